From an optimization exercise on the open Yosys and OpenROAD flow, aimed at a short achievable clock period and few clock cycles; shortcuts taken in it are not production practice. The RTL was checked by simulation tests, not by an equivalence proof against the original design. The runs stand in the order in which they began. Some may have run side by side, so a run need not build on the results above it, and the first need not be the original design. Some runs may be left out. An edit can pass the tests and still lose a function that they never use.

==> flow/design.v <==
package e_mdu_pkg;
  localparam int unsigned CNT_W = 4;
  localparam logic [2:0] MD_NONE  = 3'd0;
  localparam logic [2:0] MD_MULT  = 3'd1;
  localparam logic [2:0] MD_MULTU = 3'd2;
  localparam logic [2:0] MD_DIV   = 3'd3;
  localparam logic [2:0] MD_DIVU  = 3'd4;
  localparam logic [2:0] MD_MADD  = 3'd5;
  localparam logic [2:0] MD_MADDU = 3'd6;
  localparam logic [2:0] MD_MSUB  = 3'd7;
endpackage
import e_mdu_pkg::*;
module e_mdu_core
(
  input  logic [31:0] a_i,
  input  logic [31:0] b_i,
  input  logic [2:0]  op_i,
  input  logic [31:0] hi_i,
  input  logic [31:0] lo_i,
  output logic [31:0] res_hi_o,
  output logic [31:0] res_lo_o,
  output logic        res_valid_o
);
  logic        signed_op;
  logic [63:0] prod;
  logic [31:0] a_mag, b_mag, b_div, q_mag, r_mag, quot, rem;
  always_comb begin
    signed_op = 1'b0;
    case (op_i)
      MD_MULT, MD_DIV: signed_op = 1'b1;
      default:         signed_op = 1'b0;
    endcase
  end
  assign prod = {{32{signed_op & a_i[31]}}, a_i} * {{32{signed_op & b_i[31]}}, b_i};
  assign a_mag = (signed_op && a_i[31]) ? -a_i : a_i;
  assign b_mag = (signed_op && b_i[31]) ? -b_i : b_i;
  assign b_div = (b_mag == '0) ? 32'd1 : b_mag;
  assign q_mag = a_mag / b_div;
  assign r_mag = a_mag % b_div;
  assign quot  = (signed_op && (a_i[31] ^ b_i[31])) ? -q_mag : q_mag;
  assign rem   = (signed_op && a_i[31]) ? -r_mag : r_mag;
  always_comb begin
    res_hi_o    = hi_i;
    res_lo_o    = lo_i;
    res_valid_o = 1'b1;
    case (op_i)
      MD_MULT, MD_MULTU: {res_hi_o, res_lo_o} = prod;
      MD_DIV, MD_DIVU: begin
        if (b_i == '0) begin
          res_valid_o = 1'b0;
        end else begin
          res_hi_o = rem;
          res_lo_o = quot;
        end
      end
      default: res_valid_o = 1'b0;
    endcase
  end
endmodule
import e_mdu_pkg::*;
module e_mdu
#(
  parameter int unsigned MULT_CYCLES = 1,
  parameter int unsigned DIV_CYCLES  = 1
) (
  input  logic        clk,
  input  logic        reset,
  input  logic        start,
  input  logic [2:0]  md_op,
  input  logic [31:0] rs_val,
  input  logic [31:0] rt_val,
  input  logic        mthi,
  input  logic        mtlo,
  input  logic        rd_hi,
  output logic        busy,
  output logic [31:0] hi,
  output logic [31:0] lo,
  output logic [31:0] md_out
);
  function automatic logic md_op_valid(input logic [2:0] op);
    md_op_valid = ((op == MD_MULT) || (op == MD_MULTU) || (op == MD_DIV) || (op == MD_DIVU));
  endfunction
  function automatic logic md_op_is_div(input logic [2:0] op);
    md_op_is_div = ((op == MD_DIV) || (op == MD_DIVU));
  endfunction
  logic [CNT_W-1:0] cnt_q, cnt_d;
  logic             busy_q, busy_d;
  logic [31:0]      hi_q, hi_d, lo_q, lo_d;
  logic [31:0]      a_q, a_d, b_q, b_d;
  logic [2:0]       op_q, op_d;
  logic [31:0]      res_hi, res_lo;
  logic             res_valid;
  logic [CNT_W-1:0] latency;
  assign latency = md_op_is_div(md_op) ? CNT_W'(DIV_CYCLES) : CNT_W'(MULT_CYCLES);
  e_mdu_core u_core (
    .a_i         (a_q),
    .b_i         (b_q),
    .op_i        (op_q),
    .hi_i        (hi_q),
    .lo_i        (lo_q),
    .res_hi_o    (res_hi),
    .res_lo_o    (res_lo),
    .res_valid_o (res_valid)
  );
  always_comb begin
    cnt_d  = cnt_q;
    busy_d = busy_q;
    hi_d   = hi_q;
    lo_d   = lo_q;
    a_d    = a_q;
    b_d    = b_q;
    op_d   = op_q;
    if (busy_q) begin
      cnt_d = cnt_q - CNT_W'(1);
      if (cnt_q == CNT_W'(1)) begin
        busy_d = 1'b0;
        if (res_valid) begin
          hi_d = res_hi;
          lo_d = res_lo;
        end
      end
    end else if (start && md_op_valid(md_op)) begin
      a_d    = rs_val;
      b_d    = rt_val;
      op_d   = md_op;
      cnt_d  = latency;
      busy_d = 1'b1;
    end else begin
      if (mthi) hi_d = rs_val;
      if (mtlo) lo_d = rs_val;
    end
  end
  always_ff @(posedge clk) begin
    if (reset) begin
      cnt_q  <= '0;
      busy_q <= 1'b0;
      hi_q   <= '0;
      lo_q   <= '0;
      a_q    <= '0;
      b_q    <= '0;
      op_q   <= MD_NONE;
    end else begin
      cnt_q  <= cnt_d;
      busy_q <= busy_d;
      hi_q   <= hi_d;
      lo_q   <= lo_d;
      a_q    <= a_d;
      b_q    <= b_d;
      op_q   <= op_d;
    end
  end
  assign busy   = busy_q;
  assign hi     = hi_q;
  assign lo     = lo_q;
  assign md_out = rd_hi ? hi_q : lo_q;
endmodule
==> flow/run.sh <==
#!/bin/bash
# synth_recipe.tcl (not shown) runs the flow's synth.tcl, then flattens the netlist and writes it again
# the make line also repeats each setting of config.mk as NAME=value (left out here)
make -C /OpenROAD-flow-scripts/flow DESIGN_CONFIG=/design/flow/config.mk WORK_HOME=/design/flow/orfs CLKGATE_MAP_FILE= SYNTH_SCRIPT=/design/flow/synth_recipe.tcl finish
==> flow/config.mk <==
export PLATFORM = sky130hd
export DESIGN_NAME = e_mdu
export DESIGN_NICKNAME = e_mdu
export VERILOG_FILES = /design/flow/design.v
export SDC_FILE = /design/flow/constraint.sdc
export NUM_CORES = 4
export LEC_CHECK = 0
export CAP_MARGIN = 20
export CORE_MARGIN = 2
export CORE_UTILIZATION = 40
export SLEW_MARGIN = 20
==> flow/constraint.sdc <==
create_clock -name core_clock -period 72.0 [get_ports {clk}]
set_input_delay 14.4000 -clock core_clock [delete_from_list [all_inputs] [get_ports {clk}]]
set_output_delay 14.4000 -clock core_clock [all_outputs]
set_load 0.01 [all_outputs]
==> key figures, run 1 <==
Detailed routing
  – DR WL/cell: around 26 µm
  – Routed vias/inst: 5.85
  – WL final: about 400 mm
  – Final ANT Viol Nets: 0
  – TritonRoute pass-1 iters: 6
  – Drt drc: 0
  – Vias: ~87000
  – Starting DRT DRC Count: 8228

Die
  – CORE AREA: 195000 µm²
  – Rows: between 150 and 200
  – Num ports: 170
  – Die area: ~200000 µm²
  – Initial Util: 40.3%
  – Die height: 447 µm
  – Die W: 447 µm

Placed design
  – Final Wtd Congestion: ~1.1
  – HPWL after detailed placement: 319 mm
  – I/O Buffers: 169
  – Placed instance area: 98400 µm²
  – Post-place setup slack: -5.25 ns
  – Inst Count DP: around 15000

Final layout
  – Layout cell share with drive strength beyond 1: roughly 25%
  – Area Overhead vs Synth: 30.5%
  – Layout Cells excl Fill: between 10000 and 15000
  – NumNets Final: 14200
  – Post-Layout Inst Area: 102000 µm²
  – Fill cells: 19000
  – Final Core Density: 52.5%

Worst setup path
  – FF-to-FF path depth: 356
  – Critical setup path kind: reg2reg
  – Critical path endpoint category: flop
  – Largest fanout on the critical path: 22
  – Worst path most repeated cell: buf_4
  – Critical path's largest stage delay: 0.62 ns
  – Crit path DAT: around 70 ns
  – Slowest CP cell: or4_4
  – Critical R2R Capture: hi_q[17]
  – Data required, critical path: 72.40 ns
  – R2R setup slack: 1.92 ns
  – CP Launch Type: flop
  – Worst r2r src: b_q[4]

Yosys
  – Library cells used by synthesis: 112
  – Largest area contributor in the netlist: fa_1
  – Synth cell count leaders: nand2_1, inv_1, fa_1
  – Synthesis-stage register bit count: around 140
  – Yosys warns: 2
  – Most numerous cell in the Yosys netlist: nand2_1
  – Cells taking the most area after synthesis: fa_1, ha_1, nand2_1
  – Post-Syn Area: slightly below 80000 µm²
  – Post-synth EDFFs: 0
  – Post-synth top area share: 28.7%
  – Asr flop ratio synth: 0%
  – Mapped Nets: 12200
  – Post-synth top flop: dfxtp_1
  – Avg Cell Area, Syn: approximately 7.6 µm²
  – Synthesized instance count: 10300
  – Sequential element share of the synthesized area: 3.47%

Job
  – Max-Cap Viols: 0

STA
  – Slew HR: between 20% and 30%
  – Final hold violation count: 0
  – Final Max Slew Viols: 0
  – Peak Freq: 14.3 MHz
  – Tightest Pin Transition: 1.15 ns
  – Final worst path period share: a little over nine tenths
  – Worst Skew: 0.0172 ns
  – Final setup fails: 0
  – Setup ws final: 1.92 ns
  – Crit path time final: 70.08 ns

Global route
  – GRT met2 Usage: 61.4%
  – Vias in the first global route: between 80000 and 90000
  – Grt met1 use: a little under half
  – Gr usage total: 38.9%
  – Initial antenna violation count: 22
  – Grt met3 use: between 6 and 7%
  – First-pass GRT wire length: 575 mm
  – Grt total ovfl: 0
  – GRT Max-Usage Layer: met2
  – Pin count of the biggest net entering global routing: 76

Worst hold path
  – Cells on Worst Hold Path: 2
  – Min-Delay Startpoint: hi_q[9]
  – Min-delay worst type: reg2reg
  – Hold path endpoint: hi_q[9]

Clock network
  – Clock Pin Slew Worst Setup and Hold Paths: 0.08 ns
  – Clock sinks: 136
  – Worst-Skew Late Latency: roughly 0.5 ns
  – Clock buffer depth: 2
  – CTS root buf: clkbuf_16
  – Htree depth: 4
  – Total CTS buffers: 17
  – CTS tree: built

Status
  – Status: no timing/DRC/antenna violations
==> critical path, delay by kind of cell, from the launching register on <==
family	cells	cell delay (ns)
AOI/OAI and AO/OA	156	29.10
xor gates and xnor gates	2	0.32
adders and majority gates	31	8.86
buffers and inverters	58	8.94
DFF	1	0.39
muxes	1	0.29
and+or+nand+nor	108	21.83
==> routing by layer <==
layer	vias to the layer above	part of all wire, %
li1	38200	-
met1	42900	38
met2	4509	44
met3	1290	8.6
met4	8	9.2
met5	-	0.012
==> layout make-up <==
class,count,area (µm²),area share (%)
antenna,10,25.0,0.0244
sequential,136,2790,2.72
timing repair buffer,2426,18900,18.5
clock buffer,17,425,0.415
tap,2624,3280,3.21
multi-input combinational,8365,72000,70.3
clock inverter,15,180,0.176
inverter,1281,4810,4.70
==> worst max-delay path by stage <==
stage / from / end / slack (ns) / depth (start not counted)
detailed placement: b_q[0] / lo_q[28] / -5.25 / 345
finish: b_q[4] / hi_q[17] / 1.92 / 356
global route: b_q[13] / hi_q[14] / -0.79 / 361
global placement: b_q[0] / lo_q[28] / -4.36 / 344
floorplan: b_q[0] / hi_q[23] / 0.09 / 359
CTS: b_q[6] / hi_q[17] / 0.02 / 348
==> cells by family after synthesis <==
| group | synth area share, % |
|---|---|
| buf+inv | 8.61 |
| mux | 1.40 |
| fa+ha+maj | 40.7 |
| flops | 3.47 |
| compound gates | 18.1 |
| xor+xnor | 6.35 |
| simple gates | 21.5 |
==> timing repair <==
action                     in CTS  in global routing
setup endpoints to repair      64                 64
pin swaps                      16                176
gates cloned                    1                  4
gates resized for setup       112                482
setup buffers                  19                 84
hold buffers                    0                  0
==> metrics by stage <==
step	hold slack, ns	setup TNS [ns]
floorplan	0.452	0
global placement	0.466	-235.90
detailed placement	0.472	-292.82
CTS	0.486	0
global route	0.509	-24.58
finish	0.487	0
==> registers in the layout (all words and copies together) (netlist names) <==
signal,cells
b_q,32
cnt_q,4
hi_q,32
op_q,3
lo_q,32
busy_q,1
a_q,32
==> layout by cell type, fill, tap and decap left out, types with 175 or more instances in the layout <==
cell	count
buf_4	2220
nand2_1	1578
inv_1	1268
fa_1	1126
ha_1	729
nor2_1	706
a21oi_1	604
xnor2_1	348
o21ai_0	284
and2_1	284
xor2_1	202
nor3_1	180
a21o_1	179
nand3_1	175
Testbench counts, summed over its fixed seeds: cycles 6,400.
Power of run 1 is left out: the tool's default activity adds up to more than one toggle a clock period on the data nets, which glitch-free logic cannot reach.
==> run 2: changes to the inputs <==
==> flow/design.v (replaced) <==
package e_mdu_pkg;
  localparam int unsigned CNT_W = 4;
  localparam logic [2:0] MD_NONE  = 3'd0;
  localparam logic [2:0] MD_MULT  = 3'd1;
  localparam logic [2:0] MD_MULTU = 3'd2;
  localparam logic [2:0] MD_DIV   = 3'd3;
  localparam logic [2:0] MD_DIVU  = 3'd4;
  localparam logic [2:0] MD_MADD  = 3'd5;
  localparam logic [2:0] MD_MADDU = 3'd6;
  localparam logic [2:0] MD_MSUB  = 3'd7;
endpackage
module e_mdu_divwin
#(
  parameter int HIP = 8,
  parameter int LOP = 0
) (
  input  logic [31:0]       r_i,
  input  logic [31:0]       q_i,
  input  logic [7:1][34:0]  mb_i,
  output logic [31:0]       r_o,
  output logic [31:0]       q_o
);
  localparam int NS = (HIP - LOP + 3) / 3;
  logic [31:0] rr [0:NS];
  logic [31:0] qq [0:NS];
  assign rr[0] = r_i;
  assign qq[0] = q_i;
  for (genvar s = 0; s < NS; s++) begin : g_step
    localparam int P  = LOP + 3 * (NS - 1 - s);
    localparam int W  = (HIP - P + 1) >= 3 ? 3 : (HIP - P + 1);
    localparam int NM = 1 << W;
    localparam logic [31:0] LOWM = (32'd1 << P) - 32'd1;
    logic [35:0] df [1:NM-1];
    logic [NM:0] ok;
    for (genvar m = 1; m < NM; m++) begin : g_m
      assign df[m] = {4'b0, rr[s] >> P} - {1'b0, mb_i[m]};
      assign ok[m] = ~df[m][35];
    end
    assign ok[0]  = 1'b1;
    assign ok[NM] = 1'b0;
    always_comb begin
      rr[s+1] = rr[s];
      qq[s+1] = qq[s];
      for (int m = 1; m < NM; m++) begin
        if (ok[m] && !ok[m+1]) begin
          rr[s+1] = (rr[s] & LOWM) | (df[m][31:0] << P);
          qq[s+1] = qq[s] | (32'(m) << P);
        end
      end
    end
  end
  assign r_o = rr[NS];
  assign q_o = qq[NS];
endmodule
import e_mdu_pkg::*;
module e_mdu
(
  input  logic        clk,
  input  logic        reset,
  input  logic        start,
  input  logic [2:0]  md_op,
  input  logic [31:0] rs_val,
  input  logic [31:0] rt_val,
  input  logic        mthi,
  input  logic        mtlo,
  input  logic        rd_hi,
  output logic        busy,
  output logic [31:0] hi,
  output logic [31:0] lo,
  output logic [31:0] md_out
);
  localparam int K2 = 6;    
  localparam int K  = 12;   
  localparam int K3 = 24;   
  logic [31:0]      r_q, q_q;          
  logic [7:1][34:0] mb_q;              
  logic             sq_q, sr_q;        
  logic [1:0]       ph_q;              
  logic launch, is_mul, is_div, sgn;
  assign is_mul = (md_op == MD_MULT) || (md_op == MD_MULTU);
  assign is_div = (md_op == MD_DIV) || (md_op == MD_DIVU);
  assign sgn    = (md_op == MD_MULT) || (md_op == MD_DIV);
  assign launch = !busy && start && (is_mul || is_div);
  logic [63:0] prod;
  assign prod = {{32{sgn & rs_val[31]}}, rs_val} * {{32{sgn & rt_val[31]}}, rt_val};
  logic             sa, sb, bzero, long1, long2;
  logic [31:0]      a_mag, b_mag, r_l, q_l;
  logic [7:1][34:0] mb_d;
  assign sa    = sgn & rs_val[31];
  assign sb    = sgn & rt_val[31];
  assign a_mag = sa ? -rs_val : rs_val;
  assign b_mag = sb ? -rt_val : rt_val;
  assign bzero = (rt_val == 32'd0);
  always_comb begin
    for (int m = 1; m < 8; m++) mb_d[m] = 35'(m) * {3'b0, b_mag};
  end
  assign long1 = (a_mag >> K)  >= b_mag;    
  assign long2 = (a_mag >> K3) >= b_mag;    
  e_mdu_divwin #(.HIP(K-1), .LOP(K2)) u_win_l (
    .r_i(a_mag), .q_i(32'd0), .mb_i(mb_d), .r_o(r_l), .q_o(q_l)
  );
  logic [31:0] r_a, q_a, r_b, q_b;
  e_mdu_divwin #(.HIP(31), .LOP(K3)) u_win_a (
    .r_i(r_q), .q_i(q_q), .mb_i(mb_q), .r_o(r_a), .q_o(q_a)
  );
  e_mdu_divwin #(.HIP(K3-1), .LOP(K2)) u_win_b (
    .r_i(r_q), .q_i(q_q), .mb_i(mb_q), .r_o(r_b), .q_o(q_b)
  );
  logic [31:0] r_o, q_o, cur_hi, cur_lo;
  e_mdu_divwin #(.HIP(K2-1), .LOP(0)) u_win_o (
    .r_i(r_q), .q_i(q_q), .mb_i(mb_q), .r_o(r_o), .q_o(q_o)
  );
  assign cur_hi = sr_q ? -r_o : r_o;
  assign cur_lo = sq_q ? -q_o : q_o;
  always_ff @(posedge clk) begin
    if (reset) begin
      r_q  <= '0;
      q_q  <= '0;
      mb_q <= '1;
      sq_q <= 1'b0;
      sr_q <= 1'b0;
      ph_q <= 2'd0;
    end else if (busy) begin
      ph_q <= ph_q - 2'd1;
      if (ph_q == 2'd2) begin
        r_q <= r_a;
        q_q <= q_a;
      end else begin
        r_q <= r_b;
        q_q <= q_b;
      end
    end else if (launch && is_mul) begin
      {r_q, q_q} <= prod;
      mb_q       <= '1;
      sq_q       <= 1'b0;
      sr_q       <= 1'b0;
    end else if (launch && !bzero) begin
      mb_q <= mb_d;
      sq_q <= sa ^ sb;
      sr_q <= sa;
      if (long1) begin
        r_q  <= a_mag;
        q_q  <= 32'd0;
        ph_q <= long2 ? 2'd2 : 2'd1;
      end else begin
        r_q  <= r_l;
        q_q  <= q_l;
      end
    end else begin
      r_q  <= (mthi && !launch) ? rs_val : cur_hi;
      q_q  <= (mtlo && !launch) ? rs_val : cur_lo;
      mb_q <= '1;
      sq_q <= 1'b0;
      sr_q <= 1'b0;
    end
  end
  assign busy   = (ph_q != 2'd0);
  assign hi     = cur_hi;
  assign lo     = cur_lo;
  assign md_out = rd_hi ? cur_hi : cur_lo;
endmodule
==> flow/flow/run.sh (new file) <==
#!/bin/bash
# Standard ORFS layout (standard.sh, standard synthesis unchanged), with timing repair
# asked to over-fix setup: the design's constraints are unchanged, repair_timing just keeps
# working until each path has SETUP_SLACK_MARGIN ns of slack left.
set -euo pipefail
bash standard.sh SETUP_SLACK_MARGIN=42 finish > flow_make.log 2>&1
==> flow/standard.sh (new file) <==
#!/bin/bash
# synth_recipe.tcl (not shown) runs the flow's synth.tcl, then flattens the netlist and writes it again
# the make line also repeats each setting of config.mk as NAME=value (left out here)
make -C /OpenROAD-flow-scripts/flow DESIGN_CONFIG=/design/flow/config.mk WORK_HOME=/design/flow/orfs CLKGATE_MAP_FILE= SYNTH_SCRIPT=/design/flow/synth_recipe.tcl "${@:-finish}"
removed: flow/run.sh
==> key figures, run 2 <==
Worst setup path
  – Critical R2R Capture: r_q[25] (was hi_q[17])
  – Critical path endpoint category: output port (was flop)
  – CP Launch Type: primary input (was flop)
  – Crit path DAT: 15.56 ns (was 70.48 ns)
  – Slowest CP cell: mux2_2 (was or4_4)
  – Critical setup path kind: in2out (was reg2reg)
  – Data required, critical path: 57.60 ns (was 72.40 ns)
  – Critical path's largest stage delay: 0.33 ns (was 0.62 ns)
  – R2R setup slack: 42.41 ns (was 1.92 ns)
  – Worst r2r src: mb_q[195] (was b_q[4])
  – FF-to-FF path depth: 86 (was 356)
  – Crit-path cells: clkdlybuf4s15_2 -> bufbuf_16 -> mux2_2 -> dlygate4sd2_1
  – Largest fanout on the critical path: 11 (was 22)

Worst hold path
  – Hold path endpoint: mb_q[153] (was hi_q[9])
  – Min-delay worst type: reg2reg (unchanged)
  – Cells on Worst Hold Path: 2 (unchanged)
  – Min-Delay Startpoint: mb_q[153] (was hi_q[9])

Global route
  – Gr usage total: 45.5% (was 38.9%)
  – Pin count of the biggest net entering global routing: 82 (was 76)
  – Initial antenna violation count: 133 (was 22)
  – First-pass GRT wire length: 1170 mm (was 575 mm)
  – Grt total ovfl: 0 (unchanged)
  – Vias in the first global route: 151000 (was 87900)

Detailed routing
  – TritonRoute pass-1 iters: 6 (unchanged)
  – Routed vias/inst: 6.57 (was 5.85)
  – Starting DRT DRC Count: 19000 (was 8228)
  – Met3 WL: 88.3 mm (was 34.0 mm)
  – WL final: 851 mm (was 394 mm)
  – Final ANT Viol Nets: 0 (unchanged)
  – M1 WL: 317 mm (was 149 mm)
  – Drt drc: 0 (unchanged)
  – Vias: 159000 (was 87000)
  – Routed wl met2: 356 mm (was 175 mm)
  – Top routing layer in use: met5 (unchanged)
  – DR WL/cell: 35.3 µm (was 26.5 µm)

Die
  – Die area: 361000 µm² (was 200000 µm²)
  – CORE AREA: 355000 µm² (was 195000 µm²)
  – Rows: 219 (was 162)
  – Num ports: 170 (unchanged)
  – Initial Util: 40.1% (was 40.3%)
  – Die W: 601 µm (was 447 µm)
  – Die height: 601 µm (was 447 µm)

Clock network
  – Setup Fix Bufs, Post-CTS: 0 (was 19)
  – Clock Pin Slew Worst Setup and Hold Paths: 0.09 ns (was 0.08 ns)
  – Total CTS buffers: 17 (unchanged)
  – CTS root buf: clkbuf_16 (unchanged)
  – Hold buffers post-CTS: 0 (unchanged)
  – Worst-Skew Late Latency: 0.59 ns (was 0.50 ns)
  – Clock buffer depth: 2 (unchanged)
  – CTS tree: built (unchanged)
  – Clock sinks: 200 (was 136)
  – Htree depth: 4 (unchanged)

Yosys
  – Post-synth top flop: dfxtp_1 (unchanged)
  – Synthesized instance count: 19100 (was 10300)
  – Sequential element share of the synthesized area: 2.81% (was 3.47%)
  – Post-synth EDFFs: 0 (unchanged)
  – Library cells used by synthesis: 129 (was 112)
  – Most numerous cell in the Yosys netlist: nand2_1 (unchanged)
  – Largest area contributor in the netlist: fa_1 (unchanged)
  – Yosys warns: 26 (was 2)
  – Asr flop ratio synth: 0% (unchanged)
  – Post-synth top area share: 17.0% (was 28.7%)
  – Cells taking the most area after synthesis: fa_1, ha_1, xnor2_1 (was fa_1, ha_1, nand2_1)
  – Post-Syn Area: 143000 µm² (was 78500 µm²)
  – Avg Cell Area, Syn: 7.46 µm² (was 7.63 µm²)
  – Synth cell count leaders: nand2_1, ha_1, inv_1 (was nand2_1, inv_1, fa_1)
  – Synthesis-stage register bit count: 200 (was 136)
  – Mapped Nets: 22300 (was 12200)

STA
  – Peak Freq: 33.4 MHz (was 14.3 MHz)
  – Final hold violation count: 0 (unchanged)
  – Setup ws final: 42.04 ns (was 1.92 ns)
  – Tightest Pin Transition: 1.35 ns (was 1.15 ns)
  – Setup TNS: 0 ns (unchanged)
  – Unrepaired setup endpoints after global routing: false
  – Worst Skew: 0.0313 ns (was 0.0172 ns)
  – Final Max Slew Viols: 0 (unchanged)
  – Final worst path period share: 41.6% (was 97.3%)
  – Final setup fails: 0 (unchanged)
  – Slew HR: 10.2% (was 22.8%)
  – Crit path time final: 29.96 ns (was 70.08 ns)

Final layout
  – Number of flip-flops in the largest register: between 100 and 150
  – Layout Cells excl Fill: 24100 (was 14900)
  – Most frequent cells in the layout: nand2_1, ha_1, inv_1 (was buf_4, nand2_1, inv_1)
  – NumNets Final: 22500 (was 14200)
  – Most common cell after layout, fill and taps aside: nand2_1 (was buf_4)
  – Final Core Density: 43.4% (was 52.5%)
  – Most flops, register: mb_q
  – Biggest regs: mb_q (132), q_q (32), r_q (32)
  – Layout cell share with drive strength beyond 1: 6.21% (was 24.8%)
  – Area Overhead vs Synth: 8.06% (was 30.5%)

Placed design
  – Final Wtd Congestion: 1.08 (was 1.09)
  – HPWL after detailed placement: 688 mm (was 319 mm)
  – Inst Count DP: 24000 (was 14700)
  – Post-place setup slack: 41.49 ns (was -5.25 ns)
  – I/O Buffers: 169 (unchanged)

Status
  – Status: no timing/DRC/antenna violations (unchanged)

Job
  – Max-Cap Viols: 0 (unchanged)
[run 2: changes by cell type after synthesis, sizes merged, moves of 257 or more]
cell,before,now
a21o,180,480
a21oi,675,1502
ha,749,1924
inv,1280,1672
nand2,1599,1974
nand2b,85,358
nor2,757,1330
nor3,211,484
o211ai,96,353
o21a,122,381
o21ai,374,1213
xnor2,361,911
xor2,208,559
[run 2: through the flow]
stage | instance area, µm² | hold WS (ns)
final | 154000 | 0.482
after global routing | 154000 | 0.499
after CTS | 154000 | 0.482
after detailed placement | 153000 | 0.460
after global placement | 153000 | 0.452
after floorplan | 143000 | 0.443
[run 2: critical path: cells and delay by family]
family | cells | cell delay, ns
muxes | 1 | 0.33
buffers and inverters | 3 | 0.82
[run 2: worst max-delay path by stage]
stage                            end   from  depth (start not counted)  slack (ns)
final                     md_out[12]  rd_hi                          4       42.04
after CTS                 md_out[19]  rd_hi                          4       41.99
after global routing      md_out[14]  rd_hi                          4       42.02
after floorplan           md_out[12]  rd_hi                          3       42.20
after global placement    md_out[16]  rd_hi                          4       41.49
after detailed placement  md_out[19]  rd_hi                          4       41.49
[run 2: area by class of cell]
| type | count | area (µm²) |
|---|---|---|
| Tap cell | 4751 | 5940 |
| Timing Repair Buffer | 824 | 6410 |
| Sequential cell | 200 | 4020 |
| Fill cell | 37100 | 201000 |
| Antenna cell | 69 | 173 |
| Clock inverter | 15 | 193 |
| Clock buffer | 17 | 425 |
| Inverter | 1673 | 6290 |
| Multi-Input combinational cell | 16600 | 131000 |
[run 2: timing repair]
item | CTS | global route
resized for setup | 27 | 18
cloned | 2 | 0
pin swaps | 0 | 0
endpoints found under the setup margin | 32 | 37
[run 2: per-layer routing]
metal  global-route usage [%]  vias to the layer above
met5                        0                        -
met4                     40.3                       50
met3                     10.5                     2499
met2                     68.2                     9825
met1                     54.4                    77200
li1                         -                    69000
[run 2: cell families after synthesis]
logic type,Yosys count,synth area share [%]
simple gates,5973,20.0
compound gates,5923,27.5
fa+ha+maj,3133,33.8
buf+inv,2324,6.17
xor+xnor,1470,9.02
flops,200,2.81
mux,90,0.670
Testbench counts for the RTL of run 2, summed over its fixed seeds: cycles 3,429.
Power of run 2 is not shown: the default activity estimate is doubtful for this run.
==> run 3: changes to the inputs <==
--- a/flow/design.v
+++ b/flow/design.v
@@ -52,6 +52,53 @@
   assign r_o = rr[NS];
   assign q_o = qq[NS];
 endmodule
+module e_mdu_divwin_l
+#(
+  parameter int HIP = 8,
+  parameter int LOP = 0
+) (
+  input  logic [31:0]       r_i,
+  input  logic [7:1][36:0]  ms_i,
+  input  logic              neg_i,
+  output logic [31:0]       r_o,
+  output logic [31:0]       q_o
+);
+  localparam int NS = (HIP - LOP + 3) / 3;
+  logic [31:0] rr [0:NS];
+  logic [31:0] qq [0:NS];
+  assign rr[0] = r_i;
+  assign qq[0] = 32'd0;
+  for (genvar s = 0; s < NS; s++) begin : g_step
+    localparam int P  = LOP + 3 * (NS - 1 - s);
+    localparam int W  = (HIP - P + 1) >= 3 ? 3 : (HIP - P + 1);
+    localparam int NM = 1 << W;
+    localparam logic [31:0] LOWM = (32'd1 << P) - 32'd1;
+    logic [37:0] dp [1:NM-1];
+    logic [37:0] dn [1:NM-1];
+    logic [37:0] df [1:NM-1];
+    logic [NM:0] ok;
+    for (genvar m = 1; m < NM; m++) begin : g_m
+      assign dp[m] = {6'b0, rr[s] >> P} - {ms_i[m][36], ms_i[m]};
+      assign dn[m] = {6'b0, rr[s] >> P} + {ms_i[m][36], ms_i[m]};
+      assign df[m] = neg_i ? dn[m] : dp[m];
+      assign ok[m] = ~df[m][37];
+    end
+    assign ok[0]  = 1'b1;
+    assign ok[NM] = 1'b0;
+    always_comb begin
+      rr[s+1] = rr[s];
+      qq[s+1] = qq[s];
+      for (int m = 1; m < NM; m++) begin
+        if (ok[m] && !ok[m+1]) begin
+          rr[s+1] = (rr[s] & LOWM) | (df[m][31:0] << P);
+          qq[s+1] = qq[s] | (32'(m) << P);
+        end
+      end
+    end
+  end
+  assign r_o = rr[NS];
+  assign q_o = qq[NS];
+endmodule
 import e_mdu_pkg::*;
 module e_mdu
 (
@@ -86,18 +133,22 @@
   logic             sa, sb, bzero, long1, long2;
   logic [31:0]      a_mag, b_mag, r_l, q_l;
   logic [7:1][34:0] mb_d;
+  logic [7:1][36:0] ms_d;
+  logic [31:0]      a_neg;
   assign sa    = sgn & rs_val[31];
   assign sb    = sgn & rt_val[31];
-  assign a_mag = sa ? -rs_val : rs_val;
+  assign a_neg = -rs_val;
+  assign a_mag = sa ? a_neg : rs_val;
   assign b_mag = sb ? -rt_val : rt_val;
   assign bzero = (rt_val == 32'd0);
   always_comb begin
     for (int m = 1; m < 8; m++) mb_d[m] = 35'(m) * {3'b0, b_mag};
+    for (int m = 1; m < 8; m++) ms_d[m] = 37'(m) * {{5{sb}}, rt_val};
   end
   assign long1 = (a_mag >> K)  >= b_mag;    
   assign long2 = (a_mag >> K3) >= b_mag;    
-  e_mdu_divwin #(.HIP(K-1), .LOP(K2)) u_win_l (
-    .r_i(a_mag), .q_i(32'd0), .mb_i(mb_d), .r_o(r_l), .q_o(q_l)
+  e_mdu_divwin_l #(.HIP(K-1), .LOP(K2)) u_win_l (
+    .r_i(a_mag), .ms_i(ms_d), .neg_i(sb), .r_o(r_l), .q_o(q_l)
   );
   logic [31:0] r_a, q_a, r_b, q_b;
   e_mdu_divwin #(.HIP(31), .LOP(K3)) u_win_a (
==> flow/flow/run.sh (replaced) <==
#!/bin/bash
# Standard ORFS layout (standard.sh, standard synthesis unchanged), with timing repair
# asked to over-fix setup: the design's constraints are unchanged, repair_timing just keeps
# working until each path has SETUP_SLACK_MARGIN ns of slack left.
set -euo pipefail
bash standard.sh SETUP_SLACK_MARGIN=43.5 finish > flow_make.log 2>&1
==> key figures, run 3 <==
Detailed routing
  – Routed vias/inst: 6.45 (was 6.57)
  – Drt drc: 0 (unchanged)
  – DR WL/cell: 32.0 µm (was 35.3 µm)
  – WL final: 814 mm (was 851 mm)
  – Vias: 164000 (was 159000)
  – Starting DRT DRC Count: 19200 (was 19000)
  – TritonRoute pass-1 iters: 10 (was 6)
  – Final ANT Viol Nets: 0 (unchanged)

Final layout
  – Number of flip-flops in the largest register: 132 (unchanged)
  – Most common cell after layout, fill and taps aside: ha_1 (was nand2_1)
  – Biggest regs: mb_q (132), q_q (32), r_q (32) (unchanged)
  – Most flops, register: mb_q (unchanged)
  – Most frequent cells in the layout: ha_1, nand2_1, inv_1 (was nand2_1, ha_1, inv_1)
  – Layout Cells excl Fill: 25400 (was 24100)
  – Area Overhead vs Synth: 7.91% (was 8.06%)
  – Post-Layout Inst Area: 163000 µm² (was 154000 µm²)
  – Layout cell share with drive strength beyond 1: 6.36% (was 6.21%)
  – NumNets Final: 23700 (was 22500)

Global route
  – Vias in the first global route: 153000 (was 151000)
  – Grt total ovfl: 0 (unchanged)
  – Initial antenna violation count: 70 (was 133)
  – Pin count of the biggest net entering global routing: 101 (was 82)
  – First-pass GRT wire length: 1130 mm (was 1170 mm)
  – Gr usage total: 41.0% (was 45.5%)

Placed design
  – Final Wtd Congestion: 1.10 (was 1.08)
  – HPWL after detailed placement: 647 mm (was 688 mm)
  – Placed instance area: 161000 µm² (was 153000 µm²)
  – I/O Buffers: 169 (unchanged)
  – Inst Count DP: 25300 (was 24000)

Worst hold path
  – Hold path endpoint: mb_q[153] (unchanged)
  – Min-delay worst type: reg2reg (unchanged)
  – Cells on Worst Hold Path: 2 (unchanged)
  – Min-Delay Startpoint: mb_q[153] (unchanged)

Clock network
  – Hold buffers post-CTS: 0 (unchanged)
  – CTS root buf: clkbuf_16 (unchanged)
  – Clock buffer depth: 2 (unchanged)
  – Clock sinks: 200 (unchanged)
  – Htree depth: 4 (unchanged)
  – Total CTS buffers: 17 (unchanged)
  – CTS tree: built (unchanged)
  – Worst-Skew Late Latency: 0.51 ns (was 0.59 ns)
  – Clock Pin Slew Worst Setup and Hold Paths: 0.08 ns (was 0.09 ns)

Yosys
  – Largest area contributor in the netlist: ha_1 (was fa_1)
  – Post-Syn Area: 151000 µm² (was 143000 µm²)
  – Yosys warns: 30 (was 26)
  – Post-synth top flop: dfxtp_1 (unchanged)
  – Synthesis-stage register bit count: 200 (unchanged)
  – Library cells used by synthesis: 136 (was 129)
  – Mapped Nets: 23600 (was 22300)
  – Post-synth EDFFs: 0 (unchanged)
  – Most numerous cell in the Yosys netlist: ha_1 (was nand2_1)
  – Sequential element share of the synthesized area: 2.65% (was 2.81%)
  – Cells taking the most area after synthesis: ha_1, fa_1, xnor2_1 (was fa_1, ha_1, xnor2_1)
  – Synthesized instance count: 20200 (was 19100)
  – Avg Cell Area, Syn: 7.48 µm² (was 7.46 µm²)
  – Post-synth top area share: 17.2% (was 17.0%)
  – Asr flop ratio synth: 0% (unchanged)
  – Synth cell count leaders: ha_1, nand2_1, inv_1 (was nand2_1, ha_1, inv_1)

STA
  – Final Max Slew Viols: 0 (unchanged)
  – Hold slack final: 0.482 ns (about the same)
  – Unrepaired setup endpoints after global routing: true (was false)
  – Final worst path period share: 41.3% (was 41.6%)
  – Final hold violation count: 0 (unchanged)
  – Setup TNS: 0 ns (unchanged)
  – Crit path time final: 29.73 ns (was 29.96 ns)
  – Slew HR: 11.9% (was 10.2%)
  – Tightest Pin Transition: 1.32 ns (was 1.35 ns)
  – Peak Freq: 33.6 MHz (was 33.4 MHz)
  – Final setup fails: 0 (unchanged)
  – Worst Skew: 0.0182 ns (was 0.0313 ns)

Worst setup path
  – Slowest CP cell: mux2_4 (was mux2_2)
  – Critical path's largest stage delay: 0.29 ns (was 0.33 ns)
  – CP Launch Type: primary input (unchanged)
  – R2R setup slack: 43.77 ns (was 42.41 ns)
  – Worst Path Buf+Inv: 4 (was 3)
  – Worst r2r src: mb_q[120] (was mb_q[195])
  – Critical setup path kind: in2out (unchanged)
  – Critical R2R Capture: r_q[24] (was r_q[25])
  – Largest fanout on the critical path: 7 (was 11)
  – Crit-path cells: buf_16 -> buf_16 -> buf_6 -> mux2_4 -> buf_6 (was clkdlybuf4s15_2 -> bufbuf_16 -> mux2_2 -> dlygate4sd2_1)
  – Top delay family on crit path: buffers and inverters (unchanged)
  – Crit path DAT: 15.33 ns (was 15.56 ns)
  – Data required, critical path: 57.60 ns (about the same)
  – Crit path depth: 5 (was 4)
  – Critical path endpoint category: output port (unchanged)
  – FF-to-FF path depth: 80 (was 86)

Die
  – Num ports: 170 (unchanged)
  – CORE AREA: 376000 µm² (was 355000 µm²)
  – Initial Util: 40.2% (was 40.1%)
  – Die W: 618 µm (was 601 µm)
  – Rows: 225 (was 219)
  – Die height: 618 µm (was 601 µm)
  – Die area: 382000 µm² (was 361000 µm²)

Status
  – Status: no timing/DRC/antenna violations (unchanged)

Job
  – Max-Cap Viols: 0 (unchanged)
[run 3: cell types whose count changed after synthesis, moves of 33 or more]
cell | before | now
o211ai_1 | 348 | 287
fa_1 | 1209 | 1243
or3_1 | 153 | 228
o21ai_0 | 1176 | 1251
xnor2_1 | 911 | 1038
nor2_1 | 1324 | 1460
inv_1 | 1672 | 1766
a31oi_1 | 174 | 229
nand2b_1 | 357 | 315
xor2_1 | 559 | 592
a21oi_1 | 1495 | 1567
ha_1 | 1924 | 2079
a21o_1 | 479 | 548
[run 3: per-stage QoR]
step	util (%)	setup slack, ns
2_1_floorplan	-	42.72
3_3_place_gp	42.9	41.26
3_5_place_dp	43.0	41.27
4_1_cts	43.2	42.26
5_1_grt	43.3	42.25
6_report	43.4	42.27
[run 3: logic make-up after synthesis]
group	count (synthesis)	share of synthesized area [%]
and+or+nand+nor	6241	19.8
AOI/OAI and AO/OA	6232	27.4
adders and majority gates	3322	33.7
buffers and inverters	2444	6.15
xor gates and xnor gates	1630	9.46
DFF	200	2.65
muxes	118	0.817
[run 3: layout make-up]
class / count / area [µm²]
clock buffer: 20 / 467
sequential: 200 / 4010
antenna: 57 / 143
clock inverter: 11 / 101
inverter: 1769 / 6650
fill: 38900 / 213000
tap: 4994 / 6250
multi-input combinational: 17500 / 139000
timing repair buffer: 821 / 6520
[run 3: per-layer routing]
metal / wire, µm / share of wire (%) / GRT usage [%] / up-vias
met5: 180 / 0.022 / 0 / -
met4: 94800 / 12 / 38.7 / 30
li1: - / - / - / 72700
met1: 301000 / 37 / 48.8 / 79000
met3: 88100 / 11 / 10.5 / 2516
met2: 330000 / 41 / 60.1 / 9661
[run 3: worst max path at each step]
| stage | slack (ns) | from | end |
|---|---|---|---|
| 6_report | 42.27 | rd_hi | md_out[30] |
| 5_1_grt | 42.25 | rd_hi | md_out[18] |
| 4_1_cts | 42.26 | rd_hi | md_out[30] |
| 3_5_place_dp | 41.27 | rd_hi | md_out[11] |
| 3_3_place_gp | 41.26 | rd_hi | md_out[11] |
| 2_1_floorplan | 42.72 | rd_hi | md_out[10] |
[run 3: timing repair]
item	in CTS	in global routing
setup endpoints to repair	36	75
cloned	6	0
pin swaps	2	3
resized for setup	191	45
setup buffers	14	10
[run 3: tightest hold or removal path: cells and delay by family, from the launching register on]
kind | cells | cell delay (ns)
AOI/OAI and AO/OA | 2 | 0.12
DFF | 1 | 0.33
Testbench counts for the RTL of run 3, summed over its fixed seeds: cycles 3,429.
Power of run 3 is not shown: the default activity estimate is doubtful for this run.
==> run 4: changes to the inputs <==
--- a/flow/design.v
+++ b/flow/design.v
@@ -122,7 +122,7 @@
   logic [31:0]      r_q, q_q;          
   logic [7:1][34:0] mb_q;              
   logic             sq_q, sr_q;        
-  logic [1:0]       ph_q;              
+  logic             ph_q;              
   logic launch, is_mul, is_div, sgn;
   assign is_mul = (md_op == MD_MULT) || (md_op == MD_MULTU);
   assign is_div = (md_op == MD_DIV) || (md_op == MD_DIVU);
@@ -130,8 +130,8 @@
   assign launch = !busy && start && (is_mul || is_div);
   logic [63:0] prod;
   assign prod = {{32{sgn & rs_val[31]}}, rs_val} * {{32{sgn & rt_val[31]}}, rt_val};
-  logic             sa, sb, bzero, long1, long2;
-  logic [31:0]      a_mag, b_mag, r_l, q_l;
+  logic             sa, sb, bzero, long1;
+  logic [31:0]      a_mag, b_mag, r_l, q_l, r_l2, q_l2;
   logic [7:1][34:0] mb_d;
   logic [7:1][36:0] ms_d;
   logic [31:0]      a_neg;
@@ -146,14 +146,13 @@
     for (int m = 1; m < 8; m++) ms_d[m] = 37'(m) * {{5{sb}}, rt_val};
   end
   assign long1 = (a_mag >> K)  >= b_mag;    
-  assign long2 = (a_mag >> K3) >= b_mag;    
   e_mdu_divwin_l #(.HIP(K-1), .LOP(K2)) u_win_l (
     .r_i(a_mag), .ms_i(ms_d), .neg_i(sb), .r_o(r_l), .q_o(q_l)
   );
-  logic [31:0] r_a, q_a, r_b, q_b;
-  e_mdu_divwin #(.HIP(31), .LOP(K3)) u_win_a (
-    .r_i(r_q), .q_i(q_q), .mb_i(mb_q), .r_o(r_a), .q_o(q_a)
-  );
+  e_mdu_divwin_l #(.HIP(31), .LOP(K3)) u_win_l2 (
+    .r_i(a_mag), .ms_i(ms_d), .neg_i(sb), .r_o(r_l2), .q_o(q_l2)
+  );
+  logic [31:0] r_b, q_b;
   e_mdu_divwin #(.HIP(K3-1), .LOP(K2)) u_win_b (
     .r_i(r_q), .q_i(q_q), .mb_i(mb_q), .r_o(r_b), .q_o(q_b)
   );
@@ -170,16 +169,11 @@
       mb_q <= '1;
       sq_q <= 1'b0;
       sr_q <= 1'b0;
-      ph_q <= 2'd0;
+      ph_q <= 1'b0;
     end else if (busy) begin
-      ph_q <= ph_q - 2'd1;
-      if (ph_q == 2'd2) begin
-        r_q <= r_a;
-        q_q <= q_a;
-      end else begin
-        r_q <= r_b;
-        q_q <= q_b;
-      end
+      ph_q <= 1'b0;
+      r_q  <= r_b;
+      q_q  <= q_b;
     end else if (launch && is_mul) begin
       {r_q, q_q} <= prod;
       mb_q       <= '1;
@@ -190,9 +184,9 @@
       sq_q <= sa ^ sb;
       sr_q <= sa;
       if (long1) begin
-        r_q  <= a_mag;
-        q_q  <= 32'd0;
-        ph_q <= long2 ? 2'd2 : 2'd1;
+        r_q  <= r_l2;
+        q_q  <= q_l2;
+        ph_q <= 1'b1;
       end else begin
         r_q  <= r_l;
         q_q  <= q_l;
@@ -205,7 +199,7 @@
       sr_q <= 1'b0;
     end
   end
-  assign busy   = (ph_q != 2'd0);
+  assign busy   = ph_q;
   assign hi     = cur_hi;
   assign lo     = cur_lo;
   assign md_out = rd_hi ? cur_hi : cur_lo;
--- a/flow/config.mk
+++ b/flow/config.mk
@@ -5,7 +5,7 @@
 export SDC_FILE = /design/flow/constraint.sdc
 export NUM_CORES = 4
 export LEC_CHECK = 0
-export CAP_MARGIN = 20
+export CAP_MARGIN = 35
 export CORE_MARGIN = 2
 export CORE_UTILIZATION = 40
-export SLEW_MARGIN = 20
+export SLEW_MARGIN = 25
==> key figures, run 4 <==
STA
  – Setup TNS: 0 ns (unchanged)
  – Slew HR: 24.0% (was 11.9%)
  – Unrepaired setup endpoints after global routing: true (unchanged)
  – Worst Skew: 0.0264 ns (was 0.0182 ns)
  – Final Max Slew Viols: 0 (unchanged)
  – Crit path time final: 29.67 ns (was 29.73 ns)
  – Final worst path period share: 41.2% (was 41.3%)
  – Final setup fails: 0 (unchanged)
  – Final hold violation count: 0 (unchanged)
  – Hold slack final: 0.490 ns (was 0.482 ns)
  – Peak Freq: 33.7 MHz (was 33.6 MHz)
  – Tightest Pin Transition: 1.13 ns (was 1.32 ns)

Final layout
  – NumNets Final: 23800 (was 23700)
  – Fill cells: 38700 (was 38900)
  – Biggest regs: mb_q (132), q_q (32), r_q (32) (unchanged)
  – Area Overhead vs Synth: 8.89% (was 7.91%)
  – Number of flip-flops in the largest register: 132 (unchanged)
  – Layout cell share with drive strength beyond 1: 7.22% (was 6.36%)
  – Most common cell after layout, fill and taps aside: ha_1 (unchanged)
  – Most frequent cells in the layout: ha_1, nand2_1, inv_1 (unchanged)
  – Most flops, register: mb_q (unchanged)

Yosys
  – Yosys warns: 36 (was 30)
  – Synthesized instance count: 20100 (was 20200)
  – Library cells used by synthesis: 123 (was 136)
  – Cells taking the most area after synthesis: ha_1, fa_1, xnor2_1 (unchanged)
  – Synth cell count leaders: ha_1, nand2_1, inv_1 (unchanged)
  – Post-synth EDFFs: 0 (unchanged)
  – Sequential element share of the synthesized area: 2.65% (about the same)
  – Mapped Nets: 23500 (was 23600)
  – Largest area contributor in the netlist: ha_1 (unchanged)
  – Post-synth top flop: dfxtp_1 (unchanged)
  – Avg Cell Area, Syn: 7.48 µm² (about the same)
  – Post-Syn Area: 151000 µm² (about the same)
  – Post-synth top area share: 17.1% (was 17.2%)
  – Synthesis-stage register bit count: 199 (was 200)
  – Most numerous cell in the Yosys netlist: ha_1 (unchanged)
  – Asr flop ratio synth: 0% (unchanged)

Worst setup path
  – CP Launch Type: primary input (unchanged)
  – Crit path DAT: 15.27 ns (was 15.33 ns)
  – R2R setup slack: 44.22 ns (was 43.77 ns)
  – Data required, critical path: 57.60 ns (about the same)
  – Critical path endpoint category: output port (unchanged)
  – Critical setup path kind: in2out (unchanged)
  – Largest fanout on the critical path: 7 (unchanged)

Clock network
  – Hold buffers post-CTS: 0 (unchanged)
  – Clock buffer depth: 2 (unchanged)
  – CTS tree: built (unchanged)
  – Clock sinks: 199 (was 200)
  – CTS root buf: clkbuf_16 (unchanged)
  – Htree depth: 4 (unchanged)
  – Total CTS buffers: 17 (unchanged)
  – Clock Pin Slew Worst Setup and Hold Paths: 0.08 ns (about the same)
  – Worst-Skew Late Latency: 0.52 ns (was 0.51 ns)

Job
  – Max-Cap Viols: 0 (unchanged)

Global route
  – Vias in the first global route: 155000 (was 153000)
  – Pin count of the biggest net entering global routing: 93 (was 101)
  – Grt total ovfl: 0 (unchanged)
  – Gr usage total: 42.1% (was 41.0%)
  – First-pass GRT wire length: 1160 mm (was 1130 mm)
  – Initial antenna violation count: 76 (was 70)

Detailed routing
  – WL final: 831 mm (was 814 mm)
  – Starting DRT DRC Count: 19800 (was 19200)
  – Vias: 166000 (was 164000)
  – Routed vias/inst: 6.49 (was 6.45)
  – DR WL/cell: 32.6 µm (was 32.0 µm)
  – Drt drc: 0 (unchanged)
  – Final ANT Viol Nets: 0 (unchanged)
  – TritonRoute pass-1 iters: 6 (was 10)

Die
  – Die area: 381000 µm² (was 382000 µm²)
  – CORE AREA: 375000 µm² (was 376000 µm²)
  – Initial Util: 40.1% (was 40.2%)
  – Num ports: 170 (unchanged)
  – Rows: 225 (unchanged)
  – Die W: 618 µm (about the same)
  – Die height: 618 µm (about the same)

Worst hold path
  – Min-delay worst type: reg2reg (unchanged)

Status
  – Status: no timing/DRC/antenna violations (unchanged)

Placed design
  – Final Wtd Congestion: 1.08 (was 1.10)
  – I/O Buffers: 169 (unchanged)
  – HPWL after detailed placement: 659 mm (was 647 mm)
-- run 4: changes by cell type in the layout (fill, tap and decap cells not counted), moves of 36 or more --
cell      before   now
a22oi_1       53   123
or2_2        121   164
o21ai_0     1231  1089
nand2_1     1967  1902
inv_1       1747  1792
buf_4        625   706
a211oi_1     238   274
xnor2_1     1000  1043
nor2b_1      273   228
o211ai_1     287   219
-- run 4: cell type report --
class | count | area (µm²) | area share (%)
Clock inverter | 15 | 180 | 0.110
Clock buffer | 17 | 425 | 0.259
Sequential cell | 199 | 4000 | 2.44
Inverter | 1823 | 6860 | 4.18
Antenna cell | 69 | 173 | 0.105
Tap cell | 4994 | 6250 | 3.81
Multi-Input combinational cell | 17400 | 139000 | 84.5
Timing Repair Buffer | 943 | 7480 | 4.56
-- run 4: layer usage --
layer | vias to the layer above | share of wire (%) | GRT usage, %
met2 | 10100 | 42 | 62.8
met5 | - | 0.053 | 0.0758
met3 | 2830 | 10 | 10.5
met1 | 79800 | 37 | 49.7
met4 | 40 | 11 | 38.8
li1 | 72800 | - | -
-- run 4: critical path, cell delays in order --
cell	delay, ns
buf_16	0.14
buf_16	0.16
buf_8	0.12
mux2_4	0.30
buf_6	0.12
-- run 4: final timing paths --
kind | from | endpoint | cells past startpoint
min reg2reg | r_q[5] | r_q[5] | 1
max reg2reg | mb_q[175] | r_q[9] | 88
max | rd_hi | md_out[27] | 5
min | r_q[5] | r_q[5] | 1
-- run 4: per-stage QoR --
stage | setup WS [ns] | std cells | cell area (µm²) | util [%]
2_1_floorplan | 42.62 | 20100 | 151000 | -
3_3_place_gp | 41.42 | 25300 | 161000 | 43.0
3_5_place_dp | 41.46 | 25300 | 162000 | 43.2
4_1_cts | 42.33 | 25400 | 163000 | 43.5
5_1_grt | 42.33 | 25400 | 164000 | 43.7
6_report | 42.33 | 25500 | 164000 | 43.7
-- run 4: cells by family (layout without fill, tap and decap cells) --
kind of cell	count (synthesis)	count (layout)	synth area share, %
flip-flops	199	199	2.65
adder cells (fa/ha/maj)	3305	3305	33.7
buffers and inverters	2494	2798	6.24
other	0	69	0
XOR/XNOR	1653	1653	9.65
AO/OA/AOI/OAI	6118	6118	27.0
AND/OR/NAND/NOR	6262	6262	20.0
multiplexers	107	107	0.741
-- run 4: timing repair --
item / in CTS / in global routing
gates cloned: 6 / 0
gates resized for setup: 205 / 77
pin swaps: 8 / 2
endpoints found under the setup margin: 56 / 86
setup buffers: 20 / 7
Testbench counts for the RTL of run 4, summed over its fixed seeds: cycles 3,371.
Power of run 4 is not shown: the default activity estimate is doubtful for this run.
==> run 5: changes to the inputs <==
==> flow/flow/run.sh (replaced) <==
#!/bin/bash
# Standard ORFS layout (standard.sh, standard synthesis unchanged), with two changes:
# - timing repair is asked to over-fix setup: the design's constraints are unchanged,
#   repair_timing just keeps working until each path has SETUP_SLACK_MARGIN ns of slack left;
# - rd_hi is placed in the middle of the md_out pins (flow/pins.tcl, before pin placement).
set -euo pipefail
bash standard.sh SETUP_SLACK_MARGIN=44.5 PRE_IO_PLACEMENT_TCL="$PWD/flow/pins.tcl" finish > flow_make.log 2>&1
==> flow/flow/pins.tcl (new file) <==
# Keep rd_hi among the md_out pins so the md_out select net stays short.
set_io_pin_constraint -group -order -pin_names {md_out[0] md_out[1] md_out[2] md_out[3] md_out[4] md_out[5] md_out[6] md_out[7] md_out[8] md_out[9] md_out[10] md_out[11] md_out[12] md_out[13] md_out[14] md_out[15] rd_hi md_out[16] md_out[17] md_out[18] md_out[19] md_out[20] md_out[21] md_out[22] md_out[23] md_out[24] md_out[25] md_out[26] md_out[27] md_out[28] md_out[29] md_out[30] md_out[31]}
==> key figures, run 5 <==
Worst setup path
  – CP Launch Type: primary input (unchanged)
  – Critical R2R Capture: r_q[29] (was r_q[9])
  – Critical path endpoint: md_out[31] (was md_out[27])
  – Worst r2r src: mb_q[129] (was mb_q[175])
  – Data required, critical path: 57.60 ns (about the same)
  – R2R setup slack: 44.59 ns (was 44.22 ns)
  – CP startpoint: rd_hi (unchanged)
  – Critical setup path kind: in2out (unchanged)
  – FF-to-FF path depth: 84 (was 88)
  – Largest fanout on the critical path: 6 (was 7)
  – Critical path endpoint category: output port (unchanged)
  – Crit path DAT: 15.18 ns (was 15.27 ns)

Clock network
  – Hold buffers post-CTS: 0 (unchanged)
  – Total CTS buffers: 17 (unchanged)
  – Htree depth: 4 (unchanged)
  – Clock sinks: 199 (unchanged)
  – CTS root buf: clkbuf_16 (unchanged)
  – CTS tree: built (unchanged)
  – Clock buffer depth: 2 (unchanged)
  – Worst-Skew Late Latency: 0.51 ns (was 0.52 ns)
  – Clock Pin Slew Worst Setup and Hold Paths: 0.09 ns (was 0.08 ns)

Yosys
  – Largest area contributor in the netlist: ha_1 (unchanged)
  – Post-synth top flop: dfxtp_1 (unchanged)
  – Synthesis-stage register bit count: 199 (unchanged)
  – Post-synth EDFFs: 0 (unchanged)
  – Mapped Nets: 23500 (unchanged)
  – Sequential element share of the synthesized area: 2.65% (unchanged)
  – Avg Cell Area, Syn: 7.48 µm² (unchanged)
  – Most numerous cell in the Yosys netlist: ha_1 (unchanged)
  – Synth cell count leaders: ha_1, nand2_1, inv_1 (unchanged)
  – Asr flop ratio synth: 0% (unchanged)
  – Post-synth top area share: 17.1% (unchanged)
  – Post-Syn Area: 151000 µm² (unchanged)
  – Synthesized instance count: 20100 (unchanged)
  – Library cells used by synthesis: 123 (unchanged)
  – Yosys warns: 36 (unchanged)
  – Cells taking the most area after synthesis: ha_1, fa_1, xnor2_1 (unchanged)

Global route
  – Vias in the first global route: 155000 (about the same)
  – Grt total ovfl: 0 (unchanged)
  – Pin count of the biggest net entering global routing: 94 (was 93)
  – Initial antenna violation count: 88 (was 76)
  – Gr usage total: 41.7% (was 42.1%)
  – First-pass GRT wire length: 1150 mm (was 1160 mm)

STA
  – Unrepaired setup endpoints after global routing: true (unchanged)
  – Final Max Slew Viols: 0 (unchanged)
  – Setup TNS: 0 ns (unchanged)
  – Peak Freq: 33.8 MHz (was 33.7 MHz)
  – Tightest Pin Transition: 1.17 ns (was 1.13 ns)
  – Setup ws final: 42.42 ns (was 42.33 ns)
  – Worst Skew: 0.0182 ns (was 0.0264 ns)
  – Crit path time final: 29.58 ns (was 29.67 ns)
  – Final hold violation count: 0 (unchanged)
  – Hold slack final: 0.495 ns (was 0.490 ns)
  – Final worst path period share: 41.1% (was 41.2%)
  – Final setup fails: 0 (unchanged)
  – Slew HR: 22.0% (was 24.0%)

Die
  – Num ports: 170 (unchanged)
  – Initial Util: 40.1% (unchanged)
  – Die W: 618 µm (unchanged)
  – Die height: 618 µm (unchanged)
  – Rows: 225 (unchanged)
  – Die area: 381000 µm² (unchanged)
  – CORE AREA: 375000 µm² (unchanged)

Final layout
  – Most common cell after layout, fill and taps aside: ha_1 (unchanged)
  – Post-Layout Inst Area: 164000 µm² (about the same)
  – Most frequent cells in the layout: ha_1, nand2_1, inv_1 (unchanged)
  – Most flops, register: mb_q (unchanged)
  – Biggest regs: mb_q (132), q_q (32), r_q (32) (unchanged)
  – Area Overhead vs Synth: 8.92% (was 8.89%)
  – NumNets Final: 23800 (about the same)
  – Number of flip-flops in the largest register: 132 (unchanged)
  – Layout cell share with drive strength beyond 1: 7.29% (was 7.22%)

Detailed routing
  – Vias: 166000 (about the same)
  – TritonRoute pass-1 iters: 9 (was 6)
  – Starting DRT DRC Count: 19300 (was 19800)
  – WL final: 825 mm (was 831 mm)
  – Drt drc: 0 (unchanged)
  – Final ANT Viol Nets: 0 (unchanged)
  – Routed vias/inst: 6.50 (was 6.49)
  – DR WL/cell: 32.4 µm (was 32.6 µm)

Status
  – Status: no timing/DRC/antenna violations (unchanged)

Placed design
  – I/O Buffers: 169 (unchanged)
  – Placed instance area: 162000 µm² (about the same)
  – Final Wtd Congestion: 1.09 (was 1.08)
  – HPWL after detailed placement: 656 mm (was 659 mm)
  – Post-place setup slack: 41.65 ns (was 41.46 ns)

Worst hold path
  – Min-delay worst type: reg2reg (unchanged)

Job
  – Max-Cap Viols: 0 (unchanged)
-- run 5: cell families (layout without fill, tap and decap cells) --
logic type	count (synthesis)	count (layout)	share of synthesized area, %
xor gates and xnor gates	1653	1653	9.65
DFF	199	199	2.65
other	0	72	0
muxes	107	107	0.741
and+or+nand+nor	6262	6263	20.0
adders and majority gates	3305	3305	33.7
AOI/OAI and AO/OA	6118	6118	27.0
buffers and inverters	2494	2769	6.24
-- run 5: metal layers --
metal / vias to the layer above / GRT usage (%) / routed length [µm]
met5: - / 0 / 412
met4: 62 / 36.7 / 86200
met3: 2892 / 9.76 / 83300
met2: 10100 / 62.9 / 348000
met1: 79900 / 49.5 / 307000
li1: 72800 / - / -
-- run 5: worst min-delay path by stage --
stage / depth (start not counted) / end / startpoint
after floorplan: 2 / mb_q[185] / mb_q[185]
after global placement: 2 / mb_q[185] / mb_q[185]
after detailed placement: 2 / mb_q[185] / mb_q[185]
after CTS: 2 / mb_q[185] / mb_q[185]
after global routing: 2 / mb_q[143] / mb_q[143]
final: 2 / mb_q[143] / mb_q[143]
-- run 5: through the flow --
step                std cells  util (%)
global placement        25300      43.0
global route            25400      43.7
floorplan               20100         -
finish                  25500      43.7
CTS                     25400      43.4
detailed placement      25300      43.1
-- run 5: critical path: stages --
cell and delay (ns):
buf_12 0.12, buf_16 0.13, buf_6 0.11, mux2_4 0.29
buf_6 0.12
-- run 5: cell type report --
class,count,area [µm²]
Antenna cell,72,180
Multi-Input combinational cell,17400,139000
Sequential cell,199,4000
Clock inverter,15,158
Inverter,1823,6890
Fill cell,38700,211000
Clock buffer,17,425
Timing Repair Buffer,914,7210
Tap cell,4994,6250
-- run 5: what timing repair did --
item | CTS | global route
pin swaps | 6 | 14
resized for setup | 236 | 156
gates cloned | 4 | 1
endpoints found under the hold margin | 0 | 0
setup buffers | 6 | 20
setup endpoints to repair | 105 | 96
Power of run 5 is not shown: default switching activity piles up to over one toggle a cycle in this logic, so the estimate is an artifact.
==> run 6: changes to the inputs <==
--- a/flow/design.v
+++ b/flow/design.v
@@ -12,15 +12,16 @@
 module e_mdu_divwin
 #(
   parameter int HIP = 8,
-  parameter int LOP = 0
+  parameter int LOP = 0,
+  parameter int NS  = (HIP - LOP + 3) / 3
 ) (
-  input  logic [31:0]       r_i,
-  input  logic [31:0]       q_i,
-  input  logic [7:1][34:0]  mb_i,
-  output logic [31:0]       r_o,
-  output logic [31:0]       q_o
-);
-  localparam int NS = (HIP - LOP + 3) / 3;
+  input  logic [31:0]         r_i,
+  input  logic [31:0]         q_i,
+  input  logic [7:1][34:0]    mb_i,
+  input  logic [NS-1:0][7:1]  fit_i,
+  output logic [31:0]         r_o,
+  output logic [31:0]         q_o
+);
   logic [31:0] rr [0:NS];
   logic [31:0] qq [0:NS];
   assign rr[0] = r_i;
@@ -30,11 +31,11 @@
     localparam int W  = (HIP - P + 1) >= 3 ? 3 : (HIP - P + 1);
     localparam int NM = 1 << W;
     localparam logic [31:0] LOWM = (32'd1 << P) - 32'd1;
-    logic [35:0] df [1:NM-1];
-    logic [NM:0] ok;
+    logic [32-P:0] df [1:NM-1];
+    logic [NM:0]   ok;
     for (genvar m = 1; m < NM; m++) begin : g_m
-      assign df[m] = {4'b0, rr[s] >> P} - {1'b0, mb_i[m]};
-      assign ok[m] = ~df[m][35];
+      assign df[m] = {1'b0, rr[s][31:P]} - {1'b0, mb_i[m][31-P:0]};
+      assign ok[m] = fit_i[s][m] & ~df[m][32-P];
     end
     assign ok[0]  = 1'b1;
     assign ok[NM] = 1'b0;
@@ -43,7 +44,7 @@
       qq[s+1] = qq[s];
       for (int m = 1; m < NM; m++) begin
         if (ok[m] && !ok[m+1]) begin
-          rr[s+1] = (rr[s] & LOWM) | (df[m][31:0] << P);
+          rr[s+1] = (rr[s] & LOWM) | (32'(df[m]) << P);
           qq[s+1] = qq[s] | (32'(m) << P);
         end
       end
@@ -51,6 +52,22 @@
   end
   assign r_o = rr[NS];
   assign q_o = qq[NS];
+endmodule
+module e_mdu_divfit
+#(
+  parameter int HIP = 8,
+  parameter int LOP = 0,
+  parameter int NS  = (HIP - LOP + 3) / 3
+) (
+  input  logic [7:1][34:0]    mb_i,
+  output logic [NS-1:0][7:1]  fit_o
+);
+  for (genvar s = 0; s < NS; s++) begin : g_step
+    localparam int P = LOP + 3 * (NS - 1 - s);
+    for (genvar m = 1; m < 8; m++) begin : g_m
+      assign fit_o[s][m] = (mb_i[m] >> (32 - P)) == 35'd0;
+    end
+  end
 endmodule
 module e_mdu_divwin_l
 #(
@@ -119,9 +136,13 @@
   localparam int K2 = 6;    
   localparam int K  = 12;   
   localparam int K3 = 24;   
+  localparam int NSB = (K3 - 1 - K2 + 3) / 3;    
+  localparam int NSO = (K2 - 1 + 3) / 3;         
   logic [31:0]      r_q, q_q;          
   logic [7:1][34:0] mb_q;              
   logic             sq_q, sr_q;        
+  logic [NSB-1:0][7:1] fitb_q;         
+  logic [NSO-1:0][7:1] fito_q;         
   logic             ph_q;              
   logic launch, is_mul, is_div, sgn;
   assign is_mul = (md_op == MD_MULT) || (md_op == MD_MULTU);
@@ -132,6 +153,8 @@
   assign prod = {{32{sgn & rs_val[31]}}, rs_val} * {{32{sgn & rt_val[31]}}, rt_val};
   logic             sa, sb, bzero, long1;
   logic [31:0]      a_mag, b_mag, r_l, q_l, r_l2, q_l2;
+  logic [NSB-1:0][7:1] fitb_d;
+  logic [NSO-1:0][7:1] fito_d;
   logic [7:1][34:0] mb_d;
   logic [7:1][36:0] ms_d;
   logic [31:0]      a_neg;
@@ -152,13 +175,15 @@
   e_mdu_divwin_l #(.HIP(31), .LOP(K3)) u_win_l2 (
     .r_i(a_mag), .ms_i(ms_d), .neg_i(sb), .r_o(r_l2), .q_o(q_l2)
   );
+  e_mdu_divfit #(.HIP(K3-1), .LOP(K2)) u_fit_b (.mb_i(mb_d), .fit_o(fitb_d));
+  e_mdu_divfit #(.HIP(K2-1), .LOP(0))  u_fit_o (.mb_i(mb_d), .fit_o(fito_d));
   logic [31:0] r_b, q_b;
   e_mdu_divwin #(.HIP(K3-1), .LOP(K2)) u_win_b (
-    .r_i(r_q), .q_i(q_q), .mb_i(mb_q), .r_o(r_b), .q_o(q_b)
+    .r_i(r_q), .q_i(q_q), .mb_i(mb_q), .fit_i(fitb_q), .r_o(r_b), .q_o(q_b)
   );
   logic [31:0] r_o, q_o, cur_hi, cur_lo;
   e_mdu_divwin #(.HIP(K2-1), .LOP(0)) u_win_o (
-    .r_i(r_q), .q_i(q_q), .mb_i(mb_q), .r_o(r_o), .q_o(q_o)
+    .r_i(r_q), .q_i(q_q), .mb_i(mb_q), .fit_i(fito_q), .r_o(r_o), .q_o(q_o)
   );
   assign cur_hi = sr_q ? -r_o : r_o;
   assign cur_lo = sq_q ? -q_o : q_o;
@@ -166,7 +191,9 @@
     if (reset) begin
       r_q  <= '0;
       q_q  <= '0;
-      mb_q <= '1;
+      mb_q   <= '1;
+      fitb_q <= '0;
+      fito_q <= '0;
       sq_q <= 1'b0;
       sr_q <= 1'b0;
       ph_q <= 1'b0;
@@ -177,10 +204,14 @@
     end else if (launch && is_mul) begin
       {r_q, q_q} <= prod;
       mb_q       <= '1;
+      fitb_q     <= '0;
+      fito_q     <= '0;
       sq_q       <= 1'b0;
       sr_q       <= 1'b0;
     end else if (launch && !bzero) begin
-      mb_q <= mb_d;
+      mb_q   <= mb_d;
+      fitb_q <= fitb_d;
+      fito_q <= fito_d;
       sq_q <= sa ^ sb;
       sr_q <= sa;
       if (long1) begin
@@ -194,7 +225,9 @@
     end else begin
       r_q  <= (mthi && !launch) ? rs_val : cur_hi;
       q_q  <= (mtlo && !launch) ? rs_val : cur_lo;
-      mb_q <= '1;
+      mb_q   <= '1;
+      fitb_q <= '0;
+      fito_q <= '0;
       sq_q <= 1'b0;
       sr_q <= 1'b0;
     end
==> key figures, run 6 <==
Status
  – Status: no timing/DRC/antenna violations (unchanged)

Yosys
  – Synthesized instance count: 20400 (was 20100)
  – Post-synth EDFFs: 0 (unchanged)
  – Most numerous cell in the Yosys netlist: ha_1 (unchanged)
  – Mapped Nets: 23800 (was 23500)
  – Avg Cell Area, Syn: 7.48 µm² (about the same)
  – Post-synth top area share: 17.1% (about the same)
  – Yosys warns: 36 (unchanged)
  – Synth cell count leaders: ha_1, nand2_1, inv_1 (unchanged)
  – Post-synth top flop: dfxtp_1 (unchanged)
  – Synthesis-stage register bit count: 247 (was 199)
  – Asr flop ratio synth: 0% (unchanged)
  – Cells taking the most area after synthesis: ha_1, fa_1, xnor2_1 (unchanged)
  – Library cells used by synthesis: 119 (was 123)
  – Sequential element share of the synthesized area: 3.25% (was 2.65%)
  – Post-Syn Area: 152000 µm² (was 151000 µm²)
  – Largest area contributor in the netlist: ha_1 (unchanged)

Worst hold path
  – Hold path endpoint: mb_q[170] (was mb_q[143])
  – Min-Delay Startpoint: mb_q[170] (was mb_q[143])
  – Cells on Worst Hold Path: 2 (unchanged)
  – Min-delay worst type: reg2reg (unchanged)

Die
  – CORE AREA: 379000 µm² (was 375000 µm²)
  – Die area: 385000 µm² (was 381000 µm²)
  – Num ports: 170 (unchanged)
  – Rows: 226 (was 225)
  – Die W: 621 µm (was 618 µm)
  – Initial Util: 40.2% (was 40.1%)
  – Die height: 621 µm (was 618 µm)

STA
  – Final setup fails: 0 (unchanged)
  – Crit path time final: 29.36 ns (was 29.58 ns)
  – Final Max Slew Viols: 0 (unchanged)
  – Slew HR: 26.0% (was 22.0%)
  – Final worst path period share: 40.8% (was 41.1%)
  – Tightest Pin Transition: 1.11 ns (was 1.17 ns)
  – Worst Skew: 0.0447 ns (was 0.0182 ns)
  – Final hold violation count: 0 (unchanged)
  – Peak Freq: 34.1 MHz (was 33.8 MHz)
  – Setup TNS: 0 ns (unchanged)
  – Unrepaired setup endpoints after global routing: true (unchanged)

Clock network
  – Htree depth: 1 (was 4)
  – CTS tree: built (unchanged)
  – Clock sinks: 247 (was 199)
  – CTS root buf: clkbuf_16 (unchanged)
  – Worst-Skew Late Latency: 0.69 ns (was 0.51 ns)
  – Clock Pin Slew Worst Setup and Hold Paths: 0.06 ns (was 0.09 ns)
  – Hold buffers post-CTS: 0 (unchanged)
  – Total CTS buffers: 31 (was 17)
  – Clock buffer depth: 3 (was 2)

Worst setup path
  – Critical R2R Capture: r_q[28] (was r_q[29])
  – FF-to-FF path depth: 83 (was 84)
  – Critical path endpoint category: output port (unchanged)
  – CP Launch Type: primary input (unchanged)
  – Critical setup path kind: in2out (unchanged)
  – Largest fanout on the critical path: 7 (was 6)
  – R2R setup slack: 44.66 ns (was 44.59 ns)
  – Crit-path cells: buf_16 -> mux2_4 -> buf_6 (was buf_12 -> buf_16 -> buf_6 -> mux2_4 -> buf_6)
  – Critical path's largest stage delay: 0.30 ns (was 0.29 ns)
  – Slowest CP cell: mux2_4 (unchanged)
  – Data required, critical path: 57.60 ns (about the same)
  – Worst r2r src: r_q[21] (was mb_q[129])
  – Crit path DAT: 14.96 ns (was 15.18 ns)

Job
  – Max-Cap Viols: 0 (unchanged)

Global route
  – Gr usage total: 43.2% (was 41.7%)
  – Pin count of the biggest net entering global routing: 183 (was 94)
  – Initial antenna violation count: 84 (was 88)
  – Vias in the first global route: 156000 (was 155000)
  – Grt total ovfl: 0 (unchanged)
  – First-pass GRT wire length: 1190 mm (was 1150 mm)

Final layout
  – Most common cell after layout, fill and taps aside: ha_1 (unchanged)
  – Number of flip-flops in the largest register: 124 (was 132)
  – Most frequent cells in the layout: ha_1, nand2_1, inv_1 (unchanged)
  – NumNets Final: 24100 (was 23800)
  – Layout cell share with drive strength beyond 1: 7.39% (was 7.29%)
  – Fill cells: 39200 (was 38700)
  – Biggest regs: mb_q (124), fitb_q (42) (was mb_q (132), q_q (32), r_q (32))
  – Most flops, register: mb_q (unchanged)
  – Area Overhead vs Synth: 9.39% (was 8.92%)

Detailed routing
  – WL final: 860 mm (was 825 mm)
  – Vias: 168000 (was 166000)
  – Drt drc: 0 (unchanged)
  – DR WL/cell: 33.4 µm (was 32.4 µm)
  – TritonRoute pass-1 iters: 10 (was 9)
  – Met3 WL: 92.8 mm (was 83.3 mm)
  – Starting DRT DRC Count: 21000 (was 19300)
  – Routed vias/inst: 6.51 (was 6.50)
  – Routed wl met2: 349 mm (was 348 mm)
  – M1 WL: 318 mm (was 307 mm)
  – Final ANT Viol Nets: 0 (unchanged)
  – Top routing layer in use: met5 (unchanged)

Placed design
  – HPWL after detailed placement: 692 mm (was 656 mm)
  – Final Wtd Congestion: 1.11 (was 1.09)
  – I/O Buffers: 169 (unchanged)
[run 6: cell types whose count changed after synthesis, moves of 36 or more]
cell | before | now
dfxtp_1 | 199 | 247
o21ai_0 | 1120 | 1181
a21oi_1 | 1553 | 1633
nand2b_1 | 305 | 228
a21boi_0 | 66 | 104
or2_2 | 165 | 99
and2_1 | 372 | 320
xnor2_1 | 1083 | 1047
nor2_1 | 1474 | 1532
o221ai_1 | 74 | 114
[run 6: final cells by class]
cell class,count,area [µm²],area share (%)
Multi-Input combinational cell,17600,139000,83.7
Timing Repair Buffer,977,7720,4.64
Inverter,1856,6990,4.20
Tap cell,5016,6280,3.77
Sequential cell,247,4950,2.97
Clock buffer,39,856,0.514
Clock inverter,19,223,0.134
Antenna cell,58,145,0.0872
[run 6: cell families (layout without fill, tap and decap cells)]
kind of cell	count (synthesis)	in the layout	share of synthesized area (%)
flip-flops	247	247	3.25
AO/OA/AOI/OAI	6358	6358	27.7
other	0	58	0
adder cells (fa/ha/maj)	3320	3320	33.4
multiplexers	102	102	0.691
AND/OR/NAND/NOR	6159	6159	19.3
XOR/XNOR	1615	1615	9.29
buffers and inverters	2556	2891	6.34
[run 6: metrics by stage]
step | std cells | cell area [µm²] | util (%) | setup slack (ns) | hold WS, ns
after floorplan | 20400 | 152000 | - | 42.62 | 0.409
after global placement | 25500 | 163000 | 43.1 | 41.44 | 0.440
after detailed placement | 25600 | 164000 | 43.3 | 41.79 | 0.453
after CTS | 25700 | 166000 | 43.7 | 42.65 | 0.466
after global routing | 25700 | 166000 | 43.9 | 42.64 | 0.499
final | 25800 | 167000 | 43.9 | 42.64 | 0.465
[run 6: worst max path at each step]
stage                from  slack (ns)          to
floorplan           rd_hi       42.62  md_out[10]
global placement    rd_hi       41.44   md_out[4]
detailed placement  rd_hi       41.79   md_out[4]
CTS                 rd_hi       42.65  md_out[10]
global route        rd_hi       42.64  md_out[21]
finish              rd_hi       42.64  md_out[21]
[run 6: metal layers]
metal | global-route usage [%] | vias up
li1 | - | 73700
met1 | 51.7 | 81200
met2 | 62.6 | 10100
met3 | 10.6 | 2714
met4 | 41.5 | 50
met5 | 0 | -
[run 6: critical path, delay by kind of cell]
family   cells  cell delay (ns)
mux          1             0.30
buf+inv      2             0.24
[run 6: what timing repair did]
item,CTS,global route
endpoints found under the setup margin,102,90
setup buffers,12,7
pin swaps,15,6
gates resized for setup,244,140
gates cloned,6,0
Testbench counts for the RTL of run 6, summed over its fixed seeds: cycles 3,371.
Power of run 6 is not shown: the default activity estimate is doubtful for this run.
==> run 7: changes to the inputs <==
--- a/flow/design.v
+++ b/flow/design.v
@@ -133,8 +133,8 @@
   output logic [31:0] lo,
   output logic [31:0] md_out
 );
-  localparam int K2 = 6;    
-  localparam int K  = 12;   
+  localparam int K2 = 7;    
+  localparam int K  = 13;   
   localparam int K3 = 24;   
   localparam int NSB = (K3 - 1 - K2 + 3) / 3;    
   localparam int NSO = (K2 - 1 + 3) / 3;         
==> key figures, run 7 <==
Yosys
  – Largest area contributor in the netlist: ha_1 (unchanged)
  – Mapped Nets: 23100 (was 23800)
  – Avg Cell Area, Syn: 7.51 µm² (was 7.48 µm²)
  – Sequential element share of the synthesized area: 3.29% (was 3.25%)
  – Synthesized instance count: 19800 (was 20400)
  – Asr flop ratio synth: 0% (unchanged)
  – Synthesis-stage register bit count: 244 (was 247)
  – Post-synth EDFFs: 0 (unchanged)
  – Post-synth top flop: dfxtp_1 (unchanged)
  – Post-synth top area share: 16.9% (was 17.1%)
  – Post-Syn Area: 149000 µm² (was 152000 µm²)
  – Most numerous cell in the Yosys netlist: ha_1 (unchanged)
  – Yosys warns: 37 (was 36)
  – Library cells used by synthesis: 113 (was 119)
  – Cells taking the most area after synthesis: ha_1, fa_1, xnor2_1 (unchanged)
  – Synth cell count leaders: ha_1, nand2_1, inv_1 (unchanged)

Clock network
  – Hold buffers post-CTS: 0 (unchanged)
  – CTS tree: built (unchanged)
  – Clock buffer depth: 3 (unchanged)
  – Htree depth: 2 (was 1)
  – Clock Pin Slew Worst Setup and Hold Paths: 0.06 ns (about the same)
  – Total CTS buffers: 35 (was 31)
  – CTS root buf: clkbuf_16 (unchanged)
  – Worst-Skew Late Latency: 0.62 ns (was 0.69 ns)
  – Clock sinks: 244 (was 247)

Final layout
  – Final Core Density: 44.8% (was 43.9%)
  – Number of flip-flops in the largest register: 124 (unchanged)
  – Area Overhead vs Synth: 11.5% (was 9.39%)
  – Most frequent cells in the layout: ha_1, nand2_1, inv_1 (unchanged)
  – Most common cell after layout, fill and taps aside: ha_1 (unchanged)
  – Most flops, register: mb_q (unchanged)
  – Layout cell share with drive strength beyond 1: 8.86% (was 7.39%)
  – Storage cell area: 4890 µm² (was 4950 µm²)
  – Fill cells: 38000 (was 39200)
  – Biggest regs: mb_q (124), fitb_q (38) (was mb_q (124), fitb_q (42))
  – Multi-input logic area: 137000 µm² (was 139000 µm²)
  – NumNets Final: 23600 (was 24100)

STA
  – Unrepaired setup endpoints after global routing: true (unchanged)
  – Setup TNS: 0 ns (unchanged)
  – Peak Freq: 34.0 MHz (was 34.1 MHz)
  – Worst Skew: 0.0464 ns (was 0.0447 ns)
  – Setup ws final: 42.58 ns (was 42.64 ns)
  – Final hold violation count: 0 (unchanged)
  – Final worst path period share: 40.9% (was 40.8%)
  – Hold slack final: 0.453 ns (was 0.465 ns)
  – Slew HR: 6.25% (was 26.0%)
  – Final Max Slew Viols: 0 (unchanged)
  – Tightest Pin Transition: 1.41 ns (was 1.11 ns)
  – Crit path time final: 29.42 ns (was 29.36 ns)
  – Final setup fails: 0 (unchanged)

Die
  – Initial Util: 40.2% (about the same)
  – Die area: 376000 µm² (was 385000 µm²)
  – Num ports: 170 (unchanged)
  – Die height: 613 µm (was 621 µm)
  – Die W: 613 µm (was 621 µm)
  – CORE AREA: 369000 µm² (was 379000 µm²)
  – Rows: 223 (was 226)

Global route
  – Initial antenna violation count: 80 (was 84)
  – Vias in the first global route: 153000 (was 156000)
  – Pin count of the biggest net entering global routing: 69 (was 183)
  – First-pass GRT wire length: 1160 mm (was 1190 mm)
  – Gr usage total: 43.3% (was 43.2%)
  – Grt total ovfl: 0 (unchanged)

Worst setup path
  – FF-to-FF path depth: 78 (was 83)
  – Critical path endpoint category: output port (unchanged)
  – Slowest CP cell: nor2_4 (was mux2_4)
  – Largest fanout on the critical path: 7 (unchanged)
  – Top delay family on crit path: simple AND/OR/NAND/NOR gates (was multiplexers)
  – Crit-path cells: buf_16 -> nor2_4 -> a21oi_4 -> buf_6 (was buf_16 -> mux2_4 -> buf_6)
  – Critical path's largest stage delay: 0.29 ns (was 0.30 ns)
  – CP Launch Type: primary input (unchanged)
  – Data required, critical path: 57.60 ns (about the same)
  – R2R setup slack: 45.15 ns (was 44.66 ns)
  – Critical setup path kind: in2out (unchanged)
  – Crit path depth: 4 (was 3)
  – Worst Path Buf+Inv: 2 (unchanged)
  – Crit path DAT: 15.02 ns (was 14.96 ns)

Detailed routing
  – TritonRoute pass-1 iters: 7 (was 10)
  – Vias: 165000 (was 168000)
  – Drt drc: 0 (unchanged)
  – Starting DRT DRC Count: 20200 (was 21000)
  – Final ANT Viol Nets: 0 (unchanged)
  – WL final: 844 mm (was 860 mm)
  – Routed vias/inst: 6.51 (about the same)
  – DR WL/cell: 33.4 µm (about the same)

Job
  – Max-Cap Viols: 0 (unchanged)

Placed design
  – Post-place setup slack: 41.25 ns (was 41.79 ns)
  – Final Wtd Congestion: 1.11 (about the same)
  – HPWL after detailed placement: 677 mm (was 692 mm)
  – I/O Buffers: 169 (unchanged)

Worst hold path
  – Cells on Worst Hold Path: 2 (unchanged)
  – Min-delay worst type: reg2reg (unchanged)

Status
  – Status: no timing/DRC/antenna violations (unchanged)
## run 7: layout make-up
cell class / count / share of cell area (%)
diodes: 49 / 0.0740
clock buffers: 45 / 0.576
clock inverters: 15 / 0.0922
inverters: 1819 / 4.16
multi-input cells: 17000 / 83.0
flip-flops and latches: 244 / 2.95
well taps: 4950 / 3.74
repair buffers: 1093 / 5.45
## run 7: metal layers
metal	GRT usage (%)	vias to the layer above	share of wire (%)
li1	-	72000	-
met3	9.47	2577	10
met5	0	-	0.027
met4	38.0	32	11
met1	52.9	80000	38
met2	64.0	9986	41
## run 7: worst register-to-register path: cells and delay by family, from the launching register on
kind,cells,cell delay (ns)
AO/OA/AOI/OAI,48,15.10
AND/OR/NAND/NOR,17,6.54
buffers and inverters,6,1.69
flip-flops,1,0.72
adder cells (fa/ha/maj),7,2.74
## run 7: repair_timing
action / 4_1_cts / 5_1_grt
endpoints found under the setup margin: 123 / 118
gates cloned: 5 / 3
gates resized for setup: 445 / 307
pin swaps: 38 / 68
setup buffers: 57 / 91
## run 7: worst paths after layout
| kind | start | endpoint |
|---|---|---|
| max | rd_hi | md_out[29] |
| min | fito_q[16] | fito_q[16] |
| max reg2reg | r_q[22] | r_q[7] |
| min reg2reg | fito_q[16] | fito_q[16] |
## run 7: through the flow
step / std cells / cell area, µm²
finish: 25300 / 166000
CTS: 25100 / 163000
global placement: 24900 / 160000
floorplan: 19800 / 149000
detailed placement: 25000 / 160000
global route: 25200 / 166000
## run 7: cell families (layout without fill, tap and decap cells)
logic type,after synthesis,after routing,synth area share (%)
compound gates,6139,6139,27.4
xor+xnor,1581,1581,9.32
other cells,0,49,0
fa+ha+maj,3256,3256,33.7
simple gates,5939,5940,19.0
mux,128,128,0.895
flops,244,244,3.29
buf+inv,2498,2972,6.35
Testbench counts for the RTL of run 7, summed over its fixed seeds: cycles 3,357.
Power of run 7 is not shown: the default activity estimate is doubtful for this run.

-- re-timing with driven ports --
The flow's constraints put no driver on any port. The routed layouts listed below were extracted and timed again, unchanged, in two steps. Step 1 sets driving cells, clkbuf_16 on the clock port and buf_2 on the other inputs (assumed; they add their load-dependent delay and slew). Step 2 adds t to the input delays and takes it off the output delays; t is the mean of the earliest and latest rising clock arrival at the registers after step 1. Input paths then give back, and output paths get back, about the clock's delay inside the block. a / b / c = no drivers / after step 1 / after step 2; a / b = the first two.
run | t (ns) | slack for setup (ns) | latest minus earliest clock arrival (ns) | slew at the worst register clock pin (ns)
run 1 | 0.572 | 1.919 / 1.919 / 1.919 | 0.017 / 0.018 | 0.09 / 0.09
run 2 | 0.662 | 42.038 / 41.998 / 41.781 | 0.031 / 0.032 | 0.11 / 0.11
run 3 | 0.583 | 42.269 / 42.180 / 42.180 | 0.019 / 0.018 | 0.09 / 0.09
run 4 | 0.591 | 42.330 / 42.246 / 42.246 | 0.027 / 0.026 | 0.10 / 0.10
run 5 | 0.579 | 42.418 / 42.364 / 42.364 | 0.019 / 0.018 | 0.09 / 0.09
run 6 | 0.750 | 42.643 / 42.252 / 42.252 | 0.046 / 0.046 | 0.08 / 0.08
run 7 | 0.666 | 42.583 / 42.182 / 42.182 | 0.046 / 0.047 | 0.07 / 0.07
After both steps every run listed still meets setup and hold. For run 7, which loses most, drivers alone change the setup slack by -0.401 ns; drivers and shift together by -0.401 ns.
